Source: an optimization exercise on an open RTL-to-GDS flow (aim: small area). Production flows keep margins and buffers that such runs may drop.
Where RTL was checked, it was by simulation tests only, not by an equivalence proof against the original.
Order is by start time. A run may have started before the one above it ended, and the first run may already hold edits.
Not every run is shown, and edits may drop behaviour that the tests do not exercise.
For runs 2 to 4, only the layout was checked, not whether the RTL still works.
No driver is modelled on the clock port, so clocking that relies on it looks cheaper here than on a real chip.
No activity file was given, so power comes from the tool's default toggle rates.

[flow/config.mk]
export PLATFORM = sky130hd
export DESIGN_NAME = rv32_mod_regfile_sb
export DESIGN_NICKNAME = rv32_mod_regfile_sb
export VERILOG_FILES = /design/flow/design.v
export SDC_FILE = /design/flow/constraint.sdc
export NUM_CORES = 8
export LEC_CHECK = 0
export CAP_MARGIN = 20
export CORE_MARGIN = 2
export CORE_UTILIZATION = 40
export SLEW_MARGIN = 20
[flow/constraint.sdc]
create_clock -name core_clock -period 8.0 [get_ports {clk}]
set_input_delay 1.6000 -clock core_clock [delete_from_list [all_inputs] [get_ports {clk}]]
set_output_delay 1.6000 -clock core_clock [all_outputs]
set_load 0.01 [all_outputs]
[flow/design.v]
package rv32_regfile_pkg;
    typedef enum logic {
        RF_CLEAR = 1'b0,
        RF_READY = 1'b1
    } rf_state_e;
    localparam int RF_X0 = 0;    
    localparam int RF_X2 = 2;    
    localparam int RF_X3 = 3;    
    localparam int RF_MAX_XLEN  = 32;
    localparam int RF_MAX_AW    = 5;
    localparam int RF_MAX_WRITE = 4;
    function automatic logic [RF_MAX_XLEN-1:0] rf_write_data(
        input  logic [RF_MAX_WRITE-1:0]                  en,
        input  logic [RF_MAX_WRITE-1:0][RF_MAX_AW-1:0]   idx,
        input  logic [RF_MAX_WRITE-1:0][RF_MAX_XLEN-1:0] data,
        input  logic [RF_MAX_AW-1:0]                     addr
    );
        rf_write_data = '0;
        for (int p = 0; p < RF_MAX_WRITE; p++) begin
            if (en[p] && (idx[p] == addr)) begin
                rf_write_data = data[p];
            end
        end
    endfunction
    function automatic logic rf_write_hit(
        input  logic [RF_MAX_WRITE-1:0]                  en,
        input  logic [RF_MAX_WRITE-1:0][RF_MAX_AW-1:0]   idx,
        input  logic [RF_MAX_AW-1:0]                     addr
    );
        rf_write_hit = 1'b0;
        for (int p = 0; p < RF_MAX_WRITE; p++) begin
            if (en[p] && (idx[p] == addr)) begin
                rf_write_hit = 1'b1;
            end
        end
    endfunction
endpackage
module rv32_mod_regfile_scoreboard #(
    parameter int NREGS   = 32,
    parameter int N_READ  = 2,
    parameter int N_WRITE = 2,
    parameter int AW      = $clog2(NREGS)
) (
    input  logic                        clk,
    input  logic                        reset,
    input  logic                        ready_i,
    input  logic                        reserve_valid_i,
    input  logic [AW-1:0]               reserve_index_i,
    output logic                        reserve_ready_o,
    input  logic [N_WRITE-1:0]          clr_en_i,
    input  logic [N_WRITE-1:0][AW-1:0]  clr_index_i,
    input  logic [N_READ-1:0][AW-1:0]   rd_index_i,
    input  logic [N_READ-1:0]           rd_fwd_i,
    output logic [N_READ-1:0]           rd_busy_o
);
    logic [NREGS-1:0] busy_q;
    logic [NREGS-1:0] busy_d;
    logic             rsv_fire;
    assign reserve_ready_o = ready_i &&
                             ((reserve_index_i == AW'(rv32_regfile_pkg::RF_X0)) || !busy_q[reserve_index_i]);
    assign rsv_fire        = reserve_valid_i && reserve_ready_o;
    always_comb begin
        busy_d = busy_q;
        for (int p = 0; p < N_WRITE; p++) begin
            if (clr_en_i[p]) begin
                busy_d[clr_index_i[p]] = 1'b0;
            end
        end
        if (rsv_fire && (reserve_index_i != AW'(rv32_regfile_pkg::RF_X0))) begin
            busy_d[reserve_index_i] = 1'b1;
        end
        busy_d[rv32_regfile_pkg::RF_X0] = 1'b0;
    end
    always_ff @(posedge clk or negedge reset) begin
        if (!reset) begin
            busy_q <= '0;
        end else begin
            busy_q <= busy_d;
        end
    end
    always_comb begin
        rd_busy_o = '0;
        for (int r = 0; r < N_READ; r++) begin
            rd_busy_o[r] = ready_i && busy_q[rd_index_i[r]] && !rd_fwd_i[r];
        end
    end
endmodule
module rv32_mod_regfile_sb #(
    parameter int               XLEN       = 32,
    parameter int               NREGS      = 32,
    parameter int               N_READ     = 2,
    parameter int               N_WRITE    = 2,
    parameter logic [XLEN-1:0]  INITIAL_SP = 32'h7FFF_FFF0,
    parameter logic [XLEN-1:0]  INITIAL_GP = 32'h8000_0000,
    parameter int               ASYNC_READ = 1,
    parameter int               BYPASS     = 1
) (
    input  logic                                  clk,
    input  logic                                  reset,
    output logic                                  init_done,
    input  logic [N_READ*$clog2(NREGS)-1:0]       read_index,
    output logic [N_READ*XLEN-1:0]                read_data,
    output logic [N_READ-1:0]                     read_busy,
    input  logic [N_WRITE-1:0]                    write_enable,
    input  logic [N_WRITE*$clog2(NREGS)-1:0]      write_index,
    input  logic [N_WRITE*XLEN-1:0]               write_data,
    input  logic                                  reserve_valid,
    input  logic [$clog2(NREGS)-1:0]              reserve_index,
    output logic                                  reserve_ready
);
    localparam int AW = $clog2(NREGS);
    logic [N_READ-1:0][AW-1:0]     bus_read_index;
    logic [N_READ-1:0][XLEN-1:0]   bus_read_data;
    logic [N_WRITE-1:0]            bus_write_enable;
    logic [N_WRITE-1:0][AW-1:0]    bus_write_index;
    logic [N_WRITE-1:0][XLEN-1:0]  bus_write_data;
    assign bus_read_index   = read_index;
    assign read_data        = bus_read_data;
    assign bus_write_enable = write_enable;
    assign bus_write_index  = write_index;
    assign bus_write_data   = write_data;
    localparam logic [AW-1:0] LAST_IDX = AW'(NREGS - 1);
    rv32_regfile_pkg::rf_state_e                    state_q;
    logic [AW-1:0]                cnt_q;
    logic                         init_done_q;
    logic                         ready;
    logic [XLEN-1:0]              regs_q [NREGS];
    logic [XLEN-1:0]              clr_val;
    logic [N_WRITE-1:0]           wr_en_eff;
    logic [rv32_regfile_pkg::RF_MAX_WRITE-1:0]                  wr_en_pad;
    logic [rv32_regfile_pkg::RF_MAX_WRITE-1:0][rv32_regfile_pkg::RF_MAX_AW-1:0]   wr_idx_pad;
    logic [rv32_regfile_pkg::RF_MAX_WRITE-1:0][rv32_regfile_pkg::RF_MAX_XLEN-1:0] wr_data_pad;
    logic [N_READ-1:0]            rd_fwd;
    logic [N_READ-1:0][XLEN-1:0]  rd_comb;
    logic                         sb_reserve_ready;
    logic [N_READ-1:0]            sb_rd_busy;
    assign ready = (state_q == rv32_regfile_pkg::RF_READY);
    always_ff @(posedge clk or negedge reset) begin
        if (!reset) begin
            state_q     <= rv32_regfile_pkg::RF_CLEAR;
            cnt_q       <= AW'(1);
            init_done_q <= 1'b0;
        end else begin
            case (state_q)
                rv32_regfile_pkg::RF_CLEAR: begin
                    if (cnt_q == LAST_IDX) begin
                        state_q     <= rv32_regfile_pkg::RF_READY;
                        init_done_q <= 1'b1;
                    end else begin
                        cnt_q <= cnt_q + AW'(1);
                    end
                end
                rv32_regfile_pkg::RF_READY: begin
                    state_q <= rv32_regfile_pkg::RF_READY;
                end
                default: begin
                    state_q <= rv32_regfile_pkg::RF_CLEAR;
                end
            endcase
        end
    end
    always_comb begin
        clr_val = '0;
        if (cnt_q == AW'(rv32_regfile_pkg::RF_X2)) begin
            clr_val = INITIAL_SP;
        end else if (cnt_q == AW'(rv32_regfile_pkg::RF_X3)) begin
            clr_val = INITIAL_GP;
        end
    end
    always_comb begin
        wr_en_eff = '0;
        for (int p = 0; p < N_WRITE; p++) begin
            wr_en_eff[p] = ready && bus_write_enable[p] &&
                           (bus_write_index[p] != AW'(rv32_regfile_pkg::RF_X0));
        end
    end
    always_ff @(posedge clk) begin
        if (state_q == rv32_regfile_pkg::RF_CLEAR) begin
            regs_q[cnt_q] <= clr_val;
        end else begin
            for (int p = 0; p < N_WRITE; p++) begin
                if (wr_en_eff[p]) begin
                    regs_q[bus_write_index[p]] <= bus_write_data[p];
                end
            end
        end
    end
    always_comb begin
        wr_en_pad   = '0;
        wr_idx_pad  = '0;
        wr_data_pad = '0;
        for (int p = 0; p < N_WRITE; p++) begin
            wr_en_pad[p]   = wr_en_eff[p];
            wr_idx_pad[p]  = rv32_regfile_pkg::RF_MAX_AW'(bus_write_index[p]);
            wr_data_pad[p] = rv32_regfile_pkg::RF_MAX_XLEN'(bus_write_data[p]);
        end
    end
    always_comb begin : p_read_mux
        logic                   hit;
        logic [rv32_regfile_pkg::RF_MAX_XLEN-1:0] fdata;
        hit     = 1'b0;
        fdata   = '0;
        rd_fwd  = '0;
        rd_comb = '0;
        for (int r = 0; r < N_READ; r++) begin
            fdata     = rv32_regfile_pkg::rf_write_data(wr_en_pad, wr_idx_pad, wr_data_pad,
                                      rv32_regfile_pkg::RF_MAX_AW'(bus_read_index[r]));
            hit       = rv32_regfile_pkg::rf_write_hit(wr_en_pad, wr_idx_pad,
                                     rv32_regfile_pkg::RF_MAX_AW'(bus_read_index[r]));
            rd_fwd[r] = (BYPASS != 0) && hit;
            if (!ready || (bus_read_index[r] == AW'(rv32_regfile_pkg::RF_X0))) begin
                rd_comb[r] = '0;
            end else if (rd_fwd[r]) begin
                rd_comb[r] = XLEN'(fdata);
            end else begin
                rd_comb[r] = regs_q[bus_read_index[r]];
            end
        end
    end
    generate
        if (ASYNC_READ != 0) begin : g_async_read
            assign bus_read_data = rd_comb;
        end else begin : g_sync_read
            logic [N_READ-1:0][XLEN-1:0] rd_data_q;
            always_ff @(posedge clk or negedge reset) begin
                if (!reset) begin
                    rd_data_q <= '0;
                end else begin
                    rd_data_q <= rd_comb;
                end
            end
            assign bus_read_data = rd_data_q;
        end
    endgenerate
    rv32_mod_regfile_scoreboard #(
        .NREGS   (NREGS),
        .N_READ  (N_READ),
        .N_WRITE (N_WRITE),
        .AW      (AW)
    ) u_scoreboard (
        .clk             (clk),
        .reset           (reset),
        .ready_i         (ready),
        .reserve_valid_i (reserve_valid),
        .reserve_index_i (reserve_index),
        .reserve_ready_o (sb_reserve_ready),
        .clr_en_i        (wr_en_eff),
        .clr_index_i     (bus_write_index),
        .rd_index_i      (bus_read_index),
        .rd_fwd_i        (rd_fwd),
        .rd_busy_o       (sb_rd_busy)
    );
    assign reserve_ready = sb_reserve_ready;
    assign read_busy     = sb_rd_busy;
    assign init_done     = init_done_q;
endmodule
[flow/run.sh]
#!/bin/bash
# synth_recipe.tcl (not shown) runs the flow's synth.tcl, then flattens the netlist and writes it again
# the make line also repeats each setting of config.mk as NAME=value (left out here)
make -C /OpenROAD-flow-scripts/flow DESIGN_CONFIG=/design/flow/config.mk WORK_HOME=/design/flow/orfs CLKGATE_MAP_FILE= SYNTH_SCRIPT=/design/flow/synth_recipe.tcl finish
==> results of run 1 <==
[registers in the layout (all words and copies together) (netlist names)]
name                 count
state_q                  1
init_done_q              1
u_scoreboard.busy_q     31
cnt_q                    5
regs_q                1024
[synth_stat cells (5+ instances only)]
cell / number
a21oi_1: 951
a221oi_1: 6
a22oi_1: 14
a31o_2: 15
a31oi_1: 52
a32o_1: 6
a32oi_1: 19
and2_1: 10
and3_1: 17
buf_1: 120
buf_2: 71
buf_4: 11
clkbuf_1: 447
dfrtp_1: 37
edfxtp_1: 1024
ha_1: 16
inv_1: 45
mux2_2: 8
mux2i_1: 84
mux4_1: 7
mux4_2: 610
nand2_1: 241
nand2b_1: 6
nand3_1: 21
nand3b_1: 9
nand4_1: 38
nor2_1: 957
nor2b_1: 11
nor3_1: 49
nor3b_1: 9
nor4_1: 5
o211ai_1: 18
o21a_1: 5
o21ai_0: 200
o221ai_1: 37
o22ai_1: 33
o31ai_1: 19
or3_1: 6
xnor2_1: 14
xor2_1: 17
[report_power, final]
part           switching, uW  total [uW]  leakage [uW]  internal (uW)
sequential              43.9        6220        0.0109           6180
clock                   2400        5390       0.00178           2980
combinational           1170        1880        0.0128            708
[how the worst min path moves through the flow]
| stage | endpoint | slack, ns | cells after the start |
|---|---|---|---|
| 2_1_floorplan | cnt_q[3] | 0.48 | 1 |
| 5_1_grt | init_done_q | 0.51 | 1 |
| 3_5_place_dp | init_done_q | 0.46 | 1 |
| 6_report | init_done_q | 0.46 | 1 |
| 4_1_cts | init_done_q | 0.47 | 1 |
| 3_3_place_gp | init_done_q | 0.44 | 1 |
[metrics by stage]
step,total power (uW),instance area [um^2]
2_1_floorplan,7410,63100
3_3_place_gp,8130,67400
3_5_place_dp,8150,67500
4_1_cts,13400,71200
5_1_grt,13800,71200
6_report,13500,71200
[cell type report]
type,instances,area share (%)
Antenna cell,6,0.0211
Clock buffer,130,4.06
Clock inverter,82,1.10
Inverter,49,0.265
Multi-Input combinational cell,3543,41.4
Sequential cell,1062,44.5
Tap cell,2058,3.62
Timing Repair Buffer,376,5.00
[worst max-delay path, cell delays in order]
cell and delay (ns):
clkdlybuf4s50_1 0.48, inv_1 0.06, ha_1 0.27, nor3b_1 0.17
ha_1 0.21, nand3b_1 0.26, nor4_2 0.85, nand2_2 0.81
a31oi_1 0.39, o221ai_1 0.48, clkdlybuf4s50_1 0.66
[cells by family (layout without fill, tap and decap cells)]
group                      Yosys count  after routing  share of synthesized area (%)
DFF                               1062           1062                           50.2
adders and majority gates           16             16                          0.317
xor gates and xnor gates            31             31                          0.430
AOI/OAI and AO/OA                 1392           1392                           12.1
buffers and inverters              701            637                           4.41
other                                0              6                              0
and+or+nand+nor                   1395           1395                           9.02
muxes                              709            709                           23.5
[per-layer routing]
| metal | wire length, um | up-vias |
|---|---|---|
| met1 | 90200 | 24800 |
| li1 | - | 20000 |
| met4 | 13300 | 16 |
| met5 | 108 | - |
| met2 | 108000 | 4499 |
| met3 | 45600 | 791 |
==> results_dict.tcl, run 1 <==
set metrics [dict create \
    status "finished clean" \
    cts_hold_buf 0 \
    layout_min_cycle_time_ns 7.87 \
    use_met3_pct 13.8 \
    maxCapViolCount 0 \
    reg2reg_slack_ns 3.73 \
    synth-seq-area-share_pct 50.2 \
    drt-initial-drc-count 9573 \
    die_h_um 401 \
    grt-busiest-layer "met2" \
    drt-total-wl_um 257000 \
    hold_class "flip-flop to flip-flop" \
    grt_pass1_vias 47100 \
    hpwl_um 151000 \
    setup_viol 0 \
    io_buffers 161 \
    ys_top_cells_by_area "edfxtp_1 49%, mux4_2 22%, a21oi_1 7.5%, nor2_1 5.7%, clkbuf_1 2.7%" \
    pre_cts_slack_ns 0.593 \
    rr_endpoint "regs_q[24][9]" \
    area_growth_pct 12.8 \
    r2r_cells 6 \
    hold_violations 0 \
    leakagePower_uw 0.0256 \
    fp-row-count 145 \
    utilization_pct 45.5 \
    clkTransAtPathRegs_ns 0.06 \
    ys_types 65 \
    ant_nets 0 \
    grt-ovfl-total 0 \
    placedCellCount 7088 \
    slew_headroom_pct 17.9 \
    worstPathArrival_ns 6.27 \
    r2r_start "state_q" \
    ys.warnings.count 2 \
    gr-usage-met2_pct 44.5 \
    clkLatencyLatePin_ns 0.78 \
    power_density_nw_per_um2 189 \
    grt_setup_unrepaired "false" \
    post_synth.cell_area_avg_um2 11.9 \
    htree_levels 3 \
    wl_per_cell_um 35.2 \
    critPathMaxFanout 32 \
    die_w_um 401 \
    final_cell_mix "1024 x edfxtp_1, 955 x nor2_1, 921 x a21oi_1, 610 x mux4_2, 204 x nand2_1" \
    numClockSinks 1062 \
    final_common_cell "edfxtp_1" \
    clk_path_buf_depth 3 \
    multi_input_comb_area_um2 29500 \
    worstSetupStartpoint "write_index[5]" \
    synth-edff-count 1024 \
    final_net_count 5255 \
    startpoint_type "primary input" \
    syn-num-nets 5416 \
    final.setup.worst_slack_ns 0.135 \
    cts.repair.resized 0 \
    ys_seq_elements 1062 \
    initial_utilization_pct 40.4 \
    whs_ns 0.459 \
    pin_count 162 \
    dr.pass1.iters 9 \
    final_max_slew_viol_count 0 \
    async_flop_share_pct 3.58 \
    ir_worst_vdd_v 0.000186 \
    gp_congestion 0.945 \
    die_area_um2 161000 \
    stdcell_count 7306 \
    required_ns 6.40 \
    core_area_um2 156000 \
    crit_end "read_data[54]" \
    cp-end-kind "primary output" \
    synth_top_cell_area_share_pct 48.7 \
    use_met1_pct 41.5 \
    vias 50100 \
    worst_pin_slew_ns 1.23 \
    fin_crit_sh_pct 98.3 \
    grt_antenna_before_repair 13 \
    tns_ns 0 \
    min-delay-start "init_done_q" \
    grt_pass1_wl_um 359000 \
    cts_buffers 113 \
    cts-root-buf "clkbuf_16" \
    grt.total_usage_pct 31.3 \
    drive_gt1_share_pct 21.8 \
    post_cts_buffers 0 \
    drcViolationCount 0 \
    avgViaCountPerCell 6.86 \
    clock_skew_ns 0.0610 \
    fill_cells 14000 \
    critPathKind "primary input to primary output" \
    synth_area_um2 63100 \
    grt_max_degree 104 \
    synthFlopType "edfxtp_1" \
    synth_area_leader_cell "edfxtp_1" \
    cts_tree "done" \
    max_freq_mhz 127 \
    regArea_um2 31700 \
    synthCells 5306 \
]
==> run 2, diff against run 1 <==
==> flow/design.v (replaced) <==
package rv32_regfile_pkg;
    localparam int RF_X0 = 0;    
    localparam int RF_X2 = 2;    
    localparam int RF_X3 = 3;    
endpackage
module rv32_mod_regfile_scoreboard #(
    parameter int NREGS   = 32,
    parameter int N_READ  = 2,
    parameter int AW      = $clog2(NREGS)
) (
    input  logic                        clk,
    input  logic                        ready_i,
    input  logic                        reserve_valid_i,
    input  logic [AW-1:0]               reserve_index_i,
    output logic                        reserve_ready_o,
    input  logic [NREGS-1:0]            wr_hit_i,     
    input  logic [N_READ*NREGS-1:0]     rd_sel_i,     
    output logic [N_READ-1:0]           rd_busy_o
);
    logic [NREGS-1:1] busy_q;
    logic [NREGS-1:1] rsv_dec;
    logic             rsv_busy;
    for (genvar r = 1; r < NREGS; r++) begin : g_dec
        assign rsv_dec[r] = (reserve_index_i == AW'(r));
    end
    assign rsv_busy        = |(rsv_dec & busy_q);
    assign reserve_ready_o = ready_i & ~rsv_busy;
    for (genvar r = 1; r < NREGS; r++) begin : g_busy
        always_ff @(posedge clk) begin
            busy_q[r] <= ready_i & (busy_q[r] ? ~wr_hit_i[r] : (reserve_valid_i & rsv_dec[r]));
        end
    end
    for (genvar p = 0; p < N_READ; p++) begin : g_rd
        assign rd_busy_o[p] = |(rd_sel_i[p*NREGS + 1 +: NREGS - 1] & busy_q);
    end
endmodule
module rv32_mod_regfile_sb #(
    parameter int               XLEN       = 32,
    parameter int               NREGS      = 32,
    parameter int               N_READ     = 2,
    parameter int               N_WRITE    = 2,
    parameter logic [XLEN-1:0]  INITIAL_SP = 32'h7FFF_FFF0,
    parameter logic [XLEN-1:0]  INITIAL_GP = 32'h8000_0000
) (
    input  logic                                  clk,
    input  logic                                  reset,
    output logic                                  init_done,
    input  logic [N_READ*$clog2(NREGS)-1:0]       read_index,
    output logic [N_READ*XLEN-1:0]                read_data,
    output logic [N_READ-1:0]                     read_busy,
    input  logic [N_WRITE-1:0]                    write_enable,
    input  logic [N_WRITE*$clog2(NREGS)-1:0]      write_index,
    input  logic [N_WRITE*XLEN-1:0]               write_data,
    input  logic                                  reserve_valid,
    input  logic [$clog2(NREGS)-1:0]              reserve_index,
    output logic                                  reserve_ready
);
    localparam int AW = $clog2(NREGS);
    localparam int X2 = rv32_regfile_pkg::RF_X2;
    localparam int X3 = rv32_regfile_pkg::RF_X3;
    localparam int NT = NREGS - 1 + N_WRITE;    
    logic [AW-1:0] cnt_q;
    logic          ready;
    assign ready     = (cnt_q == AW'(NREGS - 1));
    assign init_done = ready;
    always_ff @(posedge clk or negedge reset) begin
        if (!reset) begin
            cnt_q <= '0;
        end else if (!ready) begin
            cnt_q <= cnt_q + AW'(1);
        end
    end
    logic ph_q;
    always_ff @(posedge clk) begin
        ph_q <= ready & ~ph_q;
    end
    logic [N_WRITE*NREGS-1:0] whit;
    logic [N_WRITE*NREGS-1:0] wsel;
    logic [NREGS-1:0]         wany;
    logic [NREGS-1:0]         hold;
    for (genvar r = 0; r < NREGS; r++) begin : g_wdec
        for (genvar p = 0; p < N_WRITE; p++) begin : g_port
            assign whit[p*NREGS + r] = (r != 0) & write_enable[p] &
                                       (write_index[p*AW +: AW] == AW'(r));
        end
        always_comb begin
            wany[r] = 1'b0;
            for (int p = N_WRITE - 1; p >= 0; p--) begin
                wsel[p*NREGS + r] = ready & whit[p*NREGS + r] & ~wany[r];
                wany[r]           = wany[r] | whit[p*NREGS + r];
            end
        end
        assign hold[r] = ready & ~wany[r];
    end
    logic [N_WRITE*XLEN-1:0] wdx;
    assign wdx = ~(write_data ^ {(N_WRITE*XLEN){ph_q}});
    logic [NREGS*XLEN-1:XLEN] u_q;
    for (genvar r = 1; r < NREGS; r++) begin : g_reg
        localparam logic [XLEN-1:0] C = (r == X2) ? INITIAL_SP :
                                        (r == X3) ? INITIAL_GP : '0;
        logic [XLEN-1:0] a0, a1, nx;
        assign a0 = wdx[0*XLEN +: XLEN] ^ C;
        assign a1 = wdx[1*XLEN +: XLEN] ^ C;
        for (genvar b = 0; b < XLEN; b++) begin : g_bit
            rf_aoi222 u_nx (
                .a1 (wsel[0*NREGS + r]), .a2 (a0[b]),
                .b1 (wsel[1*NREGS + r]), .b2 (a1[b]),
                .c1 (hold[r]),           .c2 (u_q[r*XLEN + b]),
                .y  (nx[b])
            );
        end
        always_ff @(posedge clk) begin
            u_q[r*XLEN +: XLEN] <= nx;
        end
    end
    logic [N_READ*NREGS-1:0] rsel;
    for (genvar q = 0; q < N_READ; q++) begin : g_rd
        logic [AW-1:0]          ri;
        logic [N_WRITE-1:0]     bsel;
        logic                   fwd;
        logic                   any;
        logic [XLEN-1:0]        pol;
        assign ri  = read_index[q*AW +: AW];
        assign any = ready & (ri != '0);
        always_comb begin
            fwd = 1'b0;
            for (int p = N_WRITE - 1; p >= 0; p--) begin
                bsel[p] = any & write_enable[p] & (write_index[p*AW +: AW] == ri) & ~fwd;
                fwd     = fwd | bsel[p];
            end
        end
        for (genvar r = 0; r < NREGS; r++) begin : g_sel
            assign rsel[q*NREGS + r] = (r != 0) & ready & ~fwd & (ri == AW'(r));
        end
        logic [NT-1:0] tsel;
        assign tsel = {bsel, rsel[q*NREGS + 1 +: NREGS - 1]};
        for (genvar b = 0; b < XLEN; b++) begin : g_bit
            logic [NT-1:0] tdat;
            for (genvar r = 1; r < NREGS; r++) begin : g_t
                assign tdat[r - 1] = u_q[r*XLEN + b];
            end
            for (genvar p = 0; p < N_WRITE; p++) begin : g_b
                assign tdat[NREGS - 1 + p] = wdx[p*XLEN + b];
            end
            rf_rdbit u_rd (
                .sel (tsel),
                .dat (tdat),
                .pol (pol[b]),
                .y   (read_data[q*XLEN + b])
            );
        end
        assign pol = ({XLEN{ph_q}} ^ ({XLEN{rsel[q*NREGS + X2]}} & INITIAL_SP)
                                   ^ ({XLEN{rsel[q*NREGS + X3]}} & INITIAL_GP))
                   | {XLEN{~any}};
    end
    rv32_mod_regfile_scoreboard #(
        .NREGS  (NREGS),
        .N_READ (N_READ),
        .AW     (AW)
    ) u_scoreboard (
        .clk             (clk),
        .ready_i         (ready),
        .reserve_valid_i (reserve_valid),
        .reserve_index_i (reserve_index),
        .reserve_ready_o (reserve_ready),
        .wr_hit_i        (wany),
        .rd_sel_i        (rsel),
        .rd_busy_o       (read_busy)
    );
endmodule
module rf_rdbit (
    input  logic [32:0] sel,
    input  logic [32:0] dat,
    input  logic        pol,
    output logic        y
);
    logic [10:0] z;
    logic [2:0]  o;
    logic        n;
    for (genvar g = 0; g < 11; g++) begin : g_aoi
        rf_aoi222 u_aoi (
            .a1 (sel[3*g]),     .a2 (dat[3*g]),
            .b1 (sel[3*g + 1]), .b2 (dat[3*g + 1]),
            .c1 (sel[3*g + 2]), .c2 (dat[3*g + 2]),
            .y  (z[g])
        );
    end
    rf_nand4 u_o0 (.a(z[0]), .b(z[1]), .c(z[2]),  .d(z[3]), .y(o[0]));
    rf_nand4 u_o1 (.a(z[4]), .b(z[5]), .c(z[6]),  .d(z[7]), .y(o[1]));
    rf_nand3 u_o2 (.a(z[8]), .b(z[9]), .c(z[10]),           .y(o[2]));
    rf_nor3  u_n  (.a(o[0]), .b(o[1]), .c(o[2]),            .y(n));
    rf_xor2  u_y  (.a(n),    .b(pol),                       .y(y));
endmodule
module rf_aoi222 (
    input  logic a1, a2, b1, b2, c1, c2,
    output logic y
);
    assign y = ~((a1 & a2) | (b1 & b2) | (c1 & c2));
endmodule
module rf_nand4 (
    input  logic a, b, c, d,
    output logic y
);
    assign y = ~(a & b & c & d);
endmodule
module rf_nand3 (
    input  logic a, b, c,
    output logic y
);
    assign y = ~(a & b & c);
endmodule
module rf_nor3 (
    input  logic a, b, c,
    output logic y
);
    assign y = ~(a | b | c);
endmodule
module rf_xor2 (
    input  logic a, b,
    output logic y
);
    assign y = a ^ b;
endmodule
--- a/flow/config.mk
+++ b/flow/config.mk
@@ -11 +11,2 @@
 export SLEW_MARGIN = 20
+export SYNTH_HIERARCHICAL = 1
==> results_dict.tcl, run 2 <==
set metrics [dict create \
    fin_crit_sh_pct 101 \
    die_area_um2 113000 \
    grt_pass1_vias 47900 \
    power_frac_clock_pct 36.7 \
    dr.pass1.iters 28 \
    cts-root-buf "clkbuf_16" \
    grt_pass1_wl_um 354000 \
    die_w_um 337 \
    worst_pin_slew_ns 1.63 \
    rr_endpoint "u_q[330]" \
    placedCellCount 5637 \
    grt.total_usage_pct 42.4 \
    layout_min_cycle_time_ns 8.08 \
    max_freq_mhz 124 \
    initial_utilization_pct 40.2 \
    cp_num_buf_inv 3 \
    fill_cells 10100 \
    grt_antenna_before_repair 9 \
    vias 52900 \
    biggestRegsByFlops "u_q x992, u_scoreboard.busy_q x31, cnt_q x5" \
    path_depth 12 \
    status "failed layout checks" \
    cts_buffers 110 \
    synth_area_um2 44300 \
    reg2reg_slack_ns 4.24 \
    grt-ovfl-total 0 \
    power_density_nw_per_um2 277 \
    final.setup.worst_slack_ns -0.0771 \
    cts_hold_buf 0 \
    fp-row-count 122 \
    final_net_count 4375 \
    cts_tree "done" \
    hold_violations 0 \
    htree_levels 3 \
    clock_skew_ns 0.0527 \
    post_synth.cell_area_avg_um2 11.7 \
    numClockSinks 1029 \
    pre_cts_slack_ns 0.0667 \
    final_common_cell "a222oi_1" \
    drive_gt1_share_pct 16.6 \
    pin_count 162 \
    worstSetupStartpoint "read_index[5]" \
    slew_headroom_pct -8.49 \
    p_switching_uw 4570 \
    syn-num-nets 3891 \
    hpwl_um 152000 \
    drt-initial-drc-count 20400 \
    critPathKind "primary input to primary output" \
    required_ns 6.40 \
    clkTransAtPathRegs_ns 0.06 \
    clkLatencyLatePin_ns 0.75 \
    worstPathArrival_ns 6.48 \
    path_cells "clkdlybuf4s50_1 -> or3_4 -> o31a_1 -> nand4_2 -> nand4_2 -> buf_4 -> nor2_2 -> a222oi_1 -> nand3_1 -> nor3_2 -> xor2_1 -> clkdlybuf4s50_1" \
    drt-total-wl_um 259000 \
    so_faults "capacitance limit, slew limit, setup timing" \
    setup_viol 10 \
    ant_nets 0 \
    r2r_cells 7 \
    die_h_um 337 \
    r2r_start "cnt_q[0]" \
    drcViolationCount 0 \
    finalPower_uw 15200 \
    p_int_uw 10600 \
    utilization_pct 49.9 \
    combPwrFrac_pct 17.1 \
    multi_input_comb_area_um2 24200 \
    final_cell_mix "1699 x a222oi_1, 1023 x dfxtp_1, 239 x buf_4, 161 x clkdlybuf4s50_1, 136 x nand4_1" \
    ir_worst_vdd_v 0.000185 \
    hold_class "flip-flop to flip-flop" \
    synthCells 3795 \
    critPathSlowestCell "nor2_2" \
    worst_path_largest_cell_delay_ns 1.13 \
    leakagePower_uw 0.0194 \
    final_max_slew_viol_count 27 \
    p_seq_share_pct 46.1 \
    clk_path_buf_depth 3 \
    largest_register_ffs 992 \
    cp-end-kind "primary output" \
    stdcell_count 5853 \
    grt_setup_unrepaired "false" \
    core_area_um2 110000 \
    maxCapViolCount 4 \
    grt_max_degree 45 \
    regArea_um2 20600 \
    crit_end "read_data[47]" \
    gp_congestion 1.01 \
    top_register "u_q" \
    area_growth_pct 24.0 \
    critPathMaxFanout 16 \
    critPathTopFamily "simple AND/OR/NAND/NOR gates" \
    ys.warnings.count 8 \
    sw_frac_of_total_pct 30.1 \
    io_buffers 161 \
    avgViaCountPerCell 9.04 \
    startpoint_type "primary input" \
    wl_per_cell_um 44.2 \
]
run 2: layout make-up:
cell class	count	area share (%)
flip-flops and latches	1029	37.5
diodes	4	0.0182
clock buffers	148	5.65
multi-input cells	2632	44.0
inverters	72	0.496
clock inverters	46	1.43
repair buffers	434	7.45
well taps	1488	3.39
run 2: power groups by stage:
stage	sequential, uW	combinational [uW]	clock, uW
2_1_floorplan	6800	1500	0
3_3_place_gp	7020	2400	0
3_5_place_dp	7050	2450	0
4_1_cts	6950	2460	5560
5_1_grt	7110	2690	5780
6_report	7020	2600	5590
run 2: repair_timing:
action | 4_1_cts | 5_1_grt
gates resized for setup | 0 | 7
setup endpoints to repair | 0 | 14
setup buffers | 0 | 5
hold endpoints to repair | 0 | 0
run 2: worst min-delay path by stage:
stage	from	end	slack, ns	cells after the start
after CTS	cnt_q[3]	cnt_q[3]	0.47	1
final	cnt_q[3]	cnt_q[3]	0.48	1
after global placement	cnt_q[3]	cnt_q[3]	0.45	1
after detailed placement	cnt_q[3]	cnt_q[3]	0.46	1
after global routing	cnt_q[3]	cnt_q[3]	0.48	1
after floorplan	cnt_q[3]	cnt_q[3]	0.44	1
run 2: metal layers:
metal	share of wire [%]	vias to the layer above	GRT usage (%)
met3	19	1495	18.5
met5	0.11	-	1.62
li1	-	20000	-
met4	8.0	10	25.3
met1	33	25600	52.9
met2	40	5819	59.9
run 2: through the flow:
stage	hold WS (ns)	setup TNS (ns)	instance area, um^2
2_1_floorplan	0.438	0	44300
3_3_place_gp	0.452	0	50700
3_5_place_dp	0.460	0	50800
4_1_cts	0.473	0	54700
5_1_grt	0.484	0	55000
6_report	0.477	-0.219	55000
==> run 3, diff against run 2 <==
--- a/flow/design.v
+++ b/flow/design.v
@@ -15,3 +15,3 @@
     output logic                        reserve_ready_o,
-    input  logic [NREGS-1:0]            wr_hit_i,     
+    input  logic [NREGS-1:0]            hold_i,       
     input  logic [N_READ*NREGS-1:0]     rd_sel_i,     
@@ -22,2 +22,3 @@
     logic             rsv_busy;
+    logic             rsv_fire;
     for (genvar r = 1; r < NREGS; r++) begin : g_dec
@@ -25,7 +26,8 @@
     end
-    assign rsv_busy        = |(rsv_dec & busy_q);
+    rf_or31 u_rsv_busy (.sel(rsv_dec), .dat(busy_q), .y(rsv_busy));
     assign reserve_ready_o = ready_i & ~rsv_busy;
+    assign rsv_fire        = reserve_valid_i & reserve_ready_o;
     for (genvar r = 1; r < NREGS; r++) begin : g_busy
         always_ff @(posedge clk) begin
-            busy_q[r] <= ready_i & (busy_q[r] ? ~wr_hit_i[r] : (reserve_valid_i & rsv_dec[r]));
+            busy_q[r] <= (busy_q[r] & hold_i[r]) | (rsv_fire & rsv_dec[r]);
         end
@@ -33,4 +35,25 @@
     for (genvar p = 0; p < N_READ; p++) begin : g_rd
-        assign rd_busy_o[p] = |(rd_sel_i[p*NREGS + 1 +: NREGS - 1] & busy_q);
-    end
+        rf_or31 u_busy (.sel(rd_sel_i[p*NREGS + 1 +: NREGS - 1]), .dat(busy_q), .y(rd_busy_o[p]));
+    end
+endmodule
+module rf_or31 (
+    input  logic [30:0] sel,
+    input  logic [30:0] dat,
+    output logic        y
+);
+    logic [10:0] z;
+    logic [2:0]  o;
+    for (genvar g = 0; g < 10; g++) begin : g_aoi
+        rf_aoi222 u_aoi (
+            .a1 (sel[3*g]),     .a2 (dat[3*g]),
+            .b1 (sel[3*g + 1]), .b2 (dat[3*g + 1]),
+            .c1 (sel[3*g + 2]), .c2 (dat[3*g + 2]),
+            .y  (z[g])
+        );
+    end
+    rf_nand2 u_t  (.a(sel[30]), .b(dat[30]), .y(z[10]));
+    rf_nand4 u_o0 (.a(z[0]), .b(z[1]), .c(z[2]),  .d(z[3]), .y(o[0]));
+    rf_nand4 u_o1 (.a(z[4]), .b(z[5]), .c(z[6]),  .d(z[7]), .y(o[1]));
+    rf_nand3 u_o2 (.a(z[8]), .b(z[9]), .c(z[10]),           .y(o[2]));
+    rf_or3   u_y  (.a(o[0]), .b(o[1]), .c(o[2]),            .y(y));
 endmodule
@@ -165,3 +188,3 @@
         .reserve_ready_o (reserve_ready),
-        .wr_hit_i        (wany),
+        .hold_i          (hold),
         .rd_sel_i        (rsel),
@@ -178,3 +201,3 @@
     logic [2:0]  o;
-    logic        n;
+    logic        t;
     for (genvar g = 0; g < 11; g++) begin : g_aoi
@@ -190,4 +213,4 @@
     rf_nand3 u_o2 (.a(z[8]), .b(z[9]), .c(z[10]),           .y(o[2]));
-    rf_nor3  u_n  (.a(o[0]), .b(o[1]), .c(o[2]),            .y(n));
-    rf_xor2  u_y  (.a(n),    .b(pol),                       .y(y));
+    rf_or3   u_t  (.a(o[0]), .b(o[1]), .c(o[2]),            .y(t));
+    rf_xnor2 u_y  (.a(t),    .b(pol),                       .y(y));
 endmodule
@@ -211,3 +234,9 @@
 endmodule
-module rf_nor3 (
+module rf_nand2 (
+    input  logic a, b,
+    output logic y
+);
+    assign y = ~(a & b);
+endmodule
+module rf_or3 (
     input  logic a, b, c,
@@ -215,5 +244,5 @@
 );
-    assign y = ~(a | b | c);
-endmodule
-module rf_xor2 (
+    assign y = a | b | c;
+endmodule
+module rf_xnor2 (
     input  logic a, b,
@@ -221,3 +250,3 @@
 );
-    assign y = a ^ b;
-endmodule
+    assign y = ~(a ^ b);
+endmodule
==> flow/flow/run.sh (new file) <==
#!/bin/bash
# Layout flow: the standard synthesis unchanged, then the standard ORFS
# steps with a few layout settings changed:
#  - ports buffered with the smallest buffer,
#  - clock tree from small clock buffers, without dummy loads,
#  - non-critical gates downsized after global routing.
# Each step's full output goes to its own log file in this folder.
set -euo pipefail

bash standard.sh synth > synth.log 2>&1

CTS="-sink_clustering_enable -repair_clock_nets -dont_use_dummy_load"
CTS="$CTS -buf_list {sky130_fd_sc_hd__clkbuf_4 sky130_fd_sc_hd__clkbuf_8}"
CTS="$CTS -sink_clustering_size ${CTS_SIZE:-12} -sink_clustering_max_diameter ${CTS_DIAM:-60}"

bash standard.sh \
    "BUFFER_PORTS_ARGS=-buffer_cell sky130_fd_sc_hd__buf_1" \
    "CTS_ARGS=$CTS" \
    "RECOVER_POWER=100" \
    finish > layout.log 2>&1
==> flow/standard.sh (new file) <==
#!/bin/bash
# synth_recipe.tcl (not shown) runs the flow's synth.tcl, then flattens the netlist and writes it again
# the make line also repeats each setting of config.mk as NAME=value (left out here)
make -C /OpenROAD-flow-scripts/flow DESIGN_CONFIG=/design/flow/config.mk WORK_HOME=/design/flow/orfs CLKGATE_MAP_FILE= SYNTH_SCRIPT=/design/flow/synth_recipe.tcl "${@:-finish}"
--- a/flow/config.mk
+++ b/flow/config.mk
@@ -9,3 +9,4 @@
 export CORE_MARGIN = 2
-export CORE_UTILIZATION = 40
+export CORE_UTILIZATION = 35
+export PLACE_DENSITY = 0.5
 export SLEW_MARGIN = 20
removed: flow/run.sh
==> results_dict.tcl, run 3 <==
set metrics [dict create \
    status "failed layout checks" \
    so_faults "capacitance limit, slew limit" \
    final_cell_mix "1726 x a222oi_1, 1023 x dfxtp_1, 209 x buf_4, 153 x buf_1, 138 x nand4_1" \
    fin_crit_sh_pct 97.8 \
    p_int_uw 8430 \
    ir_worst_vdd_v 0.000128 \
    cts.repair.resized 0 \
    tns_ns 0 \
    min_path_cells 1 \
    die_h_um 358 \
    grt_setup_unrepaired "false" \
    core_area_um2 124000 \
    stdcell_area_um2 51100 \
    cts_hold_buf 0 \
    post_synth.cell_area_avg_um2 11.8 \
    critPathKind "primary input to primary output" \
    pin_count 162 \
    numClockSinks 1029 \
    cts_buffers 112 \
    vias 51300 \
    ant_nets 0 \
    pre_cts_slack_ns 0.659 \
    startpoint_type "primary input" \
    wl_per_cell_um 44.5 \
    clk_path_buf_depth 3 \
    leakagePower_uw 0.0174 \
    drive_gt1_share_pct 12.4 \
    placed_area_um2 49800 \
    placedCellCount 5724 \
    clock_skew_ns 0.0885 \
    worst_path_largest_cell_delay_ns 1.09 \
    p_switching_uw 4070 \
    maxCapViolCount 34 \
    final_net_count 4298 \
    grt_antenna_before_repair 8 \
    required_ns 6.40 \
    power_density_nw_per_um2 244 \
    clkLatencyLatePin_ns 0.86 \
    max_freq_mhz 128 \
    cp-end-kind "primary output" \
    drcViolationCount 0 \
    htree_levels 3 \
    r2r_cells 8 \
    grt.total_usage_pct 38.5 \
    combPwrFrac_pct 19.1 \
    critPathSlowestCell "nor2_2" \
    die_w_um 358 \
    setup_viol 0 \
    grt_max_degree 43 \
    ys.warnings.count 8 \
    slew_headroom_pct -139 \
    post_cts_buffers 0 \
    drt-initial-drc-count 17300 \
    cts-root-buf "clkbuf_8" \
    die_area_um2 128000 \
    dr.pass1.iters 23 \
    layout_min_cycle_time_ns 7.82 \
    syn-num-nets 3816 \
    biggestRegsByFlops "u_q x992, u_scoreboard.busy_q x31, cnt_q x5" \
    grt_pass1_wl_um 360000 \
    hold_class "flip-flop to flip-flop" \
    synth_area_um2 43800 \
    io_buffers 161 \
    stdcell_count 5845 \
    drt-total-wl_um 260000 \
    worstPathArrival_ns 6.22 \
    hpwl_um 157000 \
    final_common_cell "a222oi_1" \
    fp-row-count 129 \
    grt_pass1_vias 47600 \
    area_growth_pct 16.8 \
    p_seq_share_pct 55.9 \
    clkTransAtPathRegs_ns 0.08 \
    synthCells 3720 \
    avgViaCountPerCell 8.78 \
    top_register "u_q" \
    path_cells "buf_1 -> or3_1 -> o31a_4 -> nand4_2 -> nand3b_1 -> nor2_2 -> buf_4 -> a222oi_1 -> nand4_1 -> or3_1 -> xnor2_1 -> buf_1" \
    initial_utilization_pct 35.3 \
    final.setup.worst_slack_ns 0.179 \
    critPathMaxFanout 18 \
    grt-ovfl-total 0 \
    largest_register_ffs 992 \
    worst_pin_slew_ns 3.57 \
    sw_frac_of_total_pct 32.5 \
    power_frac_clock_pct 25.0 \
    gp_congestion 1.00 \
    hold_violations 0 \
    whs_ns 0.474 \
    cts_tree "done" \
    final_max_slew_viol_count 1034 \
]
==> run 3: layer usage <==
layer  wire [um]  global-route usage [%]  vias up
li1            -                       -    19700
met1       94200                    49.3    25500
met2      109000                    57.1     5017
met3       40900                    12.7     1113
met4       16600                    21.0        4
met5          28                    1.04        -
==> run 3: area by class of cell <==
cell class | count | area (um^2)
repair buffers | 422 | 2830
well taps | 1637 | 2050
clock buffers | 112 | 1540
flip-flops and latches | 1029 | 20600
inverters | 64 | 240
multi-input cells | 2573 | 23800
diodes | 8 | 20.0
fillers | 12100 | 72900
==> run 3: metrics by stage <==
stage | power [uW] | util [%]
6_report | 12500 | 41.2
5_1_grt | 12900 | 41.2
4_1_cts | 12300 | 41.4
3_5_place_dp | 9320 | 40.2
3_3_place_gp | 9270 | 39.9
2_1_floorplan | 8270 | -
==> run 3: power by group through the flow <==
stage / Sequential, uW / Clock (uW) / Combinational (uW)
after floorplan: 6800 / 0 / 1470
after global routing: 7080 / 3330 / 2490
after CTS: 6920 / 3120 / 2300
after global placement: 7020 / 0 / 2250
after detailed placement: 7020 / 0 / 2300
final: 6980 / 3120 / 2390
==> run 3: worst max-delay path, delay by kind of cell <==
family | cells | cell delay, ns
AOI/OAI and AO/OA | 2 | 0.56
xor gates and xnor gates | 1 | 0.21
and+or+nand+nor | 6 | 2.96
buffers and inverters | 3 | 0.84
==> run 3: worst paths after layout <==
check                                   start       endpoint  slack, ns
worst min register to register       cnt_q[3]       cnt_q[3]       0.47
worst min-delay path                 cnt_q[3]       cnt_q[3]       0.47
worst max register to register       cnt_q[0]       u_q[756]       1.76
min in group asynchronous               reset       cnt_q[3]       0.63
worst max-delay path            read_index[4]  read_data[16]       0.18
max in group asynchronous               reset       cnt_q[1]       7.14
==> run 4, diff against run 3 <==
--- a/flow/design.v
+++ b/flow/design.v
@@ -83,3 +83,8 @@
     localparam int X3 = rv32_regfile_pkg::RF_X3;
-    localparam int NT = NREGS - 1 + N_WRITE;    
+    function automatic logic [3:0] dec_lo(input logic [AW-1:0] i);
+        dec_lo = 4'b0001 << i[1:0];
+    endfunction
+    function automatic logic [7:0] dec_hi(input logic [AW-1:0] i, input logic en);
+        dec_hi = {7'b0, en} << i[4:2];
+    endfunction
     logic [AW-1:0] cnt_q;
@@ -99,22 +104,35 @@
     end
-    logic [N_WRITE*NREGS-1:0] whit;
-    logic [N_WRITE*NREGS-1:0] wsel;
-    logic [NREGS-1:0]         wany;
-    logic [NREGS-1:0]         hold;
-    for (genvar r = 0; r < NREGS; r++) begin : g_wdec
-        for (genvar p = 0; p < N_WRITE; p++) begin : g_port
-            assign whit[p*NREGS + r] = (r != 0) & write_enable[p] &
-                                       (write_index[p*AW +: AW] == AW'(r));
-        end
-        always_comb begin
-            wany[r] = 1'b0;
-            for (int p = N_WRITE - 1; p >= 0; p--) begin
-                wsel[p*NREGS + r] = ready & whit[p*NREGS + r] & ~wany[r];
-                wany[r]           = wany[r] | whit[p*NREGS + r];
-            end
-        end
-        assign hold[r] = ready & ~wany[r];
-    end
-    logic [N_WRITE*XLEN-1:0] wdx;
-    assign wdx = ~(write_data ^ {(N_WRITE*XLEN){ph_q}});
+    logic [3:0] w0_lo, w1_lo;
+    logic [7:0] w0_hi, w1_hi;
+    assign w0_lo = dec_lo(write_index[0*AW +: AW]);
+    assign w1_lo = dec_lo(write_index[1*AW +: AW]);
+    assign w0_hi = dec_hi(write_index[0*AW +: AW], ready & write_enable[0]);
+    assign w1_hi = dec_hi(write_index[1*AW +: AW], ready & write_enable[1]);
+    logic [N_READ-1:0][3:0] r_lo;
+    logic [N_READ-1:0][7:0] r_hi;
+    for (genvar q = 0; q < N_READ; q++) begin : g_rdec
+        assign r_lo[q] = dec_lo(read_index[q*AW +: AW]);
+        assign r_hi[q] = dec_hi(read_index[q*AW +: AW], 1'b1);
+    end
+    logic [NREGS-1:1] wsel0, wsel1, hold;
+    logic [NREGS-1:1] rsel0, rsel1;
+    for (genvar r = 1; r < NREGS; r++) begin : g_sel
+        logic n0, n1, s0n, hn, r0n, r1n;
+        rf_nand2 u_n0  (.a(w0_hi[r/4]), .b(w0_lo[r%4]),               .y(n0));
+        rf_nand2 u_n1  (.a(w1_hi[r/4]), .b(w1_lo[r%4]),               .y(n1));
+        rf_nand3 u_s0n (.a(w0_hi[r/4]), .b(w0_lo[r%4]), .c(n1),       .y(s0n));
+        rf_nand3 u_hn  (.a(ready),      .b(n0),         .c(n1),       .y(hn));
+        rf_inv   u_s1  (.a(n1),  .y(wsel1[r]));
+        rf_inv   u_s0  (.a(s0n), .y(wsel0[r]));
+        rf_inv   u_h   (.a(hn),  .y(hold[r]));
+        rf_nand3 u_r0n (.a(r_hi[0][r/4]), .b(r_lo[0][r%4]), .c(hold[r]), .y(r0n));
+        rf_nand3 u_r1n (.a(r_hi[1][r/4]), .b(r_lo[1][r%4]), .c(hold[r]), .y(r1n));
+        rf_inv   u_r0  (.a(r0n), .y(rsel0[r]));
+        rf_inv   u_r1  (.a(r1n), .y(rsel1[r]));
+    end
+    logic [N_WRITE*XLEN-1:0] wdc, wdx;
+    for (genvar i = 0; i < N_WRITE*XLEN; i++) begin : g_wd
+        rf_xor2 u_c (.a(write_data[i]), .b(ph_q), .y(wdc[i]));
+        rf_inv  u_x (.a(wdc[i]),                  .y(wdx[i]));
+    end
     logic [NREGS*XLEN-1:XLEN] u_q;
@@ -123,10 +141,8 @@
                                         (r == X3) ? INITIAL_GP : '0;
-        logic [XLEN-1:0] a0, a1, nx;
-        assign a0 = wdx[0*XLEN +: XLEN] ^ C;
-        assign a1 = wdx[1*XLEN +: XLEN] ^ C;
+        logic [XLEN-1:0] nx;
         for (genvar b = 0; b < XLEN; b++) begin : g_bit
             rf_aoi222 u_nx (
-                .a1 (wsel[0*NREGS + r]), .a2 (a0[b]),
-                .b1 (wsel[1*NREGS + r]), .b2 (a1[b]),
-                .c1 (hold[r]),           .c2 (u_q[r*XLEN + b]),
+                .a1 (wsel0[r]), .a2 (C[b] ? wdc[0*XLEN + b] : wdx[0*XLEN + b]),
+                .b1 (wsel1[r]), .b2 (C[b] ? wdc[1*XLEN + b] : wdx[1*XLEN + b]),
+                .c1 (hold[r]),  .c2 (u_q[r*XLEN + b]),
                 .y  (nx[b])
@@ -138,25 +154,24 @@
     end
-    logic [N_READ*NREGS-1:0] rsel;
     for (genvar q = 0; q < N_READ; q++) begin : g_rd
         logic [AW-1:0]          ri;
-        logic [N_WRITE-1:0]     bsel;
-        logic                   fwd;
-        logic                   any;
-        logic [XLEN-1:0]        pol;
+        logic                   any, h0, h1;
+        logic [N_WRITE-1:0]     bsel_n, bsel;
+        logic [NREGS-1:1]       rs;
+        logic                   pol_lo, pol_sp, pol_gp, pol_sp_n;
+        logic                   pol_mid;
         assign ri  = read_index[q*AW +: AW];
+        assign rs  = (q == 0) ? rsel0 : rsel1;
         assign any = ready & (ri != '0);
-        always_comb begin
-            fwd = 1'b0;
-            for (int p = N_WRITE - 1; p >= 0; p--) begin
-                bsel[p] = any & write_enable[p] & (write_index[p*AW +: AW] == ri) & ~fwd;
-                fwd     = fwd | bsel[p];
-            end
-        end
-        for (genvar r = 0; r < NREGS; r++) begin : g_sel
-            assign rsel[q*NREGS + r] = (r != 0) & ready & ~fwd & (ri == AW'(r));
-        end
-        logic [NT-1:0] tsel;
-        assign tsel = {bsel, rsel[q*NREGS + 1 +: NREGS - 1]};
+        assign h0  = write_enable[0] & (write_index[0*AW +: AW] == ri);
+        assign h1  = write_enable[1] & (write_index[1*AW +: AW] == ri);
+        assign bsel_n[1] = ~(any & h1);
+        assign bsel_n[0] = ~(any & h0 & ~h1);
+        rf_inv u_b0 (.a(bsel_n[0]), .y(bsel[0]));
+        rf_inv u_b1 (.a(bsel_n[1]), .y(bsel[1]));
+        assign pol_lo   = ~any | ph_q;
+        assign pol_sp_n = ~(~any | (ph_q ^ rs[X2]));
+        assign pol_gp   = ~any | (ph_q ^ rs[X3]);
+        rf_inv u_psp (.a(pol_sp_n), .y(pol_sp));
         for (genvar b = 0; b < XLEN; b++) begin : g_bit
-            logic [NT-1:0] tdat;
+            logic [32:0] tdat;
             for (genvar r = 1; r < NREGS; r++) begin : g_t
@@ -164,9 +179,9 @@
             end
-            for (genvar p = 0; p < N_WRITE; p++) begin : g_b
-                assign tdat[NREGS - 1 + p] = wdx[p*XLEN + b];
-            end
+            assign tdat[31] = wdx[0*XLEN + b];
+            assign tdat[32] = wdx[1*XLEN + b];
             rf_rdbit u_rd (
-                .sel (tsel),
+                .sel ({bsel, rs}),
                 .dat (tdat),
-                .pol (pol[b]),
+                .pol ((INITIAL_SP[b] & ~INITIAL_GP[b]) ? pol_sp :
+                      (INITIAL_GP[b] & ~INITIAL_SP[b]) ? pol_gp : pol_lo),
                 .y   (read_data[q*XLEN + b])
@@ -174,5 +189,2 @@
         end
-        assign pol = ({XLEN{ph_q}} ^ ({XLEN{rsel[q*NREGS + X2]}} & INITIAL_SP)
-                                   ^ ({XLEN{rsel[q*NREGS + X3]}} & INITIAL_GP))
-                   | {XLEN{~any}};
     end
@@ -188,4 +200,4 @@
         .reserve_ready_o (reserve_ready),
-        .hold_i          (hold),
-        .rd_sel_i        (rsel),
+        .hold_i          ({hold, 1'b0}),
+        .rd_sel_i        ({rsel1, 1'b0, rsel0, 1'b0}),
         .rd_busy_o       (read_busy)
@@ -246,2 +258,8 @@
 endmodule
+module rf_xor2 (
+    input  logic a, b,
+    output logic y
+);
+    assign y = a ^ b;
+endmodule
 module rf_xnor2 (
@@ -252 +270,7 @@
 endmodule
+module rf_inv (
+    input  logic a,
+    output logic y
+);
+    assign y = ~a;
+endmodule
==> flow/flow/run.sh (replaced) <==
#!/bin/bash
# Layout flow: the standard synthesis unchanged, then the standard ORFS
# steps with a few layout settings changed:
#  - high-fanout inverters resized before placement (flow/upsize.tcl),
#  - ports buffered with the smallest buffer,
#  - clock tree from clkbuf_8 only, without dummy loads,
#  - no gate cloning in timing repair.
# Each step's full output goes to its own log file in this folder.
set -euo pipefail
HERE=$(pwd)

bash standard.sh synth > synth.log 2>&1

CTS="-sink_clustering_enable -repair_clock_nets -dont_use_dummy_load"
CTS="$CTS -buf_list {sky130_fd_sc_hd__clkbuf_8}"
CTS="$CTS -sink_clustering_size 16 -sink_clustering_max_diameter 60"

bash standard.sh \
    "PRE_GLOBAL_PLACE_TCL=$HERE/flow/upsize.tcl" \
    "BUFFER_PORTS_ARGS=-buffer_cell sky130_fd_sc_hd__buf_1" \
    "CTS_ARGS=$CTS" \
    "SKIP_GATE_CLONING=1" \
    finish > layout.log 2>&1
==> flow/flow/upsize.tcl (new file) <==
# Before global placement: give every high-fanout net driven by a minimum
# inverter the next inverter size (same cell area), so that repair does not
# have to buffer these nets.
set n 0
foreach inst [get_cells *] {
  if {[get_property $inst ref_name] ne "sky130_fd_sc_hd__inv_1"} { continue }
  set opin [get_pins -of_objects $inst -filter "direction==output"]
  set net [get_nets -of_objects $opin]
  if {[llength [get_pins -of_objects $net -filter "direction==input"]] >= 16} {
    replace_cell $inst sky130_fd_sc_hd__inv_2
    incr n
  }
}
puts "upsize.tcl: $n high-fanout inverters resized to inv_2"
--- a/flow/config.mk
+++ b/flow/config.mk
@@ -8,2 +8,4 @@
 export CAP_MARGIN = 20
+export CELL_PAD_IN_SITES_DETAIL_PLACEMENT = 1
+export CELL_PAD_IN_SITES_GLOBAL_PLACEMENT = 1
 export CORE_MARGIN = 2
==> results_dict.tcl, run 4 <==
set metrics [dict create \
    status "finished clean" \
    io_buffers 161 \
    cts_buffers 117 \
    grt_antenna_before_repair 23 \
    tns_ns 0 \
    cp-end-kind "primary output" \
    reg2reg_slack_ns 4.10 \
    power_density_nw_per_um2 258 \
    p_switching_uw 4220 \
    dr.pass1.iters 14 \
    pre_cts_slack_ns 0.649 \
    drt-total-wl_um 287000 \
    grt.total_usage_pct 42.4 \
    critPathKind "flip-flop to primary output" \
    cts_hold_buf 0 \
    fp-row-count 129 \
    startpoint_type "flip-flop" \
    max_freq_mhz 129 \
    fill_cells 13400 \
    numClockSinks 1029 \
    slew_headroom_pct 14.6 \
    grt_setup_unrepaired "false" \
    htree_levels 3 \
    die_area_um2 128000 \
    combPwrFrac_pct 18.9 \
    cts-root-buf "clkbuf_8" \
    area_growth_pct 11.8 \
    critPathMaxFanout 32 \
    grt-ovfl-total 0 \
    worstPathArrival_ns 6.18 \
    post_cts_buffers 0 \
    ys.warnings.count 8 \
    setup_viol 0 \
    synth_area_um2 43900 \
    leakagePower_uw 0.0175 \
    p_int_uw 8450 \
    worst_pin_slew_ns 1.28 \
    r2r_start "cnt_q[0]" \
    whs_ns 0.489 \
    largest_register_ffs 992 \
    power_frac_clock_pct 25.6 \
    clkTransAtPathRegs_ns 0.07 \
    p_seq_share_pct 55.4 \
    ir_worst_vdd_v 0.000138 \
    min_path_cells 1 \
    die_h_um 358 \
    syn-num-nets 3889 \
    hold_violations 0 \
    top_register "u_q" \
    cts.repair.resized 0 \
    r2r_cells 10 \
    regArea_um2 20600 \
    drive_gt1_share_pct 11.9 \
    hold_class "flip-flop to flip-flop" \
    wl_per_cell_um 49.2 \
    rr_endpoint "u_q[568]" \
    min_to "u_q[479]" \
    finalPower_uw 12700 \
    sw_frac_of_total_pct 33.3 \
    cts_tree "done" \
    ant_nets 0 \
    avgViaCountPerCell 8.93 \
    final_net_count 4282 \
    utilization_pct 39.6 \
    biggestRegsByFlops "u_q x992, u_scoreboard.busy_q x31, cnt_q x5" \
    clock_skew_ns 0.110 \
    drcViolationCount 0 \
    grt_pass1_vias 51300 \
    hpwl_um 168000 \
    grt_max_degree 41 \
    maxCapViolCount 0 \
    multi_input_comb_area_um2 22200 \
    post_synth.cell_area_avg_um2 11.6 \
    initial_utilization_pct 35.4 \
    vias 52100 \
    worstSetupStartpoint "cnt_q[0]" \
    clkLatencyLatePin_ns 0.90 \
    grt_pass1_wl_um 393000 \
    layout_min_cycle_time_ns 7.78 \
    drt-initial-drc-count 17600 \
    gp_congestion 0.975 \
    core_area_um2 124000 \
    fin_crit_sh_pct 97.2 \
    pin_count 162 \
    clk_path_buf_depth 3 \
    final_cell_mix "1726 x a222oi_1, 1023 x dfxtp_1, 225 x inv_2, 198 x nand3_1, 161 x buf_1" \
    synthCells 3793 \
    required_ns 6.40 \
    min-delay-start "u_q[479]" \
    final.setup.worst_slack_ns 0.221 \
    final_max_slew_viol_count 0 \
    die_w_um 358 \
    final_common_cell "a222oi_1" \
]
==> run 4: worst max-delay path, cell delays in order (launching register included) <==
cell and delay, ns:
dfrtp_1 0.39, ha_1 0.18, and3_1 0.18, ha_2 0.29
buf_4 0.40, nand2_1 0.13, nor3_1 0.57, nand2_1 0.25
nand3_1 0.16, inv_2 0.06, nand3_1 0.09, inv_2 0.33
a222oi_1 0.78, nand4_1 0.52, or3_1 0.52, xnor2_1 0.26
buf_1 0.19
==> run 4: layer usage <==
layer | GRT usage [%] | part of all wire (%) | vias up
li1 | - | - | 19600
met1 | 54.4 | 36 | 26300
met2 | 63.8 | 43 | 5045
met3 | 12.9 | 15 | 1111
met4 | 22.5 | 5.9 | 8
met5 | 0 | 0.019 | -
==> run 4: stage by stage <==
stage                     cells  area, um^2
final                      5830       49100
after global routing       5823       49100
after floorplan            3793       43900
after detailed placement   5704       47500
after global placement     5704       47500
after CTS                  5821       49100
==> run 4: area by class of cell <==
cell class / instances / share of cell area (%)
multi-input cells: 2508 / 45.3
flip-flops and latches: 1029 / 42.0
well taps: 1637 / 4.17
repair buffers: 305 / 3.46
clock buffers: 117 / 3.28
inverters: 225 / 1.72
diodes: 9 / 0.0459
==> run 4: worst max path at each step <==
stage,endpoint,slack (ns),cells past startpoint
2_1_floorplan,read_data[10],1.68,15
3_3_place_gp,read_data[62],0.77,14
3_5_place_dp,read_data[30],0.65,14
4_1_cts,read_data[30],0.26,17
5_1_grt,read_data[39],0.09,18
6_report,read_data[36],0.22,16
==> run 4: power groups by stage <==
| stage | Clock [uW] | Sequential [uW] | Combinational, uW |
|---|---|---|---|
| 2_1_floorplan | 0 | 6800 | 1440 |
| 3_3_place_gp | 0 | 6980 | 2200 |
| 3_5_place_dp | 0 | 7080 | 2290 |
| 4_1_cts | 3240 | 6970 | 2290 |
| 5_1_grt | 3460 | 7120 | 2480 |
| 6_report | 3240 | 7030 | 2400 |
==> run 5, diff against run 4 <==
--- a/flow/design.v
+++ b/flow/design.v
@@ -23,2 +23,3 @@
     logic             rsv_fire;
+    logic [NREGS-1:1] busy_hold;    
     for (genvar r = 1; r < NREGS; r++) begin : g_dec
@@ -29,5 +30,6 @@
     assign rsv_fire        = reserve_valid_i & reserve_ready_o;
+    assign busy_hold = busy_q & hold_i[NREGS-1:1];
     for (genvar r = 1; r < NREGS; r++) begin : g_busy
         always_ff @(posedge clk) begin
-            busy_q[r] <= (busy_q[r] & hold_i[r]) | (rsv_fire & rsv_dec[r]);
+            busy_q[r] <= busy_hold[r] | (rsv_fire & rsv_dec[r]);
         end
@@ -35,3 +37,3 @@
     for (genvar p = 0; p < N_READ; p++) begin : g_rd
-        rf_or31 u_busy (.sel(rd_sel_i[p*NREGS + 1 +: NREGS - 1]), .dat(busy_q), .y(rd_busy_o[p]));
+        rf_or31 u_busy (.sel(rd_sel_i[p*NREGS + 1 +: NREGS - 1]), .dat(busy_hold), .y(rd_busy_o[p]));
     end
@@ -90,10 +92,13 @@
     logic [AW-1:0] cnt_q;
+    logic          ready_q;
     logic          ready;
-    assign ready     = (cnt_q == AW'(NREGS - 1));
-    assign init_done = ready;
+    assign ready     = ready_q;
+    assign init_done = ready_q;
     always_ff @(posedge clk or negedge reset) begin
         if (!reset) begin
-            cnt_q <= '0;
-        end else if (!ready) begin
-            cnt_q <= cnt_q + AW'(1);
+            cnt_q   <= '0;
+            ready_q <= 1'b0;
+        end else if (!ready_q) begin
+            cnt_q   <= cnt_q + AW'(1);
+            ready_q <= (cnt_q == AW'(NREGS - 2));
         end
@@ -114,3 +119,3 @@
         assign r_lo[q] = dec_lo(read_index[q*AW +: AW]);
-        assign r_hi[q] = dec_hi(read_index[q*AW +: AW], 1'b1);
+        assign r_hi[q] = dec_hi(read_index[q*AW +: AW], ready);
     end
@@ -127,4 +132,4 @@
         rf_inv   u_h   (.a(hn),  .y(hold[r]));
-        rf_nand3 u_r0n (.a(r_hi[0][r/4]), .b(r_lo[0][r%4]), .c(hold[r]), .y(r0n));
-        rf_nand3 u_r1n (.a(r_hi[1][r/4]), .b(r_lo[1][r%4]), .c(hold[r]), .y(r1n));
+        rf_nand2 u_r0n (.a(r_hi[0][r/4]), .b(r_lo[0][r%4]), .y(r0n));
+        rf_nand2 u_r1n (.a(r_hi[1][r/4]), .b(r_lo[1][r%4]), .y(r1n));
         rf_inv   u_r0  (.a(r0n), .y(rsel0[r]));
@@ -138,2 +143,3 @@
     logic [NREGS*XLEN-1:XLEN] u_q;
+    logic [NREGS*XLEN-1:XLEN] u_d;
     for (genvar r = 1; r < NREGS; r++) begin : g_reg
@@ -150,2 +156,3 @@
         end
+        assign u_d[r*XLEN +: XLEN] = nx;
         always_ff @(posedge clk) begin
@@ -156,7 +163,5 @@
         logic [AW-1:0]          ri;
-        logic                   any, h0, h1;
-        logic [N_WRITE-1:0]     bsel_n, bsel;
+        logic                   any;
         logic [NREGS-1:1]       rs;
         logic                   pol_lo, pol_sp, pol_gp, pol_sp_n;
-        logic                   pol_mid;
         assign ri  = read_index[q*AW +: AW];
@@ -164,21 +169,13 @@
         assign any = ready & (ri != '0);
-        assign h0  = write_enable[0] & (write_index[0*AW +: AW] == ri);
-        assign h1  = write_enable[1] & (write_index[1*AW +: AW] == ri);
-        assign bsel_n[1] = ~(any & h1);
-        assign bsel_n[0] = ~(any & h0 & ~h1);
-        rf_inv u_b0 (.a(bsel_n[0]), .y(bsel[0]));
-        rf_inv u_b1 (.a(bsel_n[1]), .y(bsel[1]));
-        assign pol_lo   = ~any | ph_q;
-        assign pol_sp_n = ~(~any | (ph_q ^ rs[X2]));
-        assign pol_gp   = ~any | (ph_q ^ rs[X3]);
+        assign pol_lo   = any & ph_q;
+        assign pol_sp_n = ~(any & (ph_q ^ rs[X2]));
+        assign pol_gp   = any & (ph_q ^ rs[X3]);
         rf_inv u_psp (.a(pol_sp_n), .y(pol_sp));
         for (genvar b = 0; b < XLEN; b++) begin : g_bit
-            logic [32:0] tdat;
+            logic [NREGS-2:0] tdat;
             for (genvar r = 1; r < NREGS; r++) begin : g_t
-                assign tdat[r - 1] = u_q[r*XLEN + b];
+                assign tdat[r - 1] = u_d[r*XLEN + b];
             end
-            assign tdat[31] = wdx[0*XLEN + b];
-            assign tdat[32] = wdx[1*XLEN + b];
             rf_rdbit u_rd (
-                .sel ({bsel, rs}),
+                .sel (rs),
                 .dat (tdat),
@@ -206,4 +203,4 @@
 module rf_rdbit (
-    input  logic [32:0] sel,
-    input  logic [32:0] dat,
+    input  logic [30:0] sel,
+    input  logic [30:0] dat,
     input  logic        pol,
@@ -211,18 +208,5 @@
 );
-    logic [10:0] z;
-    logic [2:0]  o;
-    logic        t;
-    for (genvar g = 0; g < 11; g++) begin : g_aoi
-        rf_aoi222 u_aoi (
-            .a1 (sel[3*g]),     .a2 (dat[3*g]),
-            .b1 (sel[3*g + 1]), .b2 (dat[3*g + 1]),
-            .c1 (sel[3*g + 2]), .c2 (dat[3*g + 2]),
-            .y  (z[g])
-        );
-    end
-    rf_nand4 u_o0 (.a(z[0]), .b(z[1]), .c(z[2]),  .d(z[3]), .y(o[0]));
-    rf_nand4 u_o1 (.a(z[4]), .b(z[5]), .c(z[6]),  .d(z[7]), .y(o[1]));
-    rf_nand3 u_o2 (.a(z[8]), .b(z[9]), .c(z[10]),           .y(o[2]));
-    rf_or3   u_t  (.a(o[0]), .b(o[1]), .c(o[2]),            .y(t));
-    rf_xnor2 u_y  (.a(t),    .b(pol),                       .y(y));
+    logic t;
+    rf_or31 u_or (.sel(sel), .dat(dat), .y(t));
+    rf_xor2 u_y  (.a(t), .b(pol), .y(y));
 endmodule
--- a/flow/flow/run.sh
+++ b/flow/flow/run.sh
@@ -15,3 +15,3 @@
 CTS="$CTS -buf_list {sky130_fd_sc_hd__clkbuf_8}"
-CTS="$CTS -sink_clustering_size 16 -sink_clustering_max_diameter 60"
+CTS="$CTS -sink_clustering_size 14 -sink_clustering_max_diameter 100"
 
==> flow/flow/upsize.tcl (replaced) <==
# Before global placement: give every high-fanout net driven by a minimum
# inverter a four-times inverter, so that repair does not
# have to buffer these nets.
set n 0
foreach inst [get_cells *] {
  if {[get_property $inst ref_name] ne "sky130_fd_sc_hd__inv_1"} { continue }
  set opin [get_pins -of_objects $inst -filter "direction==output"]
  set net [get_nets -of_objects $opin]
  if {[llength [get_pins -of_objects $net -filter "direction==input"]] >= 16} {
    replace_cell $inst sky130_fd_sc_hd__inv_4
    incr n
  }
}
puts "upsize.tcl: $n high-fanout inverters resized to inv_4"
--- a/flow/config.mk
+++ b/flow/config.mk
@@ -8,4 +8,2 @@
 export CAP_MARGIN = 20
-export CELL_PAD_IN_SITES_DETAIL_PLACEMENT = 1
-export CELL_PAD_IN_SITES_GLOBAL_PLACEMENT = 1
 export CORE_MARGIN = 2
==> results_dict.tcl, run 5 <==
set metrics [dict create \
    status "finished clean" \
    drcViolationCount 0 \
    p_int_uw 7980 \
    biggestRegsByFlops "u_q x992, u_scoreboard.busy_q x31, cnt_q x5" \
    post_cts_buffers 0 \
    initial_utilization_pct 35.2 \
    critPathKind "primary input to primary output" \
    leakagePower_uw 0.0169 \
    hold_violations 0 \
    final_common_cell "a222oi_1" \
    stdcell_count 5715 \
    max_freq_mhz 136 \
    core_area_um2 123000 \
    clkTransAtPathRegs_ns 0.07 \
    die_w_um 356 \
    grt_setup_unrepaired "false" \
    hold_class "flip-flop to flip-flop" \
    power_frac_clock_pct 23.8 \
    synthCells 3806 \
    worstPathArrival_ns 5.75 \
    setup_viol 0 \
    clkLatencyLatePin_ns 0.80 \
    hpwl_um 137000 \
    pin_count 162 \
    drt-initial-drc-count 17000 \
    final_cell_mix "1662 x a222oi_1, 1023 x dfxtp_1, 221 x inv_4, 207 x nand2_1, 161 x buf_1" \
    grt_pass1_wl_um 344000 \
    numClockSinks 1030 \
    combPwrFrac_pct 21.9 \
    die_area_um2 127000 \
    gp_congestion 0.940 \
    p_seq_share_pct 54.3 \
    cts-root-buf "clkbuf_8" \
    layout_min_cycle_time_ns 7.35 \
    ir_worst_vdd_v 0.000141 \
    maxCapViolCount 0 \
    regArea_um2 20700 \
    final_max_slew_viol_count 0 \
    avgViaCountPerCell 8.55 \
    htree_levels 3 \
    final_net_count 4172 \
    p_switching_uw 3800 \
    fill_cells 12200 \
    grt-ovfl-total 0 \
    grt.total_usage_pct 37.3 \
    worst_pin_slew_ns 1.16 \
    vias 48800 \
    ys.warnings.count 8 \
    multi_input_comb_area_um2 21800 \
    largest_register_ffs 992 \
    cts.repair.resized 0 \
    io_buffers 161 \
    cp-end-kind "primary output" \
    grt_antenna_before_repair 15 \
    syn-num-nets 3902 \
    grt_max_degree 43 \
    required_ns 6.40 \
    startpoint_type "primary input" \
    power_density_nw_per_um2 246 \
    die_h_um 356 \
    clk_path_buf_depth 3 \
    fp-row-count 129 \
    cts_buffers 84 \
    critPathMaxFanout 32 \
    ant_nets 0 \
    tns_ns 0 \
    cts_tree "done" \
    grt_pass1_vias 45300 \
    area_growth_pct 10.6 \
    cts_hold_buf 0 \
    synth_area_um2 43300 \
    dr.pass1.iters 17 \
    wl_per_cell_um 43.9 \
    slew_headroom_pct 22.4 \
    post_synth.cell_area_avg_um2 11.4 \
    fin_crit_sh_pct 91.8 \
    placedCellCount 5627 \
    sw_frac_of_total_pct 32.3 \
    clock_skew_ns 0.0704 \
    top_register "u_q" \
    finalPower_uw 11800 \
    drt-total-wl_um 251000 \
    drive_gt1_share_pct 8.71 \
]
==> run 5: power by group through the flow <==
stage	clock network (uW)	logic [uW]	registers, uW
after floorplan	0	1680	6430
after CTS	2800	2470	6380
final	2810	2580	6390
after detailed placement	0	2470	6500
after global placement	0	2430	6470
after global routing	2970	2730	6470
==> run 5: worst max-delay path: stages <==
cell      delay (ns)
buf_1           0.14
nor2b_1         0.79
buf_4           0.28
nand2_1         0.14
inv_4           0.54
a222oi_1        0.23
a222oi_1        0.41
nand4_1         0.61
or3_1           0.64
xor2_1          0.16
buf_1           0.17
==> run 5: layout make-up <==
type | instances | share of cell area, %
clock buffer | 84 | 2.41
timing repair buffer | 200 | 1.87
inverter | 230 | 2.95
antenna | 4 | 0.0209
sequential | 1030 | 43.1
tap | 1637 | 4.27
multi-input combinational | 2530 | 45.4
==> run 5: path summary, 6_finish.rpt <==
| path | start | end | slack, ns | cells after the start |
|---|---|---|---|---|
| min in group asynchronous | reset | cnt_q[4] | 0.69 | 1 |
| setup / recovery | write_index[6] | read_data[46] | 0.65 | 11 |
| setup reg to reg | u_scoreboard.busy_q[7] | u_scoreboard.busy_q[12] | 5.04 | 5 |
| hold reg to reg | u_q[60] | u_q[60] | 0.47 | 1 |
| hold / removal | u_q[60] | u_q[60] | 0.47 | 1 |
| max in group asynchronous | reset | ready_q | 7.04 | 1 |
==> run 5: metrics by stage <==
step	setup slack [ns]	area, um^2	util, %	hold WS [ns]
after floorplan	2.14	43300	-	0.440
after global placement	0.999	46800	37.9	0.450
after detailed placement	1.01	46800	37.9	0.461
after CTS	1.01	47900	38.9	0.473
after global routing	0.658	47900	38.9	0.485
final	0.653	47900	38.9	0.475
==> run 5: metal layers <==
metal | global-route usage [%] | part of all wire (%) | vias up
li1 | - | - | 19100
met1 | 48.1 | 36 | 24100
met2 | 56.3 | 42 | 4667
met3 | 11.0 | 15 | 1008
met4 | 18.9 | 5.8 | 2
met5 | 0.0755 | 0.0052 | -
==> run 6, diff against run 5 <==
--- a/flow/config.mk
+++ b/flow/config.mk
@@ -8,2 +8,4 @@
 export CAP_MARGIN = 20
+export CELL_PAD_IN_SITES_DETAIL_PLACEMENT = 1
+export CELL_PAD_IN_SITES_GLOBAL_PLACEMENT = 1
 export CORE_MARGIN = 2
==> results_dict.tcl, run 6 <==
set metrics [dict create \
    status "finished clean" \
    p_int_uw 7980 \
    htree_levels 3 \
    cts.repair.resized 0 \
    tns_ns 0 \
    final_max_slew_viol_count 0 \
    layout_min_cycle_time_ns 7.37 \
    power_density_nw_per_um2 249 \
    leakagePower_uw 0.0169 \
    p_seq_share_pct 54.0 \
    required_ns 6.40 \
    pin_count 162 \
    post_cts_buffers 0 \
    hpwl_um 156000 \
    grt-ovfl-total 0 \
    worstSetupStartpoint "write_index[3]" \
    largest_register_ffs 992 \
    grt_setup_unrepaired "false" \
    ir_worst_vdd_v 0.000127 \
    grt.total_usage_pct 41.6 \
    biggestRegsByFlops "u_q x992, u_scoreboard.busy_q x31, cnt_q x5" \
    avgViaCountPerCell 8.79 \
    drt-total-wl_um 279000 \
    grt_pass1_vias 49200 \
    whs_ns 0.477 \
    final_net_count 4167 \
    ant_nets 0 \
    cts_buffers 84 \
    grt_antenna_before_repair 26 \
    clock_skew_ns 0.112 \
    cts-root-buf "clkbuf_8" \
    initial_utilization_pct 35.2 \
    top_register "u_q" \
    startpoint_type "primary input" \
    hold_class "flip-flop to flip-flop" \
    synth_area_um2 43300 \
    synthCells 3806 \
    cp-end-kind "primary output" \
    r2r_cells 7 \
    power_frac_clock_pct 23.6 \
    drcViolationCount 0 \
    cts_hold_buf 0 \
    core_area_um2 123000 \
    final_cell_mix "1662 x a222oi_1, 1023 x dfxtp_1, 221 x inv_4, 207 x nand2_1, 161 x buf_1" \
    fp-row-count 129 \
    wl_per_cell_um 48.8 \
    clk_path_buf_depth 3 \
    gp_congestion 0.914 \
    drive_gt1_share_pct 8.55 \
    slew_headroom_pct 26.8 \
    dr.pass1.iters 17 \
    critPathKind "primary input to primary output" \
    clkLatencyLatePin_ns 0.81 \
    die_area_um2 127000 \
    critPathMaxFanout 32 \
    worst_pin_slew_ns 1.10 \
    area_growth_pct 10.5 \
    combPwrFrac_pct 22.4 \
    die_w_um 356 \
    grt_max_degree 54 \
    min-delay-start "u_q[493]" \
    p_switching_uw 3930 \
    maxCapViolCount 0 \
    vias 50300 \
    numClockSinks 1030 \
    worstPathArrival_ns 5.77 \
    sw_frac_of_total_pct 33.0 \
    ys.warnings.count 8 \
    r2r_start "ready_q" \
    cts_tree "done" \
    clkTransAtPathRegs_ns 0.10 \
    max_freq_mhz 136 \
    die_h_um 356 \
    grt_pass1_wl_um 380000 \
    io_buffers 161 \
    fin_crit_sh_pct 92.1 \
    syn-num-nets 3902 \
    setup_viol 0 \
    hold_violations 0 \
    min_path_cells 1 \
    post_synth.cell_area_avg_um2 11.4 \
    drt-initial-drc-count 16000 \
    final_common_cell "a222oi_1" \
]
-- run 6: cell types whose count changed in the layout (fill, tap and decap cells not counted), sizes merged --
cell,before,now
diode,4,10
buf,200,195
-- run 6: cell type report --
class / count / area, um^2
multi-input cells: 2530 / 21800
diodes: 10 / 25.0
flip-flops and latches: 1030 / 20700
clock buffers: 84 / 1160
well taps: 1637 / 2050
repair buffers: 195 / 860
inverters: 230 / 1420
fillers: 13400 / 75400
-- run 6: worst paths after layout --
path                                       to  slack [ns]
min in group asynchronous            cnt_q[2]        0.66
worst min register to register       u_q[493]        0.48
worst max-delay path            read_data[26]        0.63
worst min-delay path                 u_q[493]        0.48
max in group asynchronous             ready_q        7.06
worst max register to register       u_q[799]        4.53
-- run 6: power by group through the flow --
stage               clock network [uW]  logic (uW)  registers (uW)
global placement                     0        2410            6480
detailed placement                   0        2560            6530
CTS                               2820        2560            6410
floorplan                            0        1680            6430
global route                      2990        2800            6500
finish                            2810        2670            6430
-- run 6: routing by layer --
metal / part of all wire, % / up-vias / GRT usage, %
met5: 0.041 / - / 0
met4: 5.8 / 14 / 21.7
met3: 15 / 1048 / 12.4
li1: - / 19100 / -
met1: 37 / 25500 / 54.0
met2: 43 / 4632 / 62.3
-- run 6: through the flow --
stage / total power [uW] / util, % / cell area [um^2] / std cells / setup slack (ns)
2_1_floorplan: 8110 / - / 43300 / 3806 / 2.14
3_3_place_gp: 8900 / 37.9 / 46700 / 5622 / 0.988
3_5_place_dp: 9090 / 37.9 / 46700 / 5622 / 0.923
4_1_cts: 11800 / 38.8 / 47900 / 5706 / 0.872
5_1_grt: 12300 / 38.8 / 47900 / 5708 / 0.555
6_report: 11900 / 38.9 / 47900 / 5716 / 0.629
-- run 6: worst max-delay path, stage by stage --
cell and delay (ns):
buf_1 0.11, or3b_2 0.48, nor2_1 0.50, nand3_1 0.24
inv_4 0.50, a222oi_1 0.30, a222oi_1 0.49, nand4_1 0.58
or3_1 0.57, xor2_1 0.20, buf_1 0.18
==> run 7, diff against run 6 <==
--- a/flow/flow/run.sh
+++ b/flow/flow/run.sh
@@ -3,3 +3,4 @@
 # steps with a few layout settings changed:
-#  - high-fanout inverters resized before placement (flow/upsize.tcl),
+#  - high-fanout inverters resized before placement (flow/upsize.tcl) and
+#    partly resized back once placed (flow/downsize.tcl),
 #  - ports buffered with the smallest buffer,
@@ -19,2 +20,3 @@
     "PRE_GLOBAL_PLACE_TCL=$HERE/flow/upsize.tcl" \
+    "PRE_CTS_TCL=$HERE/flow/downsize.tcl" \
     "BUFFER_PORTS_ARGS=-buffer_cell sky130_fd_sc_hd__buf_1" \
==> flow/flow/downsize.tcl (new file) <==
# Before clock tree synthesis, with the cells placed: give back the smaller
# inverter (inv_2) to every high-fanout driver that upsize.tcl made inv_4,
# wherever its output slew with the placed wiring stays under 0.8 ns
# (the library limit is 1.5 ns).
estimate_parasitics -placement
set n 0
set m 0
foreach inst [get_cells *] {
  if {[get_property $inst ref_name] ne "sky130_fd_sc_hd__inv_4"} { continue }
  set opin [get_pins -of_objects $inst -filter "direction==output"]
  set net [get_nets -of_objects $opin]
  if {[llength [get_pins -of_objects $net -filter "direction==input"]] < 16} { continue }
  incr m
  replace_cell $inst sky130_fd_sc_hd__inv_2
  if {[get_property $opin slew_max] > 0.8} {
    replace_cell $inst sky130_fd_sc_hd__inv_4
  } else {
    incr n
  }
}
puts "downsize.tcl: $n of $m high-fanout inverters resized back to inv_2"
==> results_dict.tcl, run 7 <==
set metrics [dict create \
    wl_per_cell_um 48.8 \
    top_register "u_q" \
    final_common_cell "a222oi_1" \
    p_seq_share_pct 54.0 \
    cts_hold_buf 0 \
    cts_buffers 84 \
    maxCapViolCount 0 \
    status "finished clean" \
    critPathMaxFanout 24 \
    worstPathArrival_ns 5.85 \
    biggestRegsByFlops "u_q x992, u_scoreboard.busy_q x31, cnt_q x5" \
    final_net_count 4167 \
    post_cts_buffers 0 \
    fill_cells 13400 \
    synthCells 3806 \
    cts.repair.resized 0 \
    grt_setup_unrepaired "false" \
    dr.pass1.iters 14 \
    required_ns 6.40 \
    ant_nets 0 \
    gp_congestion 0.914 \
    p_int_uw 7980 \
    ir_worst_vdd_v 0.000126 \
    clock_skew_ns 0.115 \
    p_switching_uw 3920 \
    hold_class "flip-flop to flip-flop" \
    clkLatencyLatePin_ns 0.81 \
    clkTransAtPathRegs_ns 0.10 \
    critPathSlowestCell "nor2_1" \
    synth_area_um2 43300 \
    grt.total_usage_pct 41.6 \
    pin_count 162 \
    vias 50000 \
    die_area_um2 127000 \
    final_max_slew_viol_count 0 \
    area_growth_pct 10.2 \
    final_cell_mix "1662 x a222oi_1, 1023 x dfxtp_1, 207 x nand2_1, 161 x buf_1, 158 x inv_4" \
    crit_end "read_data[38]" \
    grt_pass1_wl_um 380000 \
    tns_ns 0 \
    startpoint_type "primary input" \
    path_cells "buf_1 -> nand3b_1 -> nor2_1 -> nand3_1 -> inv_2 -> a222oi_1 -> a222oi_1 -> nand4_1 -> or3_1 -> xor2_1 -> buf_1" \
    drt-total-wl_um 279000 \
    critPathKind "primary input to primary output" \
    largest_register_ffs 992 \
    syn-num-nets 3902 \
    die_h_um 356 \
    hold_violations 0 \
    core_area_um2 123000 \
    drt-initial-drc-count 15800 \
    r2r_cells 7 \
    grt-ovfl-total 0 \
    cts_tree "done" \
    max_freq_mhz 134 \
    combPwrFrac_pct 22.4 \
    ys.warnings.count 8 \
    drcViolationCount 0 \
    avgViaCountPerCell 8.75 \
    power_density_nw_per_um2 249 \
    fp-row-count 129 \
    post_synth.cell_area_avg_um2 11.4 \
    initial_utilization_pct 35.2 \
    grt_pass1_vias 49200 \
    drive_gt1_share_pct 8.55 \
    worst_pin_slew_ns 1.11 \
    die_w_um 356 \
    worstSetupStartpoint "write_index[3]" \
    numClockSinks 1030 \
    sw_frac_of_total_pct 32.9 \
    utilization_pct 38.7 \
    io_buffers 161 \
    reg2reg_slack_ns 4.26 \
    r2r_start "ready_q" \
    layout_min_cycle_time_ns 7.45 \
    grt_antenna_before_repair 27 \
    cp-end-kind "primary output" \
    fin_crit_sh_pct 93.1 \
    grt_max_degree 54 \
    setup_viol 0 \
    worst_path_largest_cell_delay_ns 0.70 \
    leakagePower_uw 0.0169 \
    hpwl_um 156000 \
    rr_endpoint "u_q[799]" \
    slew_headroom_pct 26.2 \
    power_frac_clock_pct 23.6 \
]
[run 7: cell count changes in the layout (fill, tap and decap cells not counted)]
| cell | before | now |
|---|---|---|
| inv_2 | 0 | 63 |
| inv_4 | 221 | 158 |
| diode_2 | 10 | 9 |
[run 7: stage by stage]
| stage | cells | instance area [um^2] | total power, uW | hold WS [ns] | worst slack [ns] |
|---|---|---|---|---|---|
| 2_1_floorplan | 3806 | 43300 | 8110 | 0.440 | 2.14 |
| 3_3_place_gp | 5622 | 46700 | 8900 | 0.450 | 0.988 |
| 5_1_grt | 5709 | 47700 | 12300 | 0.489 | 0.450 |
| 3_5_place_dp | 5622 | 46700 | 9090 | 0.461 | 0.923 |
| 4_1_cts | 5706 | 47700 | 11800 | 0.475 | 0.831 |
| 6_report | 5715 | 47800 | 11900 | 0.477 | 0.554 |
[run 7: layout make-up]
class                   instances  area [um^2]  area share [%]
well taps                    1637         2050            4.29
clock buffers                  84         1160            2.42
multi-input cells            2530        21800            45.6
inverters                     230         1260            2.64
repair buffers                195          860            1.80
flip-flops and latches       1030        20700            43.3
diodes                          9         22.5          0.0472
[run 7: worst min-delay path by stage]
stage,to,slack [ns],start,cells after the start
after global routing,u_q[745],0.49,u_q[745],1
after global placement,u_q[839],0.45,u_q[839],1
after CTS,u_q[533],0.47,u_q[533],1
final,u_q[206],0.48,u_q[206],1
after detailed placement,u_q[302],0.46,u_q[302],1
after floorplan,u_scoreboard.busy_q[16],0.44,u_scoreboard.busy_q[16],2
[run 7: per-layer routing]
layer  vias up  GRT usage, %  wire length (um)
li1      19100             -                 -
met1     25300          53.9            104000
met2      4588          62.1            118000
met3       997          12.6             40200
met4        12          21.7             16100
met5         -             0               101
[run 7: power groups by stage]
| stage | Clock [uW] | Sequential [uW] | Combinational, uW |
|---|---|---|---|
| floorplan | 0 | 6430 | 1680 |
| global placement | 0 | 6480 | 2410 |
| detailed placement | 0 | 6530 | 2560 |
| CTS | 2830 | 6410 | 2550 |
| global route | 2990 | 6500 | 2790 |
| finish | 2810 | 6430 | 2660 |
[run 7: critical path: cells and delay by family]
family                    cells  cell delay (ns)
and+or+nand+nor               5             2.07
buffers and inverters         3             0.99
AOI/OAI and AO/OA             2             0.71
xor gates and xnor gates      1             0.42
==> run 8, diff against run 7 <==
--- a/flow/design.v
+++ b/flow/design.v
@@ -67,3 +67,5 @@
     parameter logic [XLEN-1:0]  INITIAL_SP = 32'h7FFF_FFF0,
-    parameter logic [XLEN-1:0]  INITIAL_GP = 32'h8000_0000
+    parameter logic [XLEN-1:0]  INITIAL_GP = 32'h8000_0000,
+    parameter int               ASYNC_READ = 1,
+    parameter int               BYPASS     = 1
 ) (
--- a/flow/flow/run.sh
+++ b/flow/flow/run.sh
@@ -16,3 +16,3 @@
 CTS="$CTS -buf_list {sky130_fd_sc_hd__clkbuf_8}"
-CTS="$CTS -sink_clustering_size 14 -sink_clustering_max_diameter 100"
+CTS="$CTS -sink_clustering_size 15 -sink_clustering_max_diameter 100"
 
==> results_dict.tcl, run 8 <==
set metrics [dict create \
    layout_min_cycle_time_ns 7.46 \
    post_cts_buffers 0 \
    final_cell_mix "1662 x a222oi_1, 1023 x dfxtp_1, 207 x nand2_1, 161 x buf_1, 158 x inv_4" \
    clock_skew_ns 0.0985 \
    power_density_nw_per_um2 248 \
    status "finished clean" \
    rr_endpoint "u_q[799]" \
    hold_class "flip-flop to flip-flop" \
    syn-num-nets 3902 \
    wl_per_cell_um 48.8 \
    ys.warnings.count 8 \
    synth_area_um2 43300 \
    cp-end-kind "primary output" \
    cts_tree "done" \
    stdcell_area_um2 47700 \
    cts_buffers 78 \
    worst_pin_slew_ns 1.11 \
    finalPower_uw 11800 \
    final_common_cell "a222oi_1" \
    post_synth.cell_area_avg_um2 11.4 \
    drive_gt1_share_pct 8.42 \
    min_path_cells 1 \
    final_net_count 4161 \
    worstPathArrival_ns 5.86 \
    stdcell_count 5707 \
    r2r_start "ready_q" \
    min_to "u_q[731]" \
    min-delay-start "u_q[731]" \
    biggestRegsByFlops "u_q x992, u_scoreboard.busy_q x31, cnt_q x5" \
    setup_viol 0 \
    io_buffers 161 \
    slew_headroom_pct 26.3 \
    grt_antenna_before_repair 24 \
    grt_max_degree 54 \
    regArea_um2 20700 \
    reg2reg_slack_ns 4.34 \
    gp_congestion 0.914 \
    critPathMaxFanout 24 \
    drt-initial-drc-count 15900 \
    maxCapViolCount 0 \
    pin_count 162 \
    leakagePower_uw 0.0168 \
    clkLatencyLatePin_ns 0.81 \
    startpoint_type "primary input" \
    r2r_cells 7 \
    vias 49900 \
    fill_cells 13400 \
    ir_worst_vdd_v 0.000140 \
    required_ns 6.40 \
    grt_pass1_vias 48900 \
    die_area_um2 127000 \
    numClockSinks 1030 \
    critPathKind "primary input to primary output" \
    clkTransAtPathRegs_ns 0.10 \
    drt-total-wl_um 279000 \
    tns_ns 0 \
    ant_nets 0 \
    die_w_um 356 \
    hpwl_um 156000 \
    top_register "u_q" \
    cts.repair.resized 0 \
    fin_crit_sh_pct 93.3 \
    cts_hold_buf 0 \
    synthCells 3806 \
    placed_area_um2 46700 \
    drcViolationCount 0 \
    max_freq_mhz 134 \
    core_area_um2 123000 \
    dr.pass1.iters 14 \
    die_h_um 356 \
    hold_violations 0 \
    grt.total_usage_pct 41.5 \
    grt_setup_unrepaired "false" \
    avgViaCountPerCell 8.74 \
    grt_pass1_wl_um 380000 \
    area_growth_pct 9.96 \
    fp-row-count 129 \
    grt-ovfl-total 0 \
    largest_register_ffs 992 \
    initial_utilization_pct 35.2 \
    placedCellCount 5622 \
    multi_input_comb_area_um2 21800 \
    final_max_slew_viol_count 0 \
]
-- run 8: power by group --
| group | total [uW] | switching, uW | internal (uW) |
|---|---|---|---|
| Combinational | 2660 | 1760 | 900 |
| Sequential | 6430 | 291 | 6140 |
| Clock | 2730 | 1850 | 877 |
-- run 8: how the worst max path moves through the flow --
stage	from	cells after the start	slack, ns	end
floorplan	write_index[3]	9	2.14	read_data[0]
global placement	write_index[3]	11	0.99	read_data[52]
detailed placement	write_index[3]	11	0.92	read_data[24]
CTS	write_index[3]	11	0.84	read_data[42]
global route	write_index[4]	11	0.45	read_data[6]
finish	write_index[3]	11	0.54	read_data[6]
-- run 8: cell type report --
cell class              count  share of cell area (%)
multi-input cells        2530                    45.6
repair buffers            195                    1.80
clock buffers              78                    2.25
inverters                 230                    2.64
flip-flops and latches   1030                    43.3
well taps                1637                    4.30
diodes                      7                  0.0367
-- run 8: routing by layer --
layer  vias to the layer above  wire, um  track usage, %
met5                         -        69               0
met4                        10     15400            20.2
met3                       994     40200            12.3
met2                      4553    119000            62.5
met1                     25200    104000            54.2
li1                      19100         -               -
-- run 8: per-stage QoR --
stage | setup WS, ns | utilization [%] | hold WS, ns
after global routing | 0.449 | 38.6 | 0.490
final | 0.537 | 38.7 | 0.477
after detailed placement | 0.923 | 37.9 | 0.461
after global placement | 0.988 | 37.9 | 0.450
after CTS | 0.840 | 38.6 | 0.475
after floorplan | 2.14 | - | 0.440
-- run 8: worst max-delay path, stage by stage --
cell,delay (ns)
buf_1,0.11
nand3b_1,0.18
nor2_1,0.70
nand3_1,0.20
inv_2,0.66
a222oi_1,0.33
a222oi_1,0.38
nand4_1,0.47
or3_1,0.54
xor2_1,0.43
buf_1,0.21
==> run 9, diff against run 8 <==
--- a/flow/config.mk
+++ b/flow/config.mk
@@ -11,4 +11,4 @@
 export CORE_MARGIN = 2
-export CORE_UTILIZATION = 35
-export PLACE_DENSITY = 0.5
+export CORE_UTILIZATION = 45
+export PLACE_DENSITY = 0.65
 export SLEW_MARGIN = 20
==> results_dict.tcl, run 9 <==
set metrics [dict create \
    wl_per_cell_um 48.1 \
    grt.total_usage_pct 49.0 \
    drt-total-wl_um 256000 \
    min_path_cells 1 \
    critPathMaxFanout 32 \
    power_frac_clock_pct 22.7 \
    fin_crit_sh_pct 94.8 \
    ys.warnings.count 8 \
    critPathKind "primary input to primary output" \
    hpwl_um 143000 \
    worst_pin_slew_ns 1.10 \
    post_cts_buffers 0 \
    grt_antenna_before_repair 26 \
    grt_max_degree 44 \
    ant_nets 0 \
    final_cell_mix "1662 x a222oi_1, 1023 x dfxtp_1, 207 x nand2_1, 160 x buf_1, 151 x inv_4" \
    status "finished clean" \
    numClockSinks 1030 \
    cts.repair.resized 0 \
    grt_pass1_wl_um 357000 \
    largest_register_ffs 992 \
    cts_hold_buf 0 \
    final.setup.worst_slack_ns 0.418 \
    p_seq_share_pct 54.8 \
    cts_tree "done" \
    synthCells 3806 \
    maxCapViolCount 0 \
    min-delay-start "u_q[562]" \
    tns_ns 0 \
    startpoint_type "primary input" \
    die_w_um 314 \
    synth_area_um2 43300 \
    dr.pass1.iters 17 \
    r2r_cells 4 \
    top_register "u_q" \
    drcViolationCount 0 \
    layout_min_cycle_time_ns 7.58 \
    pre_cts_slack_ns 0.871 \
    syn-num-nets 3902 \
    reg2reg_slack_ns 4.60 \
    fp-row-count 113 \
    gp_congestion 0.952 \
    hold_class "flip-flop to flip-flop" \
    setup_viol 0 \
    drive_gt1_share_pct 8.17 \
    cts_buffers 78 \
    cp-end-kind "primary output" \
    combPwrFrac_pct 22.5 \
    p_switching_uw 3830 \
    clkLatencyLatePin_ns 0.81 \
    max_freq_mhz 132 \
    drt-initial-drc-count 18200 \
    required_ns 6.40 \
    final_common_cell "a222oi_1" \
    post_synth.cell_area_avg_um2 11.4 \
    area_growth_pct 8.65 \
    p_int_uw 7920 \
    rr_endpoint "u_q[622]" \
    slew_headroom_pct 26.4 \
    final_max_slew_viol_count 0 \
    ir_worst_vdd_v 0.000138 \
    worstPathArrival_ns 5.98 \
    biggestRegsByFlops "u_q x992, u_scoreboard.busy_q x31, cnt_q x5" \
    initial_utilization_pct 45.5 \
    vias 51000 \
    die_h_um 314 \
    clkTransAtPathRegs_ns 0.09 \
    avgViaCountPerCell 9.57 \
    grt_setup_unrepaired "false" \
    leakagePower_uw 0.0168 \
    hold_violations 0 \
    power_density_nw_per_um2 249 \
    final_net_count 4149 \
    io_buffers 161 \
    clock_skew_ns 0.0495 \
    sw_frac_of_total_pct 32.6 \
    grt_pass1_vias 50600 \
    min_to "u_q[562]" \
    pin_count 162 \
    r2r_start "ph_q" \
    core_area_um2 95300 \
    die_area_um2 98800 \
    grt-ovfl-total 0 \
]
## run 9: worst max-delay path: stages
cell	delay, ns
buf_1	0.09
nand2_1	0.13
nor3_1	0.78
nand2_1	0.30
inv_4	0.60
a222oi_1	0.24
a222oi_1	0.58
nand4_1	0.65
or3_1	0.59
xor2_1	0.18
buf_1	0.17
## run 9: power by group through the flow
stage,registers [uW],logic (uW),clock network [uW]
after floorplan,6430,1680,0
after global placement,6470,2330,0
after detailed placement,6530,2510,0
after CTS,6420,2500,2640
after global routing,6500,2750,2820
final,6440,2640,2670
## run 9: how the worst max path moves through the flow
| stage | to | slack [ns] | startpoint | cells past startpoint |
|---|---|---|---|---|
| floorplan | read_data[0] | 2.14 | write_index[3] | 9 |
| global placement | read_data[25] | 1.06 | write_enable[1] | 11 |
| detailed placement | read_data[25] | 0.87 | write_enable[1] | 11 |
| CTS | read_data[25] | 0.84 | write_enable[1] | 11 |
| global route | read_data[25] | 0.54 | write_enable[1] | 11 |
| finish | read_data[25] | 0.42 | write_enable[1] | 11 |
## run 9: cell type report
type                            count  area, um^2
Fill cell                       10200       48200
Multi-Input combinational cell   2530       21800
Sequential cell                  1030       20700
Tap cell                         1265        1580
Inverter                          230        1240
Clock buffer                       78        1070
Timing Repair Buffer              183         771
Antenna cell                        9        22.5
## run 9: through the flow
step	total power [uW]	utilization [%]	instance area, um^2	std cells	hold slack [ns]
6_report	11700	49.4	47100	5325	0.477
5_1_grt	12100	49.4	47100	5320	0.492
3_3_place_gp	8810	48.5	46200	5238	0.450
3_5_place_dp	9040	48.5	46200	5238	0.462
4_1_cts	11600	49.4	47100	5316	0.475
2_1_floorplan	8110	-	43300	3806	0.440
## run 9: routing by layer
layer | wire length [um] | global-route usage (%) | vias up
li1 | - | - | 19000
met1 | 86800 | 60.1 | 24900
met2 | 105000 | 71.2 | 5439
met3 | 44000 | 19.0 | 1551
met4 | 20900 | 32.5 | 10
met5 | 93 | 0 | -
==> run 10, diff against run 9 <==
--- a/flow/flow/downsize.tcl
+++ b/flow/flow/downsize.tcl
@@ -2,3 +2,3 @@
 # inverter (inv_2) to every high-fanout driver that upsize.tcl made inv_4,
-# wherever its output slew with the placed wiring stays under 0.8 ns
+# wherever its output slew with the placed wiring stays under 1.0 ns
 # (the library limit is 1.5 ns).
@@ -14,3 +14,3 @@
   replace_cell $inst sky130_fd_sc_hd__inv_2
-  if {[get_property $opin slew_max] > 0.8} {
+  if {[get_property $opin slew_max] > 1.0} {
     replace_cell $inst sky130_fd_sc_hd__inv_4
--- a/flow/config.mk
+++ b/flow/config.mk
@@ -11,4 +11,4 @@
 export CORE_MARGIN = 2
-export CORE_UTILIZATION = 45
-export PLACE_DENSITY = 0.65
+export CORE_UTILIZATION = 35
+export PLACE_DENSITY = 0.5
 export SLEW_MARGIN = 20
==> results_dict.tcl, run 10 <==
set metrics [dict create \
    dr.pass1.iters 14 \
    die_w_um 356 \
    post_synth.cell_area_avg_um2 11.4 \
    cts_hold_buf 0 \
    synth_area_um2 43300 \
    initial_utilization_pct 35.2 \
    pin_count 162 \
    status "finished clean" \
    p_seq_share_pct 54.4 \
    reg2reg_slack_ns 4.30 \
    ant_nets 0 \
    hpwl_um 156000 \
    clkTransAtPathRegs_ns 0.10 \
    r2r_cells 7 \
    worstPathArrival_ns 6.12 \
    cts.repair.resized 0 \
    die_h_um 356 \
    area_growth_pct 9.50 \
    drt-total-wl_um 279000 \
    die_area_um2 127000 \
    ys.warnings.count 8 \
    final_net_count 4161 \
    ir_worst_vdd_v 0.000140 \
    final_max_slew_viol_count 0 \
    grt_pass1_wl_um 380000 \
    core_area_um2 123000 \
    hold_class "flip-flop to flip-flop" \
    startpoint_type "primary input" \
    final_common_cell "a222oi_1" \
    final_cell_mix "1662 x a222oi_1, 1023 x dfxtp_1, 207 x nand2_1, 161 x buf_1, 144 x inv_2" \
    critPathKind "primary input to primary output" \
    max_freq_mhz 130 \
    fill_cells 13500 \
    io_buffers 161 \
    post_cts_buffers 0 \
    whs_ns 0.476 \
    pre_cts_slack_ns 0.923 \
    syn-num-nets 3902 \
    synthCells 3806 \
    p_switching_uw 3900 \
    critPathMaxFanout 32 \
    finalPower_uw 11800 \
    clkLatencyLatePin_ns 0.81 \
    grt.total_usage_pct 41.5 \
    top_register "u_q" \
    drt-initial-drc-count 15800 \
    sw_frac_of_total_pct 33.0 \
    min_path_cells 1 \
    slew_headroom_pct 24.3 \
    gp_congestion 0.914 \
    setup_viol 0 \
    grt_antenna_before_repair 25 \
    combPwrFrac_pct 22.5 \
    grt_max_degree 54 \
    drive_gt1_share_pct 8.42 \
    drcViolationCount 0 \
    clock_skew_ns 0.0952 \
    numClockSinks 1030 \
    grt-ovfl-total 0 \
    p_int_uw 7920 \
    cts_tree "done" \
    power_density_nw_per_um2 249 \
    wl_per_cell_um 48.8 \
    fp-row-count 129 \
    avgViaCountPerCell 8.77 \
    leakagePower_uw 0.0168 \
    final.setup.worst_slack_ns 0.283 \
    worst_pin_slew_ns 1.14 \
    grt_setup_unrepaired "false" \
    cts_buffers 78 \
    biggestRegsByFlops "u_q x992, u_scoreboard.busy_q x31, cnt_q x5" \
    largest_register_ffs 992 \
    tns_ns 0 \
    required_ns 6.40 \
    cp-end-kind "primary output" \
    layout_min_cycle_time_ns 7.72 \
    power_frac_clock_pct 23.1 \
    maxCapViolCount 0 \
    hold_violations 0 \
    fin_crit_sh_pct 96.5 \
    grt_pass1_vias 49000 \
    vias 50100 \
]
==> run 10: cell types whose count changed in the layout (fill, tap and decap cells not counted), sizes merged <==
cell,change
clkbuf,-1
buf,+13
==> run 10: layer usage <==
metal,vias up,track usage (%),part of all wire (%)
li1,19100,-,-
met1,25400,54.1,37
met2,4583,62.6,43
met3,1001,12.1,14
met4,10,20.4,5.6
met5,-,0,0.025
==> run 10: stage by stage <==
stage / cells / util (%) / area [um^2]
3_3_place_gp: 5622 / 37.9 / 46700
6_report: 5709 / 38.5 / 47500
3_5_place_dp: 5622 / 37.9 / 46700
5_1_grt: 5702 / 38.5 / 47500
2_1_floorplan: 3806 / - / 43300
4_1_cts: 5700 / 38.5 / 47400
==> run 10: power groups by stage <==
stage	clock [uW]	combinational, uW	sequential (uW)
final	2720	2660	6430
after global routing	2910	2790	6500
after CTS	2740	2550	6410
after detailed placement	0	2560	6530
after global placement	0	2410	6480
after floorplan	0	1680	6430
==> run 10: worst paths after layout <==
check	start	to
min	u_q[198]	u_q[198]
max in group asynchronous	reset	ready_q
max reg2reg	ready_q	u_q[799]
min in group asynchronous	reset	cnt_q[1]
min reg2reg	u_q[198]	u_q[198]
max	write_index[3]	read_data[26]
==> run 10: final cells by class <==
| class | instances | area (um^2) | area share [%] |
|---|---|---|---|
| well taps | 1637 | 2050 | 4.31 |
| inverters | 230 | 1060 | 2.22 |
| flip-flops and latches | 1030 | 20700 | 43.5 |
| repair buffers | 195 | 860 | 1.81 |
| diodes | 9 | 22.5 | 0.0474 |
| multi-input cells | 2530 | 21800 | 45.8 |
| clock buffers | 78 | 1070 | 2.26 |
==> run 10: worst max-delay path, stage by stage <==
cell and delay [ns]:
buf_1 0.11, or3b_2 0.48, nor2_1 0.52, nand3_1 0.19, inv_2 0.75, a222oi_1 0.36, a222oi_1 0.54, nand4_1 0.60
or3_1 0.58, xor2_1 0.20, buf_1 0.18
==> run 11, diff against run 10 <==
--- a/flow/design.v
+++ b/flow/design.v
@@ -60,2 +60,23 @@
     rf_or3   u_y  (.a(o[0]), .b(o[1]), .c(o[2]),            .y(y));
+endmodule
+module rf_nor31 (
+    input  logic [30:0] sel,
+    input  logic [30:0] dat,
+    output logic        y
+);
+    logic [10:0] z;
+    logic [2:0]  o;
+    for (genvar g = 0; g < 10; g++) begin : g_aoi
+        rf_aoi222 u_aoi (
+            .a1 (sel[3*g]),     .a2 (dat[3*g]),
+            .b1 (sel[3*g + 1]), .b2 (dat[3*g + 1]),
+            .c1 (sel[3*g + 2]), .c2 (dat[3*g + 2]),
+            .y  (z[g])
+        );
+    end
+    rf_nand2 u_t  (.a(sel[30]), .b(dat[30]), .y(z[10]));
+    rf_nand4 u_o0 (.a(z[0]), .b(z[1]), .c(z[2]),  .d(z[3]), .y(o[0]));
+    rf_nand4 u_o1 (.a(z[4]), .b(z[5]), .c(z[6]),  .d(z[7]), .y(o[1]));
+    rf_nand3 u_o2 (.a(z[8]), .b(z[9]), .c(z[10]),           .y(o[2]));
+    rf_nor3  u_y  (.a(o[0]), .b(o[1]), .c(o[2]),            .y(y));
 endmodule
@@ -210,5 +231,5 @@
 );
-    logic t;
-    rf_or31 u_or (.sel(sel), .dat(dat), .y(t));
-    rf_xor2 u_y  (.a(t), .b(pol), .y(y));
+    logic t_n;
+    rf_nor31 u_or (.sel(sel), .dat(dat), .y(t_n));
+    rf_xnor2 u_y  (.a(t_n), .b(pol), .y(y));
 endmodule
@@ -244,2 +265,8 @@
 endmodule
+module rf_nor3 (
+    input  logic a, b, c,
+    output logic y
+);
+    assign y = ~(a | b | c);
+endmodule
 module rf_xor2 (
--- a/flow/flow/upsize.tcl
+++ b/flow/flow/upsize.tcl
@@ -14 +14,12 @@
 puts "upsize.tcl: $n high-fanout inverters resized to inv_4"
+
+# The read trees' final 3-input NOR is synthesized on its own and comes out
+# as nor3_2; it drives a single gate nearby, so use nor3_1.
+set k 0
+foreach inst [get_cells *] {
+  if {[get_property $inst ref_name] eq "sky130_fd_sc_hd__nor3_2"} {
+    replace_cell $inst sky130_fd_sc_hd__nor3_1
+    incr k
+  }
+}
+puts "upsize.tcl: $k nor3_2 resized to nor3_1"
==> results_dict.tcl, run 11 <==
set metrics [dict create \
    r2r_cells 7 \
    grt_antenna_before_repair 12 \
    final_common_cell "a222oi_1" \
    r2r_start "ready_q" \
    cts_hold_buf 0 \
    cp-end-kind "primary output" \
    ir_worst_vdd_v 0.000130 \
    pin_count 162 \
    setup_viol 0 \
    clkTransAtPathRegs_ns 0.11 \
    grt_max_degree 41 \
    drive_gt1_share_pct 9.09 \
    initial_utilization_pct 35.3 \
    path_cells "buf_1 -> or3b_1 -> nor2_1 -> nand2_1 -> inv_2 -> a222oi_1 -> a222oi_1 -> nand4_1 -> nor3_1 -> xnor2_1 -> buf_1" \
    multi_input_comb_area_um2 21700 \
    status "finished clean" \
    final.setup.worst_slack_ns 0.154 \
    die_area_um2 127000 \
    cts_buffers 80 \
    min_to "u_q[361]" \
    min-delay-start "u_q[361]" \
    power_density_nw_per_um2 250 \
    clock_skew_ns 0.0925 \
    maxCapViolCount 0 \
    cts.repair.resized 0 \
    area_growth_pct 9.24 \
    avgViaCountPerCell 8.88 \
    fp-row-count 129 \
    fin_crit_sh_pct 98.1 \
    vias 50900 \
    largest_register_ffs 992 \
    grt.total_usage_pct 42.9 \
    grt_pass1_vias 49900 \
    hold_class "flip-flop to flip-flop" \
    critPathSlowestCell "inv_2" \
    wl_per_cell_um 50.4 \
    pre_cts_slack_ns 0.670 \
    syn-num-nets 3902 \
    worstPathArrival_ns 6.25 \
    clkLatencyLatePin_ns 0.83 \
    die_h_um 357 \
    stdcell_count 5734 \
    layout_min_cycle_time_ns 7.85 \
    io_buffers 161 \
    placedCellCount 5648 \
    worst_pin_slew_ns 1.13 \
    drt-initial-drc-count 16600 \
    hpwl_um 166000 \
    stdcell_area_um2 47600 \
    startpoint_type "primary input" \
    grt-ovfl-total 0 \
    ant_nets 0 \
    final_max_slew_viol_count 0 \
    numClockSinks 1030 \
    hold_violations 0 \
    ys.warnings.count 8 \
    fill_cells 13600 \
    grt_pass1_wl_um 393000 \
    post_synth.cell_area_avg_um2 11.5 \
    grt_setup_unrepaired "false" \
    required_ns 6.40 \
    gp_congestion 0.889 \
    finalPower_uw 11900 \
    biggestRegsByFlops "u_q x992, u_scoreboard.busy_q x31, cnt_q x5" \
    tns_ns 0 \
    final_cell_mix "1662 x a222oi_1, 1023 x dfxtp_1, 207 x nand2_1, 160 x buf_1, 139 x inv_2" \
    worst_path_largest_cell_delay_ns 0.85 \
    synth_area_um2 43600 \
    core_area_um2 124000 \
    max_freq_mhz 127 \
    synthCells 3806 \
    die_w_um 357 \
    dr.pass1.iters 13 \
    rr_endpoint "u_q[122]" \
    slew_headroom_pct 24.7 \
    regArea_um2 20700 \
    top_register "u_q" \
    placed_area_um2 46800 \
    drt-total-wl_um 289000 \
    cts_tree "done" \
    critPathKind "primary input to primary output" \
    reg2reg_slack_ns 4.02 \
    leakagePower_uw 0.0164 \
    min_path_cells 1 \
    drcViolationCount 0 \
    critPathMaxFanout 24 \
    final_net_count 4189 \
    post_cts_buffers 0 \
]
[run 11: cell count changes in the layout (fill, tap and decap cells not counted), moves of 3 or more]
| cell | delta |
|---|---|
| nor3_1 | +64 |
| buf_4 | +26 |
| inv_4 | +3 |
| xor2_1 | -64 |
| inv_2 | -5 |
| diode_2 | -3 |
| xnor2_1 | +64 |
| or3_1 | -64 |
[run 11: final cells by class]
class / count / share of cell area (%)
flip-flops and latches: 1030 / 43.4
multi-input cells: 2530 / 45.5
inverters: 230 / 2.24
clock buffers: 80 / 2.31
diodes: 6 / 0.0315
well taps: 1637 / 4.30
repair buffers: 221 / 2.22
[run 11: critical path: cells and delay by family]
family	cells	cell delay, ns
buffers and inverters	3	1.19
AND/OR/NAND/NOR	5	2.15
XOR/XNOR	1	0.20
AO/OA/AOI/OAI	2	1.08
[run 11: worst max-delay path by stage]
stage	from	end	slack [ns]	cells past startpoint
final	write_index[9]	read_data[32]	0.15	11
after global routing	ready_q	read_data[32]	0.13	10
after detailed placement	write_index[3]	read_data[32]	0.67	11
after CTS	ready_q	read_data[32]	0.33	10
after global placement	write_index[3]	read_data[32]	0.61	11
after floorplan	write_index[3]	read_data[0]	2.34	9
[run 11: per-layer routing]
metal,vias to the layer above,part of all wire [%],track usage (%),wire [um]
li1,19100,-,-,-
met1,26100,38,55.7,109000
met2,4672,42,63.1,120000
met3,1049,15,14.5,43000
met4,6,5.7,22.2,16500
met5,-,0.028,0,80
[run 11: where the power goes]
| group | total [uW] | switching (uW) | internal, uW |
|---|---|---|---|
| registers | 6430 | 289 | 6140 |
| clock network | 2770 | 1870 | 898 |
| logic | 2730 | 1820 | 908 |
| total | 11900 | 3980 | 7950 |
[run 11: per-stage QoR]
stage               util (%)  hold WS, ns
floorplan                  -        0.440
global placement        37.9        0.451
detailed placement      37.9        0.461
CTS                     38.5        0.476
global route            38.5        0.489
finish                  38.5        0.476
==> run 12, diff against run 11 <==
--- a/flow/config.mk
+++ b/flow/config.mk
@@ -11,4 +11,4 @@
 export CORE_MARGIN = 2
-export CORE_UTILIZATION = 35
-export PLACE_DENSITY = 0.5
+export CORE_UTILIZATION = 45
+export PLACE_DENSITY = 0.65
 export SLEW_MARGIN = 20
==> results_dict.tcl, run 12 <==
set metrics [dict create \
    status "finished clean" \
    post_cts_buffers 0 \
    wl_per_cell_um 52.9 \
    post_synth.cell_area_avg_um2 11.5 \
    pin_count 162 \
    stdcell_area_um2 47200 \
    met1_length_um 93400 \
    final_common_cell "a222oi_1" \
    whs_ns 0.477 \
    max_freq_mhz 129 \
    hold_violations 0 \
    drcViolationCount 0 \
    wl_met3_um 54600 \
    gp_congestion 0.975 \
    die_h_um 315 \
    drive_gt1_share_pct 8.85 \
    avgViaCountPerCell 9.88 \
    layout_min_cycle_time_ns 7.74 \
    die_w_um 315 \
    maxCapViolCount 0 \
    syn-num-nets 3902 \
    numClockSinks 1030 \
    cts_hold_buf 0 \
    drt-initial-drc-count 18600 \
    wl_met2_um 109000 \
    final_cell_mix "1662 x a222oi_1, 1023 x dfxtp_1, 207 x nand2_1, 161 x buf_1, 135 x nand4_1" \
    ir_worst_vdd_v 0.000137 \
    cts_buffers 78 \
    largest_register_ffs 992 \
    critPathKind "primary input to primary output" \
    hpwl_um 156000 \
    grt_pass1_wl_um 386000 \
    cts_tree "done" \
    cp-end-kind "primary output" \
    dr.pass1.iters 17 \
    grt_setup_unrepaired "false" \
    grt-ovfl-total 0 \
    drt-total-wl_um 284000 \
    clkTransAtPathRegs_ns 0.10 \
    area_growth_pct 8.19 \
    fin_crit_sh_pct 96.8 \
    hold_class "flip-flop to flip-flop" \
    ys.warnings.count 8 \
    multi_input_comb_area_um2 21700 \
    io_buffers 161 \
    biggestRegsByFlops "u_q x992, u_scoreboard.busy_q x31, cnt_q x5" \
    die_area_um2 99400 \
    final_net_count 4179 \
    fp-row-count 114 \
    leakagePower_uw 0.0163 \
    startpoint_type "primary input" \
    setup_viol 0 \
    required_ns 6.40 \
    top_layer "met5" \
    initial_utilization_pct 45.3 \
    tns_ns 0 \
    grt_max_degree 35 \
    core_area_um2 96300 \
    top_register "u_q" \
    power_density_nw_per_um2 251 \
    synth_area_um2 43600 \
    cts.repair.resized 0 \
    clkLatencyLatePin_ns 0.83 \
    regArea_um2 20700 \
    worst_pin_slew_ns 1.24 \
    fill_cells 10300 \
    clock_skew_ns 0.0618 \
    placed_area_um2 46400 \
    grt_antenna_before_repair 9 \
    critPathMaxFanout 32 \
    vias 53100 \
    final_max_slew_viol_count 0 \
    synthCells 3806 \
    ant_nets 0 \
    grt_pass1_vias 52000 \
    grt.total_usage_pct 54.1 \
    slew_headroom_pct 17.5 \
    worstPathArrival_ns 6.14 \
]
==> run 12: through the flow <==
stage	cells	utilization [%]	setup WS (ns)	total power, uW
2_1_floorplan	3806	-	2.34	8170
3_3_place_gp	5279	48.1	1.12	8860
3_5_place_dp	5279	48.1	1.01	9070
4_1_cts	5357	48.9	0.768	11600
5_1_grt	5360	49.0	0.242	12100
6_report	5371	49.0	0.256	11800
==> run 12: metal layers <==
layer	global-route usage, %	vias to the layer above
li1	-	19100
met1	62.5	26000
met2	73.6	6031
met3	30.4	1893
met4	40.3	8
met5	3.53	-
==> run 12: path summary, 6_finish.rpt <==
path / from / to / slack, ns / cells after the start
worst max-delay path: write_enable[0] / read_data[28] / 0.26 / 11
max in group asynchronous: reset / cnt_q[3] / 7.04 / 1
worst min register to register: u_q[274] / u_q[274] / 0.48 / 1
worst min-delay path: u_q[274] / u_q[274] / 0.48 / 1
worst max register to register: ready_q / u_q[258] / 4.30 / 7
min in group asynchronous: reset / cnt_q[1] / 0.68 / 1
==> run 12: final cells by class <==
| type | instances | share of cell area [%] |
|---|---|---|
| inverters | 230 | 2.36 |
| diodes | 14 | 0.0743 |
| multi-input cells | 2530 | 46.0 |
| repair buffers | 213 | 2.14 |
| well taps | 1276 | 3.39 |
| clock buffers | 78 | 2.28 |
| flip-flops and latches | 1030 | 43.8 |
==> run 12: worst max-delay path, cell delays in order <==
cell      delay, ns
buf_1          0.11
nand2_1        0.13
nor3_1         0.79
nand3_1        0.20
inv_2          0.76
a222oi_1       0.35
a222oi_1       0.38
nand4_1        0.56
nor3_1         0.82
xnor2_1        0.21
buf_1          0.19
==> run 12: power by group <==
group	total (uW)	switching, uW	internal [uW]	leakage (uW)
registers	6440	297	6140	0.00860
logic	2700	1800	907	0.00714
clock network	2700	1820	875	0.000561
==> run 13, diff against run 12 <==
--- a/flow/design.v
+++ b/flow/design.v
@@ -60,23 +60,2 @@
     rf_or3   u_y  (.a(o[0]), .b(o[1]), .c(o[2]),            .y(y));
-endmodule
-module rf_nor31 (
-    input  logic [30:0] sel,
-    input  logic [30:0] dat,
-    output logic        y
-);
-    logic [10:0] z;
-    logic [2:0]  o;
-    for (genvar g = 0; g < 10; g++) begin : g_aoi
-        rf_aoi222 u_aoi (
-            .a1 (sel[3*g]),     .a2 (dat[3*g]),
-            .b1 (sel[3*g + 1]), .b2 (dat[3*g + 1]),
-            .c1 (sel[3*g + 2]), .c2 (dat[3*g + 2]),
-            .y  (z[g])
-        );
-    end
-    rf_nand2 u_t  (.a(sel[30]), .b(dat[30]), .y(z[10]));
-    rf_nand4 u_o0 (.a(z[0]), .b(z[1]), .c(z[2]),  .d(z[3]), .y(o[0]));
-    rf_nand4 u_o1 (.a(z[4]), .b(z[5]), .c(z[6]),  .d(z[7]), .y(o[1]));
-    rf_nand3 u_o2 (.a(z[8]), .b(z[9]), .c(z[10]),           .y(o[2]));
-    rf_nor3  u_y  (.a(o[0]), .b(o[1]), .c(o[2]),            .y(y));
 endmodule
@@ -231,5 +210,5 @@
 );
-    logic t_n;
-    rf_nor31 u_or (.sel(sel), .dat(dat), .y(t_n));
-    rf_xnor2 u_y  (.a(t_n), .b(pol), .y(y));
+    logic t;
+    rf_or31 u_or (.sel(sel), .dat(dat), .y(t));
+    rf_xor2 u_y  (.a(t), .b(pol), .y(y));
 endmodule
@@ -265,8 +244,2 @@
 endmodule
-module rf_nor3 (
-    input  logic a, b, c,
-    output logic y
-);
-    assign y = ~(a | b | c);
-endmodule
 module rf_xor2 (
--- a/flow/flow/upsize.tcl
+++ b/flow/flow/upsize.tcl
@@ -14,12 +14 @@
 puts "upsize.tcl: $n high-fanout inverters resized to inv_4"
-
-# The read trees' final 3-input NOR is synthesized on its own and comes out
-# as nor3_2; it drives a single gate nearby, so use nor3_1.
-set k 0
-foreach inst [get_cells *] {
-  if {[get_property $inst ref_name] eq "sky130_fd_sc_hd__nor3_2"} {
-    replace_cell $inst sky130_fd_sc_hd__nor3_1
-    incr k
-  }
-}
-puts "upsize.tcl: $k nor3_2 resized to nor3_1"
==> results_dict.tcl, run 13 <==
set metrics [dict create \
    utilization_pct 49.2 \
    synth_area_um2 43300 \
    die_h_um 314 \
    drcViolationCount 0 \
    syn-num-nets 3902 \
    biggestRegsByFlops "u_q x992, u_scoreboard.busy_q x31, cnt_q x5" \
    drive_gt1_share_pct 8.17 \
    gp_congestion 0.952 \
    worst_pin_slew_ns 1.23 \
    grt_max_degree 44 \
    cts_tree "done" \
    numClockSinks 1030 \
    status "finished clean" \
    vias 50900 \
    critPathMaxFanout 32 \
    initial_utilization_pct 45.5 \
    clkLatencyLatePin_ns 0.81 \
    grt_pass1_vias 50700 \
    post_cts_buffers 0 \
    power_density_nw_per_um2 251 \
    placedCellCount 5238 \
    cts_buffers 78 \
    worstPathArrival_ns 6.16 \
    ys.warnings.count 8 \
    cts_hold_buf 0 \
    avgViaCountPerCell 9.55 \
    reg2reg_slack_ns 4.40 \
    grt_pass1_wl_um 357000 \
    grt-ovfl-total 0 \
    maxCapViolCount 0 \
    final.setup.worst_slack_ns 0.240 \
    hpwl_um 143000 \
    slew_headroom_pct 18.2 \
    fp-row-count 113 \
    startpoint_type "primary input" \
    area_growth_pct 8.06 \
    post_synth.cell_area_avg_um2 11.4 \
    grt_antenna_before_repair 27 \
    fill_cells 10200 \
    cts.repair.resized 0 \
    pre_cts_slack_ns 0.871 \
    leakagePower_uw 0.0168 \
    required_ns 6.40 \
    final_common_cell "a222oi_1" \
    clkTransAtPathRegs_ns 0.07 \
    grt_setup_unrepaired "false" \
    finalPower_uw 11700 \
    die_area_um2 98800 \
    clock_skew_ns 0.0573 \
    die_w_um 314 \
    final_max_slew_viol_count 0 \
    ir_worst_vdd_v 0.000138 \
    top_register "u_q" \
    critPathKind "primary input to primary output" \
    drt-initial-drc-count 17700 \
    io_buffers 161 \
    wl_per_cell_um 48.2 \
    final_cell_mix "1662 x a222oi_1, 1023 x dfxtp_1, 207 x nand2_1, 175 x inv_2, 160 x buf_1" \
    setup_viol 0 \
    cp-end-kind "primary output" \
    hold_violations 0 \
    largest_register_ffs 992 \
    layout_min_cycle_time_ns 7.76 \
    max_freq_mhz 129 \
    grt.total_usage_pct 49.0 \
    hold_class "flip-flop to flip-flop" \
    drt-total-wl_um 257000 \
    stdcell_count 5327 \
    synthCells 3806 \
    ant_nets 0 \
    core_area_um2 95300 \
    tns_ns 0 \
    fin_crit_sh_pct 97.0 \
    dr.pass1.iters 19 \
    final_net_count 4149 \
    pin_count 162 \
]
-- run 13: per-stage QoR --
| step | area [um^2] | hold slack (ns) |
|---|---|---|
| after global placement | 46200 | 0.450 |
| after floorplan | 43300 | 0.440 |
| after detailed placement | 46200 | 0.462 |
| after CTS | 46800 | 0.475 |
| final | 46800 | 0.476 |
| after global routing | 46800 | 0.492 |
-- run 13: cell type report --
cell class                 instances  area (um^2)  area share (%)
antenna                           11         27.5          0.0588
multi-input combinational       2530        21800            46.4
inverter                         230          978            2.09
clock buffer                      78         1070            2.29
tap                             1265         1580            3.38
timing repair buffer             183          771            1.65
sequential                      1030        20700            44.1
-- run 13: path summary, 6_finish.rpt --
path,cells after the start,from,end
min in group asynchronous,1,reset,cnt_q[4]
hold reg to reg,1,u_q[381],u_q[381]
setup / recovery,11,write_index[4],read_data[9]
setup reg to reg,6,ready_q,u_q[392]
hold / removal,1,u_q[381],u_q[381]
max in group asynchronous,1,reset,cnt_q[0]
-- run 13: per-layer routing --
| metal | global-route usage (%) | up-vias | part of all wire, % |
|---|---|---|---|
| met3 | 19.1 | 1533 | 17 |
| met5 | 0.0967 | - | 0.032 |
| met2 | 71.3 | 5401 | 41 |
| met4 | 32.5 | 12 | 8.1 |
| li1 | - | 19000 | - |
| met1 | 60.0 | 24900 | 34 |
-- run 13: worst max-delay path: stages --
cell	delay [ns]
buf_1	0.14
or3b_2	0.48
nor2_1	0.46
nand3_1	0.19
inv_2	0.77
a222oi_1	0.35
a222oi_1	0.65
nand4_1	0.58
or3_1	0.56
xor2_1	0.17
buf_1	0.17
-- run 13: power by group --
group / leakage (uW) / internal, uW / switching (uW)
clock: 0.000561 / 877 / 1790
sequential: 0.00860 / 6140 / 299
combinational: 0.00762 / 897 / 1740
==> run 14, diff against run 13 <==
--- a/flow/flow/run.sh
+++ b/flow/flow/run.sh
@@ -16,3 +16,3 @@
 CTS="$CTS -buf_list {sky130_fd_sc_hd__clkbuf_8}"
-CTS="$CTS -sink_clustering_size 15 -sink_clustering_max_diameter 100"
+CTS="$CTS -sink_clustering_size 15 -sink_clustering_max_diameter 80"
 
==> results_dict.tcl, run 14 <==
set metrics [dict create \
    status "finished clean" \
    biggestRegsByFlops "u_q x992, u_scoreboard.busy_q x31, cnt_q x5" \
    final_max_slew_viol_count 0 \
    die_area_um2 98800 \
    power_frac_clock_pct 22.8 \
    synthCells 3806 \
    critPathKind "primary input to primary output" \
    r2r_start "ready_q" \
    p_seq_share_pct 54.7 \
    clkLatencyLatePin_ns 0.80 \
    p_int_uw 7920 \
    ir_worst_vdd_v 0.000155 \
    startpoint_type "primary input" \
    clkTransAtPathRegs_ns 0.09 \
    cts.repair.resized 0 \
    wl_per_cell_um 48.3 \
    largest_register_ffs 992 \
    core_area_um2 95300 \
    sw_frac_of_total_pct 32.6 \
    avgViaCountPerCell 9.54 \
    tns_ns 0 \
    dr.pass1.iters 17 \
    fp-row-count 113 \
    hpwl_um 143000 \
    combPwrFrac_pct 22.4 \
    path_cells "buf_1 -> or3b_2 -> nor2_1 -> nand3_1 -> inv_2 -> a222oi_1 -> a222oi_1 -> nand4_1 -> or3_1 -> xor2_1 -> buf_1" \
    layout_min_cycle_time_ns 7.71 \
    grt-ovfl-total 0 \
    hold_violations 0 \
    cp-end-kind "primary output" \
    drcViolationCount 0 \
    final_cell_mix "1662 x a222oi_1, 1023 x dfxtp_1, 207 x nand2_1, 175 x inv_2, 160 x buf_1" \
    cts_buffers 79 \
    syn-num-nets 3902 \
    vias 50800 \
    critPathMaxFanout 32 \
    max_freq_mhz 130 \
    p_switching_uw 3840 \
    worstSetupStartpoint "write_index[4]" \
    hold_class "flip-flop to flip-flop" \
    area_growth_pct 8.06 \
    drt-initial-drc-count 18300 \
    stdcell_count 5322 \
    fin_crit_sh_pct 96.3 \
    grt_antenna_before_repair 28 \
    setup_viol 0 \
    grt_pass1_vias 50800 \
    leakagePower_uw 0.0168 \
    ys.warnings.count 8 \
    final_common_cell "a222oi_1" \
    min-delay-start "u_q[381]" \
    post_cts_buffers 0 \
    critPathSlowestCell "inv_2" \
    drive_gt1_share_pct 8.19 \
    pin_count 162 \
    worst_path_largest_cell_delay_ns 0.79 \
    grt_setup_unrepaired "false" \
    post_synth.cell_area_avg_um2 11.4 \
    clock_skew_ns 0.0596 \
    gp_congestion 0.952 \
    grt_max_degree 44 \
    io_buffers 161 \
    initial_utilization_pct 45.5 \
    cts_tree "done" \
    pre_cts_slack_ns 0.871 \
    grt.total_usage_pct 49.1 \
    drt-total-wl_um 257000 \
    maxCapViolCount 0 \
    worstPathArrival_ns 6.11 \
    final_net_count 4150 \
    slew_headroom_pct 19.7 \
    grt_pass1_wl_um 357000 \
    worst_pin_slew_ns 1.20 \
    synth_area_um2 43300 \
    power_density_nw_per_um2 251 \
    required_ns 6.40 \
    ant_nets 0 \
    numClockSinks 1030 \
    final.setup.worst_slack_ns 0.294 \
    placedCellCount 5238 \
    cts_hold_buf 0 \
    die_h_um 314 \
    top_register "u_q" \
    die_w_um 314 \
]
## run 14: final timing paths
path	to	cells after the start	slack, ns
worst min-delay path	u_q[381]	1	0.48
min in group asynchronous	cnt_q[0]	1	0.67
worst min register to register	u_q[381]	1	0.48
max in group asynchronous	ready_q	1	7.05
worst max register to register	u_q[392]	6	4.52
worst max-delay path	read_data[25]	11	0.29
## run 14: stage by stage
stage                     total power [uW]  area (um^2)  hold WS (ns)  util, %
after floorplan                       8110        43300         0.440        -
after global placement                8810        46200         0.450     48.5
after detailed placement              9040        46200         0.462     48.5
after CTS                            11600        46800         0.475     49.1
after global routing                 12100        46800         0.492     49.1
final                                11800        46800         0.477     49.2
## run 14: critical path: cells and delay by family
family	cells	cell delay, ns
and+or+nand+nor	5	2.38
xor gates and xnor gates	1	0.19
AOI/OAI and AO/OA	2	0.79
buffers and inverters	3	1.09
## run 14: layout make-up
class | instances | area (um^2)
inverters | 230 | 978
clock buffers | 79 | 1090
diodes | 5 | 12.5
multi-input cells | 2530 | 21800
repair buffers | 183 | 771
fillers | 10200 | 48500
well taps | 1265 | 1580
flip-flops and latches | 1030 | 20700
## run 14: metal layers
layer | global-route usage (%) | routed length [um] | up-vias
li1 | - | - | 19000
met1 | 60.2 | 86100 | 24800
met2 | 71.2 | 105000 | 5419
met3 | 19.2 | 45400 | 1502
met4 | 32.2 | 20400 | 8
met5 | 0 | 50 | -
## run 14: power groups by stage
| stage | logic, uW | registers (uW) | clock network (uW) |
|---|---|---|---|
| floorplan | 1680 | 6430 | 0 |
| global placement | 2330 | 6470 | 0 |
| detailed placement | 2510 | 6530 | 0 |
| CTS | 2500 | 6420 | 2660 |
| global route | 2750 | 6500 | 2840 |
| finish | 2640 | 6440 | 2690 |

[afterwards: timing with drivers on the ports]
The results above use ideal ports. As a check the final layouts listed here were re-extracted and re-timed, cells and wires unchanged. Step 1, drivers: a clkbuf_16 drives clk and a buf_2 each remaining input, both assumed. Step 2 adds t to the input delays and takes it off the output delays; t is the mean of the earliest and latest rising clock arrival at the registers after step 1. Input paths then give back, and output paths get back, about the clock's delay inside the block. Three values: ideal ports, drivers, drivers and shift; two values: the first two.
run | t (ns) | setup slack, ns | hold slack, ns | cell pins on the clock port's net
run 1 | 0.823 | 0.135 / 0.105 / 0.105 | 0.459 / 0.459 / 0.459 | 1
run 2 | 0.803 | -0.077 / -0.103 / -0.103 | 0.477 / 0.477 / 0.477 | 1
run 3 | 0.887 | 0.179 / 0.075 / 0.075 | 0.474 / 0.474 / 0.474 | 1
run 4 | 0.920 | 0.221 / 0.145 / 0.491 | 0.489 / 0.489 / 0.489 | 1
run 5 | 0.848 | 0.653 / 0.632 / 0.632 | 0.475 / 0.475 / 0.475 | 1
run 6 | 0.843 | 0.629 / 0.555 / 0.604 | 0.477 / 0.477 / 0.477 | 1
run 7 | 0.838 | 0.554 / 0.529 / 0.529 | 0.477 / 0.477 / 0.477 | 1
run 8 | 0.838 | 0.537 / 0.500 / 0.512 | 0.477 / 0.477 / 0.477 | 1
run 9 | 0.862 | 0.418 / 0.391 / 0.391 | 0.477 / 0.477 / 0.477 | 1
run 10 | 0.837 | 0.283 / 0.214 / 0.259 | 0.476 / 0.476 / 0.476 | 1
run 11 | 0.854 | 0.154 / 0.100 / 0.133 | 0.476 / 0.476 / 0.476 | 1
run 12 | 0.854 | 0.256 / 0.231 / 0.231 | 0.477 / 0.477 / 0.477 | 1
run 13 | 0.861 | 0.240 / 0.211 / 0.211 | 0.476 / 0.476 / 0.476 | 1
run 14 | 0.849 | 0.294 / 0.266 / 0.266 | 0.477 / 0.477 / 0.477 | 1
For run 3, which loses most, drivers alone change the setup slack by -0.104 ns; drivers and shift together by -0.104 ns.
